From an optimization exercise on the open Yosys and OpenROAD flow, aimed at small area; shortcuts taken in it are not production practice.
Only simulation tests tie the RTL to the original design; equivalence was not proved.
Order is by start time. A run may have started before the one above it ended, and the first run may already hold edits.
Some runs may be left out. An edit can pass the tests and still lose a function that they never use.
No activity file was given, so power comes from the tool's default toggle rates.

[design.v]
`default_nettype none
package bshd_pkg;
  localparam int BTN_W   = 4;
  localparam int TIME_W  = 32;
  localparam int HOLD_W  = 16;
  localparam int TDATA_W = 8;
  localparam logic [HOLD_W-1:0] HOLDOFF_RESET = 16'd100;
  localparam logic OP_TICK   = 1'b0;
  localparam logic OP_SAMPLE = 1'b1;
  localparam int QDEPTH = 4;
  localparam int QPTR_W = 2;
  localparam int QCNT_W = 3;
  localparam int CMD_W  = 1 + BTN_W + 1;   
  typedef struct packed {
    logic             is_sample;
    logic [BTN_W-1:0] button;
    logic             level;
  } cmd_t;
  typedef struct packed {
    logic [BTN_W-1:0] key_index;
    logic             pressed;
  } event_t;
endpackage
`default_nettype wire
`default_nettype none
module bshd_front #(
  parameter int NUM_BUTTONS = 16
) (
  input  wire logic                       clk,
  input  wire logic                       rst_n,
  input  wire logic                       in_tvalid,
  output logic                            in_tready,
  input  wire logic [bshd_pkg::TDATA_W-1:0] in_tdata,
  input  wire logic                       in_tuser,
  output logic                            push_valid,
  input  wire logic                       push_ready,
  output bshd_pkg::cmd_t                  push_cmd
);
  localparam logic [bshd_pkg::BTN_W:0] NUM_BTN_L = (bshd_pkg::BTN_W+1)'(NUM_BUTTONS);
  logic             is_sample;
  logic [bshd_pkg::BTN_W-1:0] button;
  logic             in_range;
  logic             keep;
  assign is_sample = (in_tuser == bshd_pkg::OP_SAMPLE);
  assign button    = in_tdata[bshd_pkg::BTN_W-1:0];
  assign in_range  = ({1'b0, button} < NUM_BTN_L);
  assign keep      = !is_sample || in_range;
  assign in_tready  = push_ready;
  assign push_valid = in_tvalid && keep;
  always_comb begin
    push_cmd.is_sample = is_sample;
    push_cmd.button    = button;
    push_cmd.level     = in_tdata[bshd_pkg::BTN_W];
  end
  logic unused_ok;
  assign unused_ok = clk & rst_n & (|in_tdata[bshd_pkg::TDATA_W-1:bshd_pkg::BTN_W+1]);
endmodule
`default_nettype wire
`default_nettype none
module bshd_queue (
  input  wire logic           clk,
  input  wire logic           rst_n,
  input  wire logic           push_valid,
  output logic                push_ready,
  input  wire bshd_pkg::cmd_t push_cmd,
  output logic                pop_valid,
  input  wire logic           pop_ready,
  output bshd_pkg::cmd_t      pop_cmd
);
  logic [bshd_pkg::CMD_W-1:0] mem_r [bshd_pkg::QDEPTH];
  logic [bshd_pkg::QPTR_W-1:0] wr_ptr_r, wr_ptr_nxt;
  logic [bshd_pkg::QPTR_W-1:0] rd_ptr_r, rd_ptr_nxt;
  logic [bshd_pkg::QCNT_W-1:0] cnt_r, cnt_nxt;
  logic              do_push;
  logic              do_pop;
  assign push_ready = (cnt_r != bshd_pkg::QCNT_W'(bshd_pkg::QDEPTH));
  assign pop_valid  = (cnt_r != '0);
  assign pop_cmd    = mem_r[rd_ptr_r];
  assign do_push    = push_valid && push_ready;
  assign do_pop     = pop_valid && pop_ready;
  always_comb begin
    wr_ptr_nxt = do_push ? wr_ptr_r + 1'b1 : wr_ptr_r;
    rd_ptr_nxt = do_pop ? rd_ptr_r + 1'b1 : rd_ptr_r;
    cnt_nxt    = cnt_r;
    if (do_push && !do_pop) begin
      cnt_nxt = cnt_r + 1'b1;
    end else if (do_pop && !do_push) begin
      cnt_nxt = cnt_r - 1'b1;
    end
  end
  always_ff @(posedge clk) begin
    if (!rst_n) begin
      wr_ptr_r <= '0;
      rd_ptr_r <= '0;
      cnt_r    <= '0;
    end else begin
      wr_ptr_r <= wr_ptr_nxt;
      rd_ptr_r <= rd_ptr_nxt;
      cnt_r    <= cnt_nxt;
    end
  end
  always_ff @(posedge clk) begin
    if (do_push) begin
      mem_r[wr_ptr_r] <= push_cmd;
    end
  end
endmodule
`default_nettype wire
`default_nettype none
module bshd_back #(
  parameter int NUM_BUTTONS = 16
) (
  input  wire logic                         clk,
  input  wire logic                         rst_n,
  input  wire logic                         cfg_we,
  input  wire logic [bshd_pkg::HOLD_W-1:0]  cfg_wdata,
  input  wire logic                         q_valid,
  output logic                              q_ready,
  input  wire bshd_pkg::cmd_t               q_cmd,
  output logic                              ev_valid,
  input  wire logic                         ev_ready,
  output bshd_pkg::event_t                  ev
);
  localparam int IDX_W = (NUM_BUTTONS > 1) ? $clog2(NUM_BUTTONS) : 1;
  logic [bshd_pkg::TIME_W-1:0]      cnt_r, cnt_nxt;
  logic [bshd_pkg::TIME_W-1:0]      ts_r [NUM_BUTTONS];
  logic [NUM_BUTTONS-1:0] key_bits_r, key_bits_nxt;
  logic [bshd_pkg::HOLD_W-1:0]      holdoff_r;
  logic                   ev_valid_r, ev_valid_nxt;
  bshd_pkg::event_t                 ev_r;
  logic              pop;
  logic [IDX_W-1:0]  idx;
  logic [bshd_pkg::TIME_W-1:0] age;
  logic              locked;
  logic              changed;
  logic              fire;
  assign pop     = q_valid && (!ev_valid_r || ev_ready);
  assign q_ready = !ev_valid_r || ev_ready;
  assign idx     = q_cmd.button[IDX_W-1:0];
  assign age     = cnt_r - ts_r[idx];
  assign locked  = (age < {{(bshd_pkg::TIME_W-bshd_pkg::HOLD_W){1'b0}}, holdoff_r});
  assign changed = (key_bits_r[idx] != q_cmd.level);
  assign fire    = pop && q_cmd.is_sample && !locked && changed;
  always_comb begin
    cnt_nxt      = cnt_r;
    key_bits_nxt = key_bits_r;
    ev_valid_nxt = ev_valid_r;
    if (pop && !q_cmd.is_sample) begin
      cnt_nxt = cnt_r + 1'b1;
    end
    if (fire) begin
      key_bits_nxt[idx] = q_cmd.level;
    end
    if (fire) begin
      ev_valid_nxt = 1'b1;
    end else if (ev_ready) begin
      ev_valid_nxt = 1'b0;
    end
  end
  always_ff @(posedge clk) begin
    if (!rst_n) begin
      cnt_r      <= '0;
      key_bits_r <= '0;
      ev_valid_r <= 1'b0;
      holdoff_r  <= bshd_pkg::HOLDOFF_RESET;
      for (int i = 0; i < NUM_BUTTONS; i++) begin
        ts_r[i] <= '0;
      end
    end else begin
      cnt_r      <= cnt_nxt;
      key_bits_r <= key_bits_nxt;
      ev_valid_r <= ev_valid_nxt;
      if (cfg_we) begin
        holdoff_r <= cfg_wdata;
      end
      if (fire) begin
        ts_r[idx] <= cnt_r;
      end
    end
  end
  always_ff @(posedge clk) begin
    if (fire) begin
      ev_r.key_index <= q_cmd.button;
      ev_r.pressed   <= q_cmd.level;
    end
  end
  assign ev_valid = ev_valid_r;
  assign ev       = ev_r;
endmodule
`default_nettype wire
`default_nettype none
module button_scan_holdoff_debounce_core #(
  parameter int NUM_BUTTONS = 16
) (
  input  wire logic                         clk,
  input  wire logic                         rst_n,
  input  wire logic                         cfg_we,
  input  wire logic [bshd_pkg::HOLD_W-1:0]  cfg_wdata,
  input  wire logic                         in_tvalid,
  output logic                              in_tready,
  input  wire logic [bshd_pkg::TDATA_W-1:0] in_tdata,   
  input  wire logic                         in_tuser,   
  output logic                              out_tvalid,
  input  wire logic                         out_tready,
  output logic [bshd_pkg::TDATA_W-1:0]      out_tdata   
);
  logic   push_valid, push_ready;
  bshd_pkg::cmd_t   push_cmd;
  logic   q_valid, q_ready;
  bshd_pkg::cmd_t   q_cmd;
  bshd_pkg::event_t ev;
  bshd_front #(.NUM_BUTTONS(NUM_BUTTONS)) u_front (
    .clk        (clk),
    .rst_n      (rst_n),
    .in_tvalid  (in_tvalid),
    .in_tready  (in_tready),
    .in_tdata   (in_tdata),
    .in_tuser   (in_tuser),
    .push_valid (push_valid),
    .push_ready (push_ready),
    .push_cmd   (push_cmd)
  );
  bshd_queue u_queue (
    .clk        (clk),
    .rst_n      (rst_n),
    .push_valid (push_valid),
    .push_ready (push_ready),
    .push_cmd   (push_cmd),
    .pop_valid  (q_valid),
    .pop_ready  (q_ready),
    .pop_cmd    (q_cmd)
  );
  bshd_back #(.NUM_BUTTONS(NUM_BUTTONS)) u_back (
    .clk       (clk),
    .rst_n     (rst_n),
    .cfg_we    (cfg_we),
    .cfg_wdata (cfg_wdata),
    .q_valid   (q_valid),
    .q_ready   (q_ready),
    .q_cmd     (q_cmd),
    .ev_valid  (out_tvalid),
    .ev_ready  (out_tready),
    .ev        (ev)
  );
  assign out_tdata = {{(bshd_pkg::TDATA_W-bshd_pkg::BTN_W-1){1'b0}}, ev.pressed, ev.key_index};
endmodule
`default_nettype wire
[run.sh]
#!/bin/bash
# synth_recipe.tcl (not shown) runs the flow's synth.tcl, then flattens the netlist and writes it again
# the make line also repeats each setting of config.mk as NAME=value (left out here)
make -C /OpenROAD-flow-scripts/flow DESIGN_CONFIG=/design/flow/config.mk WORK_HOME=/design/flow/orfs CLKGATE_MAP_FILE= SYNTH_SCRIPT=/design/flow/synth_recipe.tcl finish
[config.mk]
export PLATFORM = sky130hd
export DESIGN_NAME = button_scan_holdoff_debounce_core
export DESIGN_NICKNAME = button_scan_holdoff_debounce_core
export VERILOG_FILES = /design/flow/design.v
export SDC_FILE = /design/flow/constraint.sdc
export NUM_CORES = 4
export LEC_CHECK = 0
export CAP_MARGIN = 20
export CORE_MARGIN = 2
export CORE_UTILIZATION = 40
export SLEW_MARGIN = 20
[constraint.sdc]
create_clock -name core_clock -period 12.0 [get_ports {clk}]
set_input_delay 2.4000 -clock core_clock [delete_from_list [all_inputs] [get_ports {clk}]]
set_output_delay 2.4000 -clock core_clock [all_outputs]
set_load 0.01 [all_outputs]
==> impl_metrics.json, run 1 <==
{
  "status": "timing/DRC/antenna clean",
  "period_needed_ps": 9550,
  "hp-start": "u_back.key_bits_r[12]",
  "worst_ep_arrival_time_ps": 9870,
  "clockBufferDepth": 3,
  "setup_ws_ps": 2450,
  "antenna_left": 0,
  "synth-async-reset-ratio_pct": 0,
  "seq_area_um2": 17700,
  "cts_sinks": 615,
  "clkTransAtPathRegs_ps": 60,
  "multi_input_area_um2": 10900,
  "setup_viol": 0,
  "grt_pass1_vias": 19799,
  "reg2regPathDepth": 29,
  "ctsHoldBuffers": 0,
  "antenna_cells": 0,
  "post_cts_resized": 0,
  "path_class": "register to register",
  "hold_path_end": "u_back.key_bits_r[12]",
  "track_usage_pct": 21.6,
  "std_cell_rows": 99,
  "core_area_um2": 72700,
  "cellPowerDensity_nw_per_um2": 220,
  "maxCapViolCount": 0,
  "synthFlopType": "edfxtp_1",
  "clk_latency_ps": 620,
  "synth_cells": 2442,
  "cts_root_buf": "clkbuf_16",
  "gr-total-overflow": 0,
  "io_pins": 40,
  "drcViolationCount": 0,
  "drive_gt1_share_pct": 12.7,
  "fin_hold_ws_ps": 457,
  "crit_buf_inv": 3,
  "p_total_w": 0.00722,
  "netlist-cell-type-count": 75,
  "fp.dieArea_um2": 75500,
  "antenna_found_initial": 0,
  "ys_warn_count": 3,
  "grt_pass1_wl_mm": 121,
  "htree_levels": 3,
  "num_vias": 19316,
  "hp-class": "register to register",
  "syn_area_um2": 29300,
  "worst_path_max_delay_cell": "buf_4",
  "final_max_slew_viol_count": 0,
  "gp_congestion": 0.924,
  "die_y_um": 275,
  "yosysSeqAreaShare_pct": 60.5,
  "hpwl_mm": 48.5,
  "cts_tree": "done",
  "syn_to_final_growth_pct": 12.1,
  "post_drt_via_cell_ratio": 5.63,
  "p_int_w": 0.00463,
  "period_share_pct": 79.6,
  "synth-seq-cells": 615,
  "max_freq_ghz": 0.105,
  "hold_viol": 0,
  "crit_path_frequent_cell": "nand2_1",
  "rsz0062_at_grt": "no",
  "switching_share_pct": 35.9,
  "fillCellCount": 6614,
  "required_ps": 12320,
  "power_frac_clock_pct": 28.7,
  "p_sw_w": 0.00259,
  "cts_setup_buffers": 0,
  "drt_iter0_drc": 1721,
  "tns_ps": 0,
  "cts_made_buffers": 68,
  "port_buffers": 33,
  "r2r_slack_ps": 2450,
  "path_delay_family": "compound AO/OA/AOI/OAI gates",
  "cp-start-kind": "register",
  "drt_pass1_iterations": 6,
  "vdd_drop_max_mv": 0.157,
  "wl_per_cell_um": 23.5,
  "p_leak_nw": 11.2,
  "initial_core_util_pct": 40.3,
  "worstPathMaxFanout": 72,
  "relSlewSlack_pct": 29.2,
  "synth.avg_cell_area_um2": 12.0,
  "wl_mm": 80.8,
  "cp_slowest_stage_delay_ps": 750,
  "synth-edff-count": 541,
  "dp.cells": 3307,
  "pwr-share-comb_pct": 36.6,
  "nets": 2508,
  "r2r-end": "u_back.ts_r[13][13]",
  "skew_ps": 29.7,
  "worst_pin_slew_ps": 1060,
  "pre_cts_slack_ps": 2540,
  "grt_max_degree": 85,
  "fp.dieW_um": 275,
  "fin_cells": 3430,
  "p_seq_share_pct": 34.7,
  "holdPathStages": 2,
  "cp-end-kind": "register"
}
## power by group through the flow
stage / logic [W] / clock network, W / registers, W
final: 0.00264 / 0.00207 / 0.00251
after global routing: 0.00286 / 0.00219 / 0.00252
after CTS: 0.00263 / 0.00211 / 0.00251
after detailed placement: 0.00262 / 0 / 0.00256
after global placement: 0.00259 / 0 / 0.00255
after floorplan: 0.00189 / 0 / 0.00254
## layout by cell type, fill, tap and decap left out, types with 32 or more instances in the layout
master / synthesis / routed
nor2_1: 549 / 549
edfxtp_1: 541 / 541
nand2_1: 352 / 352
mux4_2: 131 / 130
a21oi_1: 109 / 109
dfxtp_1: 74 / 74
clkbuf_16: 0 / 70
ha_1: 57 / 57
mux2i_1: 40 / 40
xnor2_1: 40 / 40
inv_1: 38 / 38
buf_4: 7 / 37
and2_1: 39 / 35
clkdlybuf4s50_1: 0 / 32
## worst min-delay path: cells and delay by family, from the launching register on
family,cells,cell delay (ps)
flip-flops,1,300
AND/OR/NAND/NOR,1,50
multiplexers,1,50
## Yosys cell counts, types with 13 or more instances
cell	n	area share [%]
mux2i_1	40	1.4
dfxtp_1	74	5.1
nand2_1	352	4.5
a21oi_1	109	1.9
and3_1	24	0.51
nor2b_1	24	0.51
xor2_1	16	0.48
nor3_1	18	0.31
xnor2_1	40	1.2
and2_1	39	0.83
o211ai_1	13	0.33
mux4_2	131	10
nand4_1	21	0.45
o21ai_0	43	0.73
clkbuf_1	87	1.1
nor2_1	549	7.0
ha_1	57	2.4
buf_2	55	0.94
edfxtp_1	541	55
inv_1	38	0.49
nand3_1	22	0.38
## routing by layer
metal,vias up,GRT usage (%),wire length [um]
met3,132,3.21,5520
met2,756,37.1,40300
met5,-,0,0
met1,9734,28.2,32900
met4,0,7.05,2000
li1,8694,-,-
## area by class of cell
| type | count | share of cell area [%] |
|---|---|---|
| repair buffers | 72 | 2.07 |
| well taps | 959 | 3.65 |
| multi-input cells | 1618 | 33.1 |
| inverters | 44 | 0.526 |
| clock inverters | 26 | 0.864 |
| flip-flops and latches | 615 | 54.0 |
| clock buffers | 96 | 5.81 |
## cells by family after synthesis
family,after synthesis,synth area share [%]
AOI/OAI and AO/OA,241,5.07
DFF,615,60.5
adders and majority gates,59,2.57
and+or+nand+nor,1085,15.5
muxes,174,11.6
buffers and inverters,211,3.12
other,1,0.0128
xor gates and xnor gates,56,1.67
## state kept, by name, summed over array words and instances (netlist names), named ones only
| register | flops |
|---|---|
| u_back.ts_r | 512 |
| u_back.cnt_r | 32 |
| u_queue.mem_r | 24 |
| u_back.holdoff_r | 16 |
| u_back.key_bits_r | 16 |
| u_back.ev_r | 5 |
| u_queue.cnt_r | 3 |
| u_queue.rd_ptr_r | 2 |
| u_queue.wr_ptr_r | 2 |
| u_back.ev_valid_r | 1 |
## through the flow
step                area, um^2  utilization (%)
floorplan                29300                -
global placement         30600             42.1
detailed placement       30600             42.1
CTS                      32800             45.1
global route             32900             45.2
finish                   32900             45.2
## worst max-delay path by stage
| stage | to | startpoint | cells past startpoint | slack, ps |
|---|---|---|---|---|
| 3_5_place_dp | u_back.ts_r[15][7] | register | 29 | 2540 |
| 5_1_grt | u_back.ts_r[15][10] | register | 29 | 1660 |
| 4_1_cts | u_back.ts_r[15][7] | register | 29 | 2520 |
| 3_3_place_gp | u_back.ts_r[12][15] | register | 29 | 2600 |
| 6_report | u_back.ts_r[13][13] | register | 29 | 2450 |
| 2_1_floorplan | u_back.ts_r[0][0] | register | 33 | 3440 |
==> run 2: changes to the inputs <==
==> design.v (replaced) <==
`default_nettype none
package bshd_pkg;
  localparam int BTN_W   = 4;
  localparam int TIME_W  = 32;
  localparam int HOLD_W  = 16;
  localparam int TDATA_W = 8;
  localparam logic [HOLD_W-1:0] HOLDOFF_RESET = 16'd100;
  localparam logic OP_TICK   = 1'b0;
  localparam logic OP_SAMPLE = 1'b1;
  localparam int QDEPTH = 4;
  localparam int QPTR_W = 2;
  localparam int QCNT_W = 3;
  localparam int CMD_W  = 1 + BTN_W + 1;   
  typedef struct packed {
    logic             is_sample;
    logic [BTN_W-1:0] button;
    logic             level;
  } cmd_t;
  typedef struct packed {
    logic [BTN_W-1:0] key_index;
    logic             pressed;
  } event_t;
endpackage
`default_nettype wire
`default_nettype none
module button_scan_holdoff_debounce_core #(
  parameter int NUM_BUTTONS = 16
) (
  input  wire logic                         clk,
  input  wire logic                         rst_n,
  input  wire logic                         cfg_we,
  input  wire logic [bshd_pkg::HOLD_W-1:0]  cfg_wdata,
  input  wire logic                         in_tvalid,
  output logic                              in_tready,
  input  wire logic [bshd_pkg::TDATA_W-1:0] in_tdata,
  input  wire logic                         in_tuser,
  output logic                              out_tvalid,
  input  wire logic                         out_tready,
  output logic [bshd_pkg::TDATA_W-1:0]      out_tdata
);
  localparam int AW = 17;
  logic [AW-1:0]  cnt_r;
  logic [AW-1:0]  ts_r [16];
  logic [15:0]    level_r;
  logic [15:0]    hold_r;
  logic           ev_valid_r;
  logic [4:0]     ev_r;
  logic           acc, tick, samp;
  logic [3:0]     sel;
  logic [AW-1:0]  age;
  logic           fire, scrub, ts_we;
  logic [AW-1:0]  ts_wdata;
  assign in_tready = !ev_valid_r || out_tready;
  assign acc  = in_tvalid && in_tready;
  assign tick = acc && !in_tuser;
  assign samp = acc && in_tuser;
  assign sel   = in_tuser ? in_tdata[3:0] : cnt_r[3:0];
  assign age   = cnt_r - ts_r[sel];
  assign fire  = samp && (age >= {1'b0, hold_r}) && (level_r[sel] != in_tdata[4]);
  assign scrub = tick && age[AW-1];
  assign ts_we = fire || scrub;
  assign ts_wdata = rst_n ? {cnt_r[AW-1] ^ !in_tuser, cnt_r[AW-2:0]} : '0;
  always_ff @(posedge clk) begin
    if (!rst_n) begin
      cnt_r      <= '0;
      level_r    <= '0;
      hold_r     <= bshd_pkg::HOLDOFF_RESET;
      ev_valid_r <= 1'b0;
    end else begin
      if (tick) cnt_r <= cnt_r + 1'b1;
      if (fire) level_r[sel] <= in_tdata[4];
      if (cfg_we) hold_r <= cfg_wdata;
      if (fire) ev_valid_r <= 1'b1;
      else if (out_tready) ev_valid_r <= 1'b0;
    end
  end
  always_ff @(posedge clk) begin
    for (int i = 0; i < 16; i++) begin
      if (!rst_n || (ts_we && sel == 4'(i))) ts_r[i] <= ts_wdata;
    end
  end
  always_ff @(posedge clk) begin
    if (fire) ev_r <= in_tdata[4:0];
  end
  assign out_tvalid = ev_valid_r;
  assign out_tdata  = {3'b000, ev_r};
endmodule
`default_nettype wire
==> impl_metrics.json, run 2 <==
{
  "p_leak_nw": 5.85,
  "synthFlopType": "edfxtp_1",
  "drcViolationCount": 0,
  "yosys.area.top_type_share_pct": 59.7,
  "cp-start-kind": "primary input",
  "grtUsageMet3_pct": 3.35,
  "grt_pass1_vias": 8570,
  "antenna_cells": 0,
  "syn_area_um2": 13900,
  "cts_root_buf": "clkbuf_16",
  "ctsHoldBuffers": 0,
  "worstPathMaxFanout": 17,
  "setup_viol": 0,
  "netlist-cell-type-count": 72,
  "critPathLaunch": "in_tuser",
  "post_cts_resized": 0,
  "layout_common_cells": "277 x edfxtp_1, 65 x nor2_1, 55 x a22oi_1, 50 x nand2_1, 50 x dfxtp_1",
  "initial_core_util_pct": 40.5,
  "hp-class": "register to register",
  "fp.dieArea_um2": 36300,
  "clockBufferDepth": 3,
  "std_cell_rows": 68,
  "crit_end": "ts_r[1][12]",
  "r2r-end": "ts_r[1][12]",
  "final_common_cell": "edfxtp_1",
  "grt_use_met2_pct": 33.0,
  "maxCapViolCount": 0,
  "post_drt_via_cell_ratio": 5.77,
  "max_freq_ghz": 0.0969,
  "yosysMostFrequentCell": "edfxtp_1",
  "core_area_um2": 34400,
  "reg_top3": "ts_r: 272 flops, cnt_r: 17 flops",
  "fin_util_pct": 47.5,
  "synth-async-reset-ratio_pct": 0,
  "fin_cells": 1532,
  "worst_ep_arrival_time_ps": 10560,
  "path_class": "primary input to register",
  "largest_register": "ts_r",
  "cts_tree": "done",
  "rsz0062_at_grt": "no",
  "antenna_left": 0,
  "die_y_um": 191,
  "num_vias": 8836,
  "clk_latency_ps": 530,
  "htree_levels": 2,
  "cellPowerDensity_nw_per_um2": 166,
  "cts_sinks": 327,
  "rr_startpoint": "cnt_r[0]",
  "synth-seq-cells": 327,
  "p_total_w": 0.00272,
  "hold_viol": 0,
  "synth-edff-count": 277,
  "tns_ps": 0,
  "synth_commonest_cells": "277 x edfxtp_1, 65 x nor2_1, 55 x a22oi_1, 50 x dfxtp_1, 50 x nand2_1",
  "gr-total-overflow": 0,
  "wl_per_cell_um": 23.9,
  "largest_register_ffs": 272,
  "track_usage_pct": 20.3,
  "synth_area_leaders": "edfxtp_1 60%, dfxtp_1 7.2%, ha_1 3.3%",
  "cts_made_buffers": 35,
  "yosysSeqAreaShare_pct": 66.9,
  "synth_cells": 990,
  "fillCellCount": 2961,
  "final_max_slew_viol_count": 0,
  "ys_warn_count": 2,
  "wl_mm": 36.6,
  "gp_congestion": 0.824,
  "clkTransAtPathRegs_ps": 60,
  "grt_pass1_wl_mm": 54.3,
  "antenna_found_initial": 0,
  "nets": 1119,
  "cp_slowest_stage_delay_ps": 760,
  "yosysTopAreaCell": "edfxtp_1",
  "worst_pin_slew_ps": 1050,
  "cp-end-kind": "register",
  "period_needed_ps": 10320,
  "drt_pass1_iterations": 5,
  "syn_to_final_growth_pct": 17.3,
  "r2r_slack_ps": 3990,
  "drive_gt1_share_pct": 12.8,
  "hpwl_mm": 22.1,
  "io_pins": 40,
  "required_ps": 12240,
  "port_buffers": 33,
  "synth.avg_cell_area_um2": 14.1,
  "busiest_layer": "met2",
  "fp.dieW_um": 191,
  "relSlewSlack_pct": 30.0,
  "fin_hold_ws_ps": 457,
  "worst_path_max_delay_cell": "o21ai_4",
  "cts_setup_buffers": 0,
  "vdd_drop_max_mv": 0.111,
  "status": "timing/DRC/antenna clean",
  "period_share_pct": 86.0,
  "dp.cells": 1469,
  "use_met1_pct": 27.8,
  "drt_iter0_drc": 888,
  "grt_max_degree": 49,
  "skew_ps": 14.0,
  "reg2regPathDepth": 27
}
-- run 2: cell families (layout without fill, tap and decap cells) --
kind of cell | Yosys count | in the layout | share of synthesized area (%)
buffers and inverters | 78 | 163 | 2.47
xor gates and xnor gates | 32 | 32 | 2.22
muxes | 41 | 41 | 3.60
and+or+nand+nor | 234 | 234 | 8.57
adders and majority gates | 38 | 38 | 3.47
AOI/OAI and AO/OA | 239 | 239 | 12.7
other | 1 | 3 | 0.0269
DFF | 327 | 327 | 66.9
-- run 2: metal layers --
metal,up-vias,wire length [um]
li1,4017,-
met1,4401,15600
met2,356,17100
met3,62,2960
met4,0,952
met5,-,0
-- run 2: worst min path at each step --
stage | slack [ps] | cells after the start | startpoint | end
CTS | 460 | 2 | level_r[6] | level_r[6]
detailed placement | 450 | 2 | level_r[6] | level_r[6]
global placement | 440 | 2 | level_r[6] | level_r[6]
floorplan | 430 | 2 | level_r[14] | level_r[14]
global route | 480 | 2 | level_r[9] | level_r[9]
finish | 460 | 2 | level_r[6] | level_r[6]
-- run 2: report_power, final --
group	total (W)	internal [W]	switching [W]
clock	0.00109	0.000647	0.000443
combinational	0.000320	0.000108	0.000212
sequential	0.00131	0.00129	0.0000157
total	0.00272	0.00205	0.000671
-- run 2: layout make-up --
class	count	area, um^2	share of cell area, %
repair buffers	73	681	4.17
flip-flops and latches	327	9320	57.0
clock inverters	17	199	1.22
inverters	27	101	0.620
clock buffers	46	978	5.99
well taps	455	569	3.48
multi-input cells	587	4490	27.5
-- run 2: per-stage QoR --
stage               setup slack, ps  cell area (um^2)
floorplan                      2930             13900
global placement               1360             15200
detailed placement             1310             15200
CTS                            1810             16300
global route                   1290             16300
finish                         1680             16300
-- run 2: critical path, delay by kind of cell --
kind | cells | cell delay [ps]
AO/OA/AOI/OAI | 15 | 4010
AND/OR/NAND/NOR | 4 | 580
XOR/XNOR | 1 | 160
multiplexers | 1 | 450
buffers and inverters | 5 | 1760
adder cells (fa/ha/maj) | 3 | 1150
==> run 3: changes to the inputs <==
--- a/config.mk
+++ b/config.mk
@@ -8,4 +8,4 @@
 export CAP_MARGIN = 20
 export CORE_MARGIN = 2
-export CORE_UTILIZATION = 40
+export CORE_UTILIZATION = 65
 export SLEW_MARGIN = 20
==> impl_metrics.json, run 3 <==
{
  "status": "timing/DRC/antenna clean",
  "yosys.area.top_type_share_pct": 59.7,
  "num_vias": 9119,
  "fin_hold_ws_ps": 460,
  "tns_ps": 0,
  "period_share_pct": 84.6,
  "cp-start-kind": "primary input",
  "synth-async-reset-ratio_pct": 0,
  "p_seq_share_pct": 50.0,
  "drcViolationCount": 0,
  "p_leak_nw": 5.76,
  "yosysTopAreaCell": "edfxtp_1",
  "skew_ps": 22.7,
  "r2r-end": "ts_r[13][16]",
  "required_ps": 12220,
  "synth_cells": 990,
  "p_sw_w": 0.000650,
  "track_usage_pct": 32.1,
  "antenna_found_initial": 2,
  "final_max_slew_viol_count": 0,
  "largest_register": "ts_r",
  "clockBufferDepth": 3,
  "worst_pin_slew_ps": 1090,
  "period_needed_ps": 10160,
  "muxShareOfSynthArea_pct": 3.60,
  "cts_setup_buffers": 0,
  "design_area_um2": 15800,
  "drt_pass1_iterations": 8,
  "clkTransAtPathRegs_ps": 60,
  "wl_mm": 35.4,
  "worstPathMaxFanout": 18,
  "grt_max_degree": 49,
  "pwr-share-comb_pct": 11.8,
  "cts_made_buffers": 34,
  "largest_register_ffs": 272,
  "yosysMostFrequentCell": "edfxtp_1",
  "synth-seq-cells": 327,
  "grt_pass1_vias": 9029,
  "max_freq_ghz": 0.0985,
  "cts_root_buf": "clkbuf_16",
  "synth_xor_area_share_pct": 2.22,
  "hp-class": "register to register",
  "p_total_w": 0.00262,
  "p_int_w": 0.00197,
  "gr-total-overflow": 0,
  "post_drt_via_cell_ratio": 6.75,
  "initial_core_util_pct": 66.2,
  "worst_ep_arrival_time_ps": 10380,
  "power_frac_clock_pct": 38.2,
  "drt_iter0_drc": 1048,
  "synth.avg_cell_area_um2": 14.1,
  "synth_area_leaders": "edfxtp_1 60%, dfxtp_1 7.2%, ha_1 3.3%",
  "gp_congestion": 0.873,
  "synthSimpleGateAreaFrac_pct": 8.57,
  "r2r_slack_ps": 4130,
  "yosysSeqAreaShare_pct": 66.9,
  "reg_top3": "ts_r: 272 flops, cnt_r: 17 flops",
  "placed_cell_area_um2": 14800,
  "setup_viol": 0,
  "synthAdderAreaFrac_pct": 3.47,
  "cp-end-kind": "register",
  "clk_latency_ps": 530,
  "layout_common_cells": "277 x edfxtp_1, 65 x nor2_1, 55 x a22oi_1, 50 x nand2_1, 50 x dfxtp_1",
  "fp.dieArea_um2": 22600,
  "ys_warn_count": 2,
  "std_cell_rows": 53,
  "nets": 1117,
  "syn_to_final_growth_pct": 13.6,
  "cts_tree": "done",
  "rr_startpoint": "cnt_r[0]",
  "port_buffers": 33,
  "ctsHoldBuffers": 0,
  "fp.dieW_um": 150,
  "switching_share_pct": 24.8,
  "cts_sinks": 327,
  "synth_compound_area_share_pct": 12.7,
  "relSlewSlack_pct": 27.1,
  "syn_area_um2": 13900,
  "vdd_drop_max_mv": 0.173,
  "synth_commonest_cells": "277 x edfxtp_1, 65 x nor2_1, 55 x a22oi_1, 50 x dfxtp_1, 50 x nand2_1",
  "holdPathStages": 2,
  "wl_per_cell_um": 26.2,
  "pre_cts_slack_ps": 1390,
  "setup_ws_ps": 1840,
  "final_common_cell": "edfxtp_1",
  "rsz0062_at_grt": "no",
  "hp-start": "level_r[4]",
  "synth-edff-count": 277,
  "fillCellCount": 1292,
  "hold_path_end": "level_r[4]",
  "synth_comb_area_leader": "compound AO/OA/AOI/OAI gates",
  "maxCapViolCount": 0,
  "drive_gt1_share_pct": 11.6,
  "antenna_left": 0,
  "grt_pass1_wl_mm": 52.9,
  "synthFlopType": "edfxtp_1",
  "hpwl_mm": 21.3,
  "io_pins": 40,
  "die_y_um": 150,
  "post_cts_resized": 0,
  "core_area_um2": 21000,
  "path_class": "primary input to register",
  "htree_levels": 2,
  "cellPowerDensity_nw_per_um2": 166,
  "reg2regPathDepth": 24,
  "netlist-cell-type-count": 72,
  "hold_viol": 0
}
==> run 3: kinds of logic after synthesis <==
| logic type | after synthesis |
|---|---|
| buf+inv | 78 |
| xor+xnor | 32 |
| compound gates | 239 |
| mux | 41 |
| fa+ha+maj | 38 |
| other cells | 1 |
| simple gates | 234 |
| flops | 327 |
==> run 3: worst max-delay path by stage <==
| stage | startpoint | to | slack (ps) | cells past startpoint |
|---|---|---|---|---|
| 2_1_floorplan | in_tuser | ts_r[1][0] | 2930 | 29 |
| 3_3_place_gp | in_tuser | ts_r[13][6] | 1540 | 25 |
| 3_5_place_dp | in_tuser | ts_r[15][10] | 1390 | 24 |
| 4_1_cts | in_tuser | ts_r[13][16] | 1890 | 25 |
| 5_1_grt | in_tuser | ts_r[13][16] | 1390 | 25 |
| 6_report | in_tuser | ts_r[13][16] | 1840 | 25 |
==> run 3: final cells by class <==
class / instances / area, um^2 / share of cell area [%]
repair buffers: 72 / 636 / 4.02
diodes: 1 / 2.50 / 0.0158
clock buffers: 40 / 883 / 5.58
inverters: 27 / 101 / 0.640
well taps: 275 / 344 / 2.17
flip-flops and latches: 327 / 9320 / 58.9
multi-input cells: 587 / 4360 / 27.6
clock inverters: 21 / 180 / 1.14
==> run 3: stage by stage <==
step / instances / util (%)
after global placement: 1288 / 70.2
after CTS: 1349 / 75.2
final: 1350 / 75.3
after detailed placement: 1288 / 70.2
after floorplan: 992 / -
after global routing: 1349 / 75.3
==> run 3: layer usage <==
layer  vias up  global-route usage (%)  part of all wire, %
met4         0                    13.0                  3.4
met2       522                    53.3                   49
met3       110                    6.58                  9.7
li1       4011                       -                    -
met1      4476                    41.7                   38
met5         -                       0                    0
==> run 3: worst max-delay path, cell delays in order <==
cell and delay [ps]:
clkdlybuf4s50_1 670, mux2i_4 600, clkinv_1 400, ha_1 340
and3_1 330, buf_4 290, a22o_1 190, a221oi_1 210
nand4_1 160, o21ai_0 250, ha_1 320, nor2b_1 120
o21ai_0 200, a21boi_0 170, o21ai_0 310, a211oi_1 160
o31ai_1 640, xnor2_1 140, ha_1 340, and4_1 210
nand4_1 150, o211ai_2 580, o21ai_4 330, a2bb2oi_2 590
buf_12 240
==> run 3: power groups by stage <==
stage	sequential, W	combinational (W)	clock [W]
after CTS	0.00131	0.000308	0.00101
after global routing	0.00132	0.000337	0.00105
after detailed placement	0.00133	0.000305	0
after floorplan	0.00133	0.000193	0
final	0.00131	0.000309	0.00100
after global placement	0.00133	0.000299	0
==> run 4: changes to the inputs <==
--- a/config.mk
+++ b/config.mk
@@ -6,6 +6,9 @@
 export NUM_CORES = 4
 export LEC_CHECK = 0
-export CAP_MARGIN = 20
+export CAP_MARGIN = 0
 export CORE_MARGIN = 2
 export CORE_UTILIZATION = 65
-export SLEW_MARGIN = 20
+export CTS_BUF_LIST = sky130_fd_sc_hd__clkbuf_4
+export CTS_CLUSTER_DIAMETER = 40
+export CTS_CLUSTER_SIZE = 10
+export SLEW_MARGIN = 0
==> impl_metrics.json, run 4 <==
{
  "gp_congestion": 0.873,
  "clk_latency_ps": 710,
  "yosysMostFrequentCell": "edfxtp_1",
  "layout_common_cells": "277 x edfxtp_1, 65 x nor2_1, 55 x a22oi_1, 50 x nand2_1, 50 x dfxtp_1",
  "yosysTopAreaCell": "edfxtp_1",
  "cts_tree": "done",
  "cp-start-kind": "primary input",
  "initial_core_util_pct": 66.2,
  "max_freq_ghz": 0.0997,
  "period_share_pct": 83.6,
  "ys_warn_count": 2,
  "cts_setup_buffers": 0,
  "synth-async-reset-ratio_pct": 0,
  "port_buffers": 33,
  "clkTransAtPathRegs_ps": 100,
  "post_cts_resized": 0,
  "die_y_um": 150,
  "largest_register": "ts_r",
  "largest_register_ffs": 272,
  "cp_slowest_stage_delay_ps": 1010,
  "htree_levels": 2,
  "drt_iter0_drc": 949,
  "skew_ps": 55.1,
  "final_common_cell": "edfxtp_1",
  "fin_cells": 1352,
  "cp-end-kind": "register",
  "syn_area_um2": 13900,
  "period_needed_ps": 10030,
  "crit_buf_inv": 5,
  "drt_pass1_iterations": 6,
  "tns_ps": 0,
  "setup_viol": 0,
  "worst_ep_arrival_time_ps": 10460,
  "worst_path_max_delay_cell": "o22ai_1",
  "clockBufferDepth": 3,
  "crit_path_frequent_cell": "a21oi_1",
  "required_ps": 12440,
  "synth-seq-cells": 327,
  "track_usage_pct": 31.4,
  "syn_to_final_growth_pct": 10.3,
  "gr-total-overflow": 0,
  "hpwl_mm": 21.3,
  "relSlewSlack_pct": 13.5,
  "yosysSeqAreaShare_pct": 66.9,
  "core_area_um2": 21000,
  "fin_hold_ws_ps": 466,
  "final_max_slew_viol_count": 0,
  "antenna_left": 0,
  "rsz0062_at_grt": "no",
  "status": "timing/DRC/antenna clean",
  "hp-class": "register to register",
  "p_leak_nw": 5.57,
  "multi_input_area_um2": 4350,
  "grt_pass1_vias": 8925,
  "synth_cells": 990,
  "dp.cells": 1288,
  "yosys.area.top_type_share_pct": 59.7,
  "path_delay_family": "compound AO/OA/AOI/OAI gates",
  "path_class": "primary input to register",
  "antenna_found_initial": 1,
  "post_drt_via_cell_ratio": 6.72,
  "vdd_drop_max_mv": 0.105,
  "cellPowerDensity_nw_per_um2": 151,
  "synth-edff-count": 277,
  "nets": 1127,
  "synth_commonest_cells": "277 x edfxtp_1, 65 x nor2_1, 55 x a22oi_1, 50 x dfxtp_1, 50 x nand2_1",
  "fp.dieW_um": 150,
  "drcViolationCount": 0,
  "seq_area_um2": 9320,
  "grt_max_degree": 49,
  "synthFlopType": "edfxtp_1",
  "worst_pin_slew_ps": 1300,
  "fp.dieArea_um2": 22600,
  "num_vias": 9082,
  "grt_pass1_wl_mm": 51.6,
  "cts_sinks": 327,
  "cts_root_buf": "clkbuf_4",
  "ctsHoldBuffers": 0,
  "maxCapViolCount": 0,
  "fillCellCount": 1361,
  "hold_viol": 0,
  "cts_made_buffers": 44,
  "netlist-cell-type-count": 72,
  "drive_gt1_share_pct": 12.5,
  "reg_top3": "ts_r: 272 flops, cnt_r: 17 flops",
  "io_pins": 40,
  "wl_mm": 34.9,
  "wl_per_cell_um": 25.8,
  "synth_area_leaders": "edfxtp_1 60%, dfxtp_1 7.2%, ha_1 3.3%",
  "synth.avg_cell_area_um2": 14.1,
  "worstPathMaxFanout": 18,
  "std_cell_rows": 53
}
[run 4: worst paths after layout]
path | slack, ps | start | cells past startpoint | to
setup / recovery | 1970 | in_tuser | 30 | ts_r[13][16]
hold / removal | 470 | level_r[2] | 2 | level_r[2]
setup reg to reg | 3930 | cnt_r[0] | 29 | ts_r[13][16]
hold reg to reg | 470 | level_r[2] | 2 | level_r[2]
[run 4: routing by layer]
metal,wire [um],global-route usage [%]
met1,13200,40.7
met2,16700,51.1
met3,3500,7.00
met4,1460,14.4
met5,0,0
[run 4: final cells by class]
cell class	count	share of cell area (%)
Antenna cell	1	0.0163
Clock buffer	45	2.20
Clock inverter	18	1.69
Inverter	27	0.660
Multi-Input combinational cell	587	28.4
Sequential cell	327	60.7
Tap cell	275	2.24
Timing Repair Buffer	72	4.14
[run 4: cell families after synthesis]
| kind of cell | Yosys count | synth area share (%) |
|---|---|---|
| multiplexers | 41 | 3.60 |
| AO/OA/AOI/OAI | 239 | 12.7 |
| buffers and inverters | 78 | 2.47 |
| AND/OR/NAND/NOR | 234 | 8.57 |
| adder cells (fa/ha/maj) | 38 | 3.47 |
| other | 1 | 0.0269 |
| flip-flops | 327 | 66.9 |
| XOR/XNOR | 32 | 2.22 |
[run 4: through the flow]
| stage | setup WS, ps | instance area [um^2] | power [W] | util (%) |
|---|---|---|---|---|
| floorplan | 2930 | 13900 | 0.00152 | - |
| global placement | 1540 | 14800 | 0.00163 | 70.2 |
| detailed placement | 1390 | 14800 | 0.00164 | 70.2 |
| CTS | 2090 | 15400 | 0.00232 | 73.0 |
| global route | 1580 | 15400 | 0.00240 | 73.0 |
| finish | 1970 | 15400 | 0.00231 | 73.0 |
[run 4: power by group]
part	switching, W	internal, W	total [W]
clock	0.000376	0.000318	0.000694
sequential	0.0000171	0.00129	0.00131
combinational	0.000205	0.000104	0.000309
[run 4: worst min-delay path: stages, from the launching register on]
cell     delay, ps
dfxtp_1        320
nand2_1         50
mux2i_1         50
==> run 5: changes to the inputs <==
--- a/config.mk
+++ b/config.mk
@@ -9,6 +9,6 @@
 export CORE_MARGIN = 2
 export CORE_UTILIZATION = 65
-export CTS_BUF_LIST = sky130_fd_sc_hd__clkbuf_4
-export CTS_CLUSTER_DIAMETER = 40
-export CTS_CLUSTER_SIZE = 10
+export CTS_BUF_LIST = sky130_fd_sc_hd__clkbuf_8
+export CTS_CLUSTER_DIAMETER = 60
+export CTS_CLUSTER_SIZE = 20
 export SLEW_MARGIN = 0
==> impl_metrics.json, run 5 <==
{
  "status": "timing/DRC/antenna clean",
  "p_total_w": 0.00220,
  "fp.dieW_um": 150,
  "num_vias": 8910,
  "fin_hold_ws_ps": 467,
  "fillCellCount": 1374,
  "gr-total-overflow": 0,
  "yosysSeqAreaShare_pct": 66.9,
  "relSlewSlack_pct": 14.4,
  "holdPathStages": 2,
  "track_usage_pct": 30.8,
  "cp-start-kind": "primary input",
  "setup_viol": 0,
  "yosysTopAreaCell": "edfxtp_1",
  "cts_setup_buffers": 0,
  "fp.dieArea_um2": 22600,
  "io_pins": 40,
  "synthFlopType": "edfxtp_1",
  "hold_viol": 0,
  "period_needed_ps": 10100,
  "cp_slowest_stage_delay_ps": 1000,
  "drt_iter0_drc": 977,
  "core_area_um2": 21000,
  "cts_sinks": 327,
  "layout_common_cells": "277 x edfxtp_1, 65 x nor2_1, 55 x a22oi_1, 50 x nand2_1, 50 x dfxtp_1",
  "skew_ps": 56.6,
  "final_common_cell": "edfxtp_1",
  "clkTransAtPathRegs_ps": 100,
  "reg2regPathDepth": 29,
  "antenna_cells": 0,
  "synth-seq-cells": 327,
  "die_y_um": 150,
  "antenna_left": 0,
  "clockBufferDepth": 3,
  "p_leak_nw": 5.47,
  "post_drt_via_cell_ratio": 6.73,
  "worst_ep_arrival_time_ps": 10430,
  "drcViolationCount": 0,
  "dp.cells": 1288,
  "final_max_slew_viol_count": 0,
  "grt_pass1_vias": 8783,
  "drt_pass1_iterations": 6,
  "drive_gt1_share_pct": 10.4,
  "std_cell_rows": 53,
  "wl_per_cell_um": 25.9,
  "syn_area_um2": 13900,
  "path_class": "primary input to register",
  "maxCapViolCount": 0,
  "netlist-cell-type-count": 72,
  "post_cts_resized": 0,
  "required_ps": 12330,
  "htree_levels": 1,
  "port_buffers": 33,
  "synth-edff-count": 277,
  "yosys.area.top_type_share_pct": 59.7,
  "synth.avg_cell_area_um2": 14.1,
  "synth_commonest_cells": "277 x edfxtp_1, 65 x nor2_1, 55 x a22oi_1, 50 x dfxtp_1, 50 x nand2_1",
  "yosysMostFrequentCell": "edfxtp_1",
  "hp-class": "register to register",
  "synth_area_leaders": "edfxtp_1 60%, dfxtp_1 7.2%, ha_1 3.3%",
  "period_share_pct": 84.2,
  "r2r_slack_ps": 3970,
  "ys_warn_count": 2,
  "worst_path_max_delay_cell": "o22ai_1",
  "design_area_um2": 15200,
  "vdd_drop_max_mv": 0.122,
  "worstPathMaxFanout": 18,
  "gp_congestion": 0.873,
  "fin_cells": 1323,
  "largest_register": "ts_r",
  "wl_mm": 34.2,
  "largest_register_ffs": 272,
  "grt_max_degree": 49,
  "synth-async-reset-ratio_pct": 0,
  "hpwl_mm": 21.3,
  "max_freq_ghz": 0.0990,
  "reg_top3": "ts_r: 272 flops, cnt_r: 17 flops",
  "placed_cell_area_um2": 14800,
  "crit_path_frequent_cell": "a21oi_1",
  "cts_root_buf": "clkbuf_8",
  "synth_cells": 990,
  "antenna_found_initial": 2,
  "cellPowerDensity_nw_per_um2": 144,
  "grt_pass1_wl_mm": 50.8,
  "cts_made_buffers": 24,
  "cts_tree": "done",
  "ctsHoldBuffers": 0,
  "syn_to_final_growth_pct": 9.25,
  "tns_ps": 0,
  "worst_pin_slew_ps": 1280,
  "initial_core_util_pct": 66.2,
  "rsz0062_at_grt": "no",
  "cp-end-kind": "register",
  "clk_latency_ps": 610,
  "nets": 1107
}
## run 5: cell counts after synthesis
No cell type changed its count.
## run 5: path summary, 6_finish.rpt
| kind | startpoint | to |
|---|---|---|
| setup / recovery | in_tuser | ts_r[13][16] |
| hold / removal | level_r[0] | level_r[0] |
| setup reg to reg | cnt_r[0] | ts_r[13][16] |
| hold reg to reg | level_r[0] | level_r[0] |
## run 5: final cells by class
type,count,area (um^2),share of cell area (%)
multi-input combinational,587,4350,28.6
clock inverter,11,130,0.855
timing repair buffer,72,636,4.18
inverter,27,101,0.666
tap,275,344,2.26
clock buffer,24,330,2.17
sequential,327,9320,61.2
## run 5: cell families (layout without fill, tap and decap cells)
family	Yosys count	after routing	share of synthesized area, %
buf+inv	78	134	2.47
fa+ha+maj	38	38	3.47
mux	41	41	3.60
compound gates	239	239	12.7
other cells	1	3	0.0269
flops	327	327	66.9
simple gates	234	234	8.57
xor+xnor	32	32	2.22
## run 5: per-stage QoR
step                setup WS, ps  utilization (%)
CTS                         1960             72.4
floorplan                   2930                -
finish                      1900             72.4
global route                1450             72.4
detailed placement          1390             70.2
global placement            1540             70.2
## run 5: report_power, final
| group | switching, W | internal, W | total (W) |
|---|---|---|---|
| Sequential | 0.0000170 | 0.00129 | 0.00131 |
| Clock | 0.000372 | 0.000206 | 0.000578 |
| Combinational | 0.000206 | 0.000104 | 0.000309 |
## run 5: layer usage
metal  track usage [%]  vias up  wire length [um]
li1                  -     3965                 -
met2              51.0      505             16500
met5                 0        -                27
met3              6.33      106              3520
met4              13.4        4              1500
met1              39.7     4330             12700
## run 5: critical path: cells and delay by family
family                   cells  cell delay [ps]
AO/OA/AOI/OAI               15             4490
buffers and inverters        5             1480
adder cells (fa/ha/maj)      4             1120
AND/OR/NAND/NOR              4              410
multiplexers                 1              360
XOR/XNOR                     1              140
==> run 6: changes to the inputs <==
==> flow/run.sh (new file) <==
#!/bin/bash
# Standard ORFS layout, with two changes passed to its scripts:
#  - ports are buffered with the smallest buffer (buf_1) instead of the default choice;
#  - clock tree synthesis inserts no dummy loads and uses clkbuf_8 clusters.
set -euo pipefail
export BUFFER_PORTS_ARGS="-buffer_cell sky130_fd_sc_hd__buf_1"
export CTS_ARGS="-sink_clustering_enable -repair_clock_nets -dont_use_dummy_load -buf_list sky130_fd_sc_hd__clkbuf_8 -sink_clustering_size 20 -sink_clustering_max_diameter 60"
bash standard.sh > standard_flow.log 2>&1
==> standard.sh (new file) <==
#!/bin/bash
# synth_recipe.tcl (not shown) runs the flow's synth.tcl, then flattens the netlist and writes it again
# the make line also repeats each setting of config.mk as NAME=value (left out here)
make -C /OpenROAD-flow-scripts/flow DESIGN_CONFIG=/design/flow/config.mk WORK_HOME=/design/flow/orfs CLKGATE_MAP_FILE= SYNTH_SCRIPT=/design/flow/synth_recipe.tcl "${@:-finish}"
--- a/config.mk
+++ b/config.mk
@@ -9,6 +9,3 @@
 export CORE_MARGIN = 2
 export CORE_UTILIZATION = 65
-export CTS_BUF_LIST = sky130_fd_sc_hd__clkbuf_8
-export CTS_CLUSTER_DIAMETER = 60
-export CTS_CLUSTER_SIZE = 20
 export SLEW_MARGIN = 0
removed: run.sh
==> impl_metrics.json, run 6 <==
{
  "syn_to_final_growth_pct": 6.48,
  "max_freq_ghz": 0.0980,
  "hpwl_mm": 20.9,
  "worst_pin_slew_ps": 1250,
  "skew_ps": 85.2,
  "fp.dieArea_um2": 22600,
  "post_cts_resized": 0,
  "synth_cells": 990,
  "grt_pass1_vias": 8560,
  "fillCellCount": 1409,
  "htree_levels": 1,
  "period_share_pct": 85.1,
  "vdd_drop_max_mv": 0.110,
  "p_sw_w": 0.000538,
  "hold_viol": 0,
  "num_vias": 8808,
  "synthFlopType": "edfxtp_1",
  "cp-start-kind": "primary input",
  "synth.avg_cell_area_um2": 14.1,
  "worst_ep_arrival_time_ps": 10470,
  "clkTransAtPathRegs_ps": 90,
  "critPathLaunch": "in_tuser",
  "worstPathMaxFanout": 18,
  "drt_pass1_iterations": 5,
  "netlist-cell-type-count": 72,
  "core_area_um2": 21000,
  "synthAdderAreaFrac_pct": 3.47,
  "p_int_w": 0.00156,
  "fin_cells": 1304,
  "synth_xor_area_share_pct": 2.22,
  "initial_core_util_pct": 66.2,
  "hp-start": "level_r[2]",
  "wl_mm": 34.0,
  "tns_ps": 0,
  "required_ps": 12260,
  "grt_pass1_wl_mm": 50.4,
  "ctsHoldBuffers": 0,
  "cts_sinks": 327,
  "dp.cells": 1281,
  "final_max_slew_viol_count": 0,
  "yosysTopAreaCell": "edfxtp_1",
  "rsz0062_at_grt": "no",
  "power_frac_clock_pct": 23.3,
  "cp-end-kind": "register",
  "synth-seq-cells": 327,
  "post_drt_via_cell_ratio": 6.75,
  "synth_area_leaders": "edfxtp_1 60%, dfxtp_1 7.2%, ha_1 3.3%",
  "synth_compound_area_share_pct": 12.7,
  "muxShareOfSynthArea_pct": 3.60,
  "drive_gt1_share_pct": 8.84,
  "synthSimpleGateAreaFrac_pct": 8.57,
  "p_seq_share_pct": 62.4,
  "cts_setup_buffers": 0,
  "std_cell_rows": 53,
  "yosysMostFrequentCell": "edfxtp_1",
  "clockBufferDepth": 3,
  "synth-edff-count": 277,
  "port_buffers": 33,
  "gp_congestion": 0.873,
  "antenna_found_initial": 0,
  "synth_comb_area_leader": "compound AO/OA/AOI/OAI gates",
  "antenna_cells": 0,
  "largest_register_ffs": 272,
  "yosys.area.top_type_share_pct": 59.7,
  "path_class": "primary input to register",
  "setup_viol": 0,
  "layout_common_cells": "277 x edfxtp_1, 65 x nor2_1, 55 x a22oi_1, 50 x nand2_1, 50 x dfxtp_1",
  "relSlewSlack_pct": 16.8,
  "final_common_cell": "edfxtp_1",
  "cellPowerDensity_nw_per_um2": 141,
  "io_pins": 40,
  "gr-total-overflow": 0,
  "die_y_um": 150,
  "drcViolationCount": 0,
  "nets": 1099,
  "maxCapViolCount": 0,
  "rr_startpoint": "cnt_r[0]",
  "antenna_left": 0,
  "design_area_um2": 14800,
  "placed_cell_area_um2": 14500,
  "reg_top3": "ts_r: 272 flops, cnt_r: 17 flops",
  "p_leak_nw": 5.28,
  "status": "timing/DRC/antenna clean",
  "clk_latency_ps": 580,
  "synth-async-reset-ratio_pct": 0,
  "cts_tree": "done",
  "drt_iter0_drc": 1171,
  "cts_root_buf": "clkbuf_8",
  "syn_area_um2": 13900,
  "switching_share_pct": 25.6,
  "track_usage_pct": 30.3,
  "yosysSeqAreaShare_pct": 66.9,
  "largest_register": "ts_r",
  "cts_made_buffers": 23,
  "synth_commonest_cells": "277 x edfxtp_1, 65 x nor2_1, 55 x a22oi_1, 50 x dfxtp_1, 50 x nand2_1",
  "period_needed_ps": 10210,
  "fp.dieW_um": 150,
  "pwr-share-comb_pct": 14.2,
  "grt_max_degree": 50,
  "hp-class": "register to register",
  "wl_per_cell_um": 26.1,
  "ys_warn_count": 2
}
[run 6: cell counts after synthesis]
Identical to the previous run, type by type.
[run 6: power by group through the flow]
stage / Clock, W / Combinational, W / Sequential, W
floorplan: 0 / 0.000193 / 0.00133
global placement: 0 / 0.000289 / 0.00133
detailed placement: 0 / 0.000296 / 0.00133
CTS: 0.000497 / 0.000297 / 0.00131
global route: 0.000534 / 0.000325 / 0.00131
finish: 0.000489 / 0.000299 / 0.00131
[run 6: layout make-up]
| type | count | area, um^2 | share of cell area [%] |
|---|---|---|---|
| well taps | 275 | 344 | 2.32 |
| flip-flops and latches | 327 | 9320 | 62.8 |
| clock buffers | 23 | 317 | 2.13 |
| repair buffers | 65 | 364 | 2.46 |
| multi-input cells | 587 | 4380 | 29.6 |
| inverters | 27 | 101 | 0.683 |
[run 6: worst paths after layout]
kind                       end  slack, ps  cells past startpoint
setup reg to reg  ts_r[12][16]       3770                     27
hold reg to reg     level_r[2]        470                      2
hold / removal      level_r[2]        470                      2
setup / recovery  ts_r[12][16]       1790                     28
[run 6: per-layer routing]
layer	GRT usage, %	wire length, um
met1	42.0	13100
met2	50.1	16400
met3	5.58	3780
met4	7.74	693
met5	0	0
[run 6: kinds of logic (layout without fill, tap and decap cells)]
kind of cell,count (synthesis),count (layout)
xor+xnor,32,32
simple gates,234,234
flops,327,327
buf+inv,78,115
mux,41,41
compound gates,239,239
fa+ha+maj,38,38
other cells,1,3
[run 6: stage by stage]
step / worst slack, ps / total power, W / hold slack, ps / util (%)
floorplan: 2930 / 0.00152 / 430 / -
global placement: 1640 / 0.00162 / 441 / 69.0
detailed placement: 1470 / 0.00163 / 454 / 69.0
CTS: 2020 / 0.00210 / 465 / 70.5
global route: 1390 / 0.00217 / 487 / 70.5
finish: 1790 / 0.00210 / 465 / 70.5
[run 6: worst max-delay path, stage by stage]
cell       delay (ps)
buf_1             370
mux2i_4           610
ha_1              360
nand2b_1          140
o22ai_1           950
a222oi_1          300
nand3_1           140
nor2_1             50
a21oi_1           280
ha_1              230
inv_1              50
fa_1              410
a211o_1           330
a21oi_1           190
o21ai_0           170
a21oi_1           280
o21bai_1          100
a21oi_1           190
xnor2_1           150
ha_1              260
a21o_1            160
a21oi_1           140
nor2b_1            60
o2111ai_1         270
o211ai_2          350
o21ai_4           760
a2bb2oi_2         350
buf_4             350
==> run 7: changes to the inputs <==
--- a/config.mk
+++ b/config.mk
@@ -8,4 +8,4 @@
 export CAP_MARGIN = 0
 export CORE_MARGIN = 2
-export CORE_UTILIZATION = 65
+export CORE_UTILIZATION = 80
 export SLEW_MARGIN = 0
==> impl_metrics.json, run 7 <==
{
  "grtUsageMet3_pct": 9.99,
  "setup_viol": 0,
  "yosys.area.top_type_share_pct": 59.7,
  "synth-seq-cells": 327,
  "busiest_layer": "met2",
  "io_pins": 40,
  "clockBufferDepth": 3,
  "rsz0062_at_grt": "no",
  "nets": 1099,
  "p_total_w": 0.00210,
  "yosysTopAreaCell": "edfxtp_1",
  "gr-total-overflow": 0,
  "final_common_cell": "edfxtp_1",
  "htree_levels": 1,
  "worst_pin_slew_ps": 1300,
  "critPathLaunch": "in_tuser",
  "worst_ep_arrival_time_ps": 10420,
  "final_max_slew_viol_count": 0,
  "use_met1_pct": 51.3,
  "cts_sinks": 327,
  "std_cell_rows": 48,
  "synth_commonest_cells": "277 x edfxtp_1, 65 x nor2_1, 55 x a22oi_1, 50 x dfxtp_1, 50 x nand2_1",
  "period_share_pct": 84.6,
  "syn_to_final_growth_pct": 5.70,
  "yosysMostFrequentCell": "edfxtp_1",
  "cts_setup_buffers": 0,
  "grt_pass1_vias": 9181,
  "fp.dieW_um": 136,
  "max_freq_ghz": 0.0985,
  "clkTransAtPathRegs_ps": 80,
  "track_usage_pct": 40.0,
  "worst_path_max_delay_cell": "and3_1",
  "wl_per_cell_um": 28.8,
  "core_area_um2": 17200,
  "layout_common_cells": "277 x edfxtp_1, 65 x nor2_1, 55 x a22oi_1, 50 x nand2_1, 50 x dfxtp_1",
  "tns_ps": 0,
  "cp-end-kind": "register",
  "cellPowerDensity_nw_per_um2": 143,
  "drive_gt1_share_pct": 8.75,
  "num_vias": 9441,
  "hp-class": "register to register",
  "p_leak_nw": 5.27,
  "fp.dieArea_um2": 18500,
  "crit_path_frequent_cell": "a21oi_1",
  "seq_area_um2": 9320,
  "antenna_found_initial": 0,
  "cp-start-kind": "primary input",
  "clk_latency_ps": 560,
  "cts_tree": "done",
  "netlist-cell-type-count": 72,
  "grt_use_met2_pct": 64.6,
  "multi_input_area_um2": 4340,
  "hp-start": "level_r[12]",
  "synth_area_leaders": "edfxtp_1 60%, dfxtp_1 7.2%, ha_1 3.3%",
  "fillCellCount": 805,
  "grt_pass1_wl_mm": 53.3,
  "hpwl_mm": 21.5,
  "cts_root_buf": "clkbuf_8",
  "synth-edff-count": 277,
  "synth_cells": 990,
  "fin_hold_ws_ps": 458,
  "cp_slowest_stage_delay_ps": 1050,
  "die_y_um": 136,
  "maxCapViolCount": 0,
  "rr_startpoint": "cnt_r[0]",
  "port_buffers": 33,
  "syn_area_um2": 13900,
  "post_drt_via_cell_ratio": 7.53,
  "period_needed_ps": 10150,
  "yosysSeqAreaShare_pct": 66.9,
  "gp_congestion": 0.892,
  "drt_iter0_drc": 1508,
  "ctsHoldBuffers": 0,
  "relSlewSlack_pct": 13.3,
  "grt_max_degree": 50,
  "skew_ps": 56.6,
  "largest_register": "ts_r",
  "vdd_drop_max_mv": 0.154,
  "initial_core_util_pct": 81.1,
  "post_cts_resized": 0,
  "status": "timing/DRC/antenna clean",
  "antenna_cells": 0,
  "synth-async-reset-ratio_pct": 0,
  "cts_made_buffers": 22,
  "reg_top3": "ts_r: 272 flops, cnt_r: 17 flops",
  "largest_register_ffs": 272,
  "wl_mm": 36.1,
  "drt_pass1_iterations": 7,
  "drcViolationCount": 0,
  "ys_warn_count": 2,
  "antenna_left": 0,
  "path_class": "primary input to register",
  "required_ps": 12270,
  "hold_viol": 0,
  "synthFlopType": "edfxtp_1",
  "worstPathMaxFanout": 18,
  "synth.avg_cell_area_um2": 14.1
}
-- run 7: cell types whose count changed in the layout (fill, tap and decap cells not counted) --
cell | previous run | this run
a21oi_2 | 9 | 12
a2bb2oi_4 | 1 | 0
clkbuf_8 | 23 | 22
o22ai_1 | 13 | 14
buf_4 | 32 | 33
o22ai_2 | 3 | 2
a21oi_4 | 3 | 0
a2bb2oi_2 | 3 | 4
-- run 7: cell families after synthesis --
family          Yosys count  synth area share [%]
mux                      41                  3.60
fa+ha+maj                38                  3.47
other cells               1                0.0269
flops                   327                  66.9
simple gates            234                  8.57
compound gates          239                  12.7
buf+inv                  78                  2.47
xor+xnor                 32                  2.22
-- run 7: power breakdown --
group          leakage, nW  total [W]  switching [W]  internal [W]
Combinational         1.91   0.000301       0.000207     0.0000946
Sequential            3.20    0.00132      0.0000226       0.00129
Clock                0.158   0.000481       0.000315      0.000166
-- run 7: cell type report --
class,count,area share (%)
inverters,27,0.689
repair buffers,66,2.52
clock buffers,22,2.06
multi-input cells,587,29.5
flip-flops and latches,327,63.3
well taps,225,1.91
-- run 7: stage by stage --
stage          area, um^2  cells  utilization, %  setup WS (ps)
2_1_floorplan       13900    992               -           2930
3_3_place_gp        14400   1232            83.9           1730
3_5_place_dp        14400   1232            83.9           1530
4_1_cts             14700   1254            85.7           2060
5_1_grt             14700   1254            85.7           1370
6_report            14700   1254            85.7           1850
-- run 7: path summary, 6_finish.rpt --
kind,to,slack (ps),cells after the start
worst max-delay path,ts_r[9][0],1850,27
worst min-delay path,level_r[12],460,2
worst min register to register,level_r[12],460,2
worst max register to register,ts_r[9][0],3890,22
-- run 7: critical path, delay by kind of cell --
family,cells,cell delay (ps)
XOR/XNOR,1,140
adder cells (fa/ha/maj),3,920
AO/OA/AOI/OAI,14,3790
AND/OR/NAND/NOR,4,1400
multiplexers,1,630
buffers and inverters,4,1090
-- run 7: per-layer routing --
metal / vias up / routed length [um]
met1: 4449 / 12000
met5: - / 0
met3: 187 / 5000
li1: 3943 / -
met4: 0 / 1890
met2: 862 / 17200
==> run 8: changes to the inputs <==
--- a/config.mk
+++ b/config.mk
@@ -8,4 +8,5 @@
 export CAP_MARGIN = 0
 export CORE_MARGIN = 2
-export CORE_UTILIZATION = 80
+export CORE_UTILIZATION = 65
+export PLACE_DENSITY = 0.8
 export SLEW_MARGIN = 0
==> impl_metrics.json, run 8 <==
{
  "status": "timing/DRC/antenna clean",
  "rsz0062_at_grt": "no",
  "hold_viol": 0,
  "die_y_um": 150,
  "hpwl_mm": 19.4,
  "syn_to_final_growth_pct": 6.94,
  "fp.dieArea_um2": 22600,
  "cp-end-kind": "register",
  "fp.dieW_um": 150,
  "path_delay_family": "compound AO/OA/AOI/OAI gates",
  "syn_area_um2": 13900,
  "std_cell_rows": 53,
  "vdd_drop_max_mv": 0.123,
  "path_class": "primary input to register",
  "drive_gt1_share_pct": 9.53,
  "initial_core_util_pct": 66.2,
  "wl_mm": 33.0,
  "grt_pass1_wl_mm": 48.6,
  "nets": 1098,
  "wl_met1_mm": 12.1,
  "drt_pass1_iterations": 8,
  "period_share_pct": 84.1,
  "io_pins": 40,
  "worst_path_max_delay_cell": "a21oi_4",
  "worst_ep_arrival_time_ps": 10220,
  "port_buffers": 33,
  "reg_top3": "ts_r: 272 flops, cnt_r: 17 flops",
  "dr_wl_met3_mm": 4.45,
  "gr-total-overflow": 0,
  "pre_cts_slack_ps": 1490,
  "num_vias": 8849,
  "synth-seq-cells": 327,
  "maxCapViolCount": 0,
  "period_needed_ps": 10100,
  "cts_tree": "done",
  "yosysMostFrequentCell": "edfxtp_1",
  "gp_congestion": 0.858,
  "cts_setup_buffers": 0,
  "antenna_cells": 0,
  "required_ps": 12120,
  "grt_max_degree": 50,
  "skew_ps": 113,
  "cellPowerDensity_nw_per_um2": 142,
  "post_cts_resized": 0,
  "post_drt_via_cell_ratio": 6.79,
  "final_common_cell": "edfxtp_1",
  "tns_ps": 0,
  "yosysSeqAreaShare_pct": 66.9,
  "cts_made_buffers": 24,
  "cp_slowest_stage_delay_ps": 800,
  "synth_cells": 990,
  "ys_warn_count": 2,
  "layout_common_cells": "277 x edfxtp_1, 65 x nor2_1, 55 x a22oi_1, 50 x nand2_1, 50 x dfxtp_1",
  "htree_levels": 1,
  "clockBufferDepth": 3,
  "synth-async-reset-ratio_pct": 0,
  "largest_register": "ts_r",
  "wl_per_cell_um": 25.4,
  "synthFlopType": "edfxtp_1",
  "drt_iter0_drc": 1093,
  "final_max_slew_viol_count": 0,
  "grt_pass1_vias": 8366,
  "worstPathMaxFanout": 18,
  "worst_pin_slew_ps": 1160,
  "setup_ws_ps": 1900,
  "drcViolationCount": 0,
  "setup_viol": 0,
  "wl_met2_mm": 15.3,
  "highest_layer": "met4",
  "antenna_left": 0,
  "yosys.area.top_type_share_pct": 59.7,
  "cts_root_buf": "clkbuf_8",
  "largest_register_ffs": 272,
  "clkTransAtPathRegs_ps": 70,
  "cts_sinks": 327,
  "synth-edff-count": 277,
  "core_area_um2": 21000,
  "crit_buf_inv": 4,
  "synth_area_leaders": "edfxtp_1 60%, dfxtp_1 7.2%, ha_1 3.3%",
  "relSlewSlack_pct": 22.6,
  "ctsHoldBuffers": 0,
  "track_usage_pct": 29.4,
  "clk_latency_ps": 610,
  "p_leak_nw": 5.28,
  "hp-class": "register to register",
  "synth_commonest_cells": "277 x edfxtp_1, 65 x nor2_1, 55 x a22oi_1, 50 x dfxtp_1, 50 x nand2_1",
  "yosysTopAreaCell": "edfxtp_1",
  "synth.avg_cell_area_um2": 14.1,
  "netlist-cell-type-count": 72,
  "max_freq_ghz": 0.0990,
  "cp-start-kind": "primary input",
  "antenna_found_initial": 0
}
-- run 8: tightest hold or removal path, stage by stage (launching register included) --
cell and delay [ps]:
dfxtp_1 310, nand2_1 50, mux2i_1 50
-- run 8: cell families after synthesis --
| group | after synthesis | share of synthesized area [%] |
|---|---|---|
| other cells | 1 | 0.0269 |
| mux | 41 | 3.60 |
| xor+xnor | 32 | 2.22 |
| buf+inv | 78 | 2.47 |
| compound gates | 239 | 12.7 |
| fa+ha+maj | 38 | 3.47 |
| flops | 327 | 66.9 |
| simple gates | 234 | 8.57 |
-- run 8: metal layers --
layer	track usage, %	vias to the layer above
met1	40.7	4244
li1	-	3933
met4	10.8	0
met2	46.6	580
met5	0	-
met3	6.09	92
-- run 8: final cells by class --
type | count | area, um^2
Sequential cell | 327 | 9320
Fill cell | 1383 | 6130
Multi-Input combinational cell | 587 | 4450
Timing Repair Buffer | 63 | 349
Tap cell | 275 | 344
Clock buffer | 24 | 330
Inverter | 27 | 101
-- run 8: final timing paths --
check	end	slack, ps	cells past startpoint	startpoint
max	ts_r[2][9]	1900	25	in_tuser
min	level_r[12]	460	2	level_r[12]
max reg2reg	ts_r[2][9]	3800	23	cnt_r[0]
min reg2reg	level_r[12]	460	2	level_r[12]
-- run 8: power by group --
group,switching (W),internal [W],leakage (nW)
Sequential,0.0000164,0.00129,3.20
Clock,0.000323,0.000179,0.173
Combinational,0.000203,0.0000941,1.91
-- run 8: through the flow --
stage	total power (W)	hold WS, ps	std cells	cell area [um^2]	utilization (%)
floorplan	0.00152	430	992	13900	-
global placement	0.00162	442	1279	14600	69.3
detailed placement	0.00163	452	1279	14600	69.3
CTS	0.00211	459	1303	14900	70.8
global route	0.00218	480	1303	14900	70.8
finish	0.00211	459	1303	14900	70.8
==> run 9: changes to the inputs <==
==> flow/run.sh (replaced) <==
#!/bin/bash
# Standard ORFS layout, with two changes passed to its scripts:
#  - ports are buffered with the smallest buffer (buf_1) instead of the default choice;
#  - clock tree synthesis inserts no dummy loads and uses clkbuf_16 clusters.
set -euo pipefail
export BUFFER_PORTS_ARGS="-buffer_cell sky130_fd_sc_hd__buf_1"
export CTS_ARGS="-sink_clustering_enable -repair_clock_nets -dont_use_dummy_load -buf_list sky130_fd_sc_hd__clkbuf_16 -sink_clustering_size 35 -sink_clustering_max_diameter 80"
bash standard.sh > standard_flow.log 2>&1
--- a/config.mk
+++ b/config.mk
@@ -9,4 +9,3 @@
 export CORE_MARGIN = 2
 export CORE_UTILIZATION = 65
-export PLACE_DENSITY = 0.8
 export SLEW_MARGIN = 0
==> impl_metrics.json, run 9 <==
{
  "setup_ws_ps": 1860,
  "io_pins": 40,
  "yosys.area.top_type_share_pct": 59.7,
  "synth_cells": 990,
  "nets": 1091,
  "pre_cts_slack_ps": 1470,
  "antenna_cells": 0,
  "fp.dieArea_um2": 22600,
  "track_usage_pct": 30.5,
  "num_vias": 8815,
  "wl_mm": 34.1,
  "vdd_drop_max_mv": 0.128,
  "cts_root_buf": "clkbuf_16",
  "drt_iter0_drc": 1264,
  "std_cell_rows": 53,
  "post_cts_resized": 0,
  "dp.cells": 1281,
  "synth_commonest_cells": "277 x edfxtp_1, 65 x nor2_1, 55 x a22oi_1, 50 x dfxtp_1, 50 x nand2_1",
  "synth-async-reset-ratio_pct": 0,
  "path_class": "primary input to register",
  "max_freq_ghz": 0.0986,
  "fp.dieW_um": 150,
  "clkTransAtPathRegs_ps": 80,
  "hold_viol": 0,
  "gp_congestion": 0.873,
  "layout_common_cells": "277 x edfxtp_1, 65 x nor2_1, 55 x a22oi_1, 50 x nand2_1, 50 x dfxtp_1",
  "final_max_slew_viol_count": 0,
  "grt_max_degree": 50,
  "drive_gt1_share_pct": 8.13,
  "grt_pass1_wl_mm": 50.6,
  "cts_tree": "done",
  "maxCapViolCount": 0,
  "reg_top3": "ts_r: 272 flops, cnt_r: 17 flops",
  "antenna_left": 0,
  "skew_ps": 71.2,
  "required_ps": 12210,
  "port_buffers": 33,
  "cellPowerDensity_nw_per_um2": 145,
  "hp-class": "register to register",
  "grt_pass1_vias": 8494,
  "cts_setup_buffers": 0,
  "post_drt_via_cell_ratio": 6.80,
  "ctsHoldBuffers": 0,
  "fin_util_pct": 70.8,
  "drt_pass1_iterations": 7,
  "final_common_cell": "edfxtp_1",
  "reg2regPathDepth": 29,
  "setup_viol": 0,
  "synthFlopType": "edfxtp_1",
  "synth-edff-count": 277,
  "syn_to_final_growth_pct": 6.90,
  "die_y_um": 150,
  "cp-end-kind": "register",
  "gr-total-overflow": 0,
  "antenna_found_initial": 0,
  "synth.avg_cell_area_um2": 14.1,
  "htree_levels": 1,
  "cts_sinks": 327,
  "wl_per_cell_um": 26.3,
  "holdPathStages": 2,
  "ys_warn_count": 2,
  "period_share_pct": 84.5,
  "period_needed_ps": 10140,
  "yosysTopAreaCell": "edfxtp_1",
  "drcViolationCount": 0,
  "yosysSeqAreaShare_pct": 66.9,
  "largest_register_ffs": 272,
  "syn_area_um2": 13900,
  "worst_ep_arrival_time_ps": 10350,
  "clk_latency_ps": 530,
  "rsz0062_at_grt": "no",
  "clockBufferDepth": 3,
  "fin_cells": 1296,
  "cp-start-kind": "primary input",
  "p_leak_nw": 5.30,
  "fin_hold_ws_ps": 463,
  "status": "timing/DRC/antenna clean",
  "worst_pin_slew_ps": 1250,
  "cts_made_buffers": 15,
  "synth_area_leaders": "edfxtp_1 60%, dfxtp_1 7.2%, ha_1 3.3%",
  "synth-seq-cells": 327,
  "netlist-cell-type-count": 72,
  "yosysMostFrequentCell": "edfxtp_1",
  "hpwl_mm": 20.9,
  "largest_register": "ts_r",
  "initial_core_util_pct": 66.2,
  "tns_ps": 0,
  "worstPathMaxFanout": 18,
  "fillCellCount": 1397,
  "core_area_um2": 21000,
  "relSlewSlack_pct": 16.8
}
run 9: cell types whose count changed in the layout (fill, tap and decap cells not counted):
cell / previous run / this run
o22ai_1: 5 / 13
clkbuf_16: 0 / 15
a21oi_4: 5 / 3
buf_4: 30 / 32
a21oi_2: 7 / 9
o22ai_2: 11 / 3
clkbuf_8: 24 / 0
run 9: cell families after synthesis:
logic type	after synthesis	share of synthesized area (%)
other	1	0.0269
AO/OA/AOI/OAI	239	12.7
adder cells (fa/ha/maj)	38	3.47
multiplexers	41	3.60
buffers and inverters	78	2.47
AND/OR/NAND/NOR	234	8.57
flip-flops	327	66.9
XOR/XNOR	32	2.22
run 9: metal layers:
metal | global-route usage (%) | share of wire, % | vias to the layer above
met5 | 0 | 0 | -
met4 | 7.88 | 2.2 | 0
met3 | 5.79 | 11 | 49
met2 | 50.6 | 49 | 512
met1 | 42.1 | 38 | 4334
li1 | - | - | 3920
run 9: stage by stage:
step | cell area [um^2] | power [W]
finish | 14900 | 0.00215
global route | 14900 | 0.00222
CTS | 14900 | 0.00215
detailed placement | 14500 | 0.00163
global placement | 14500 | 0.00162
floorplan | 13900 | 0.00152
run 9: worst paths after layout:
check | slack (ps) | from | end
worst max register to register | 3840 | cnt_r[0] | ts_r[12][16]
worst max-delay path | 1860 | in_tuser | ts_r[12][16]
worst min-delay path | 460 | level_r[0] | level_r[0]
worst min register to register | 460 | level_r[0] | level_r[0]
run 9: worst max-delay path, cell delays in order:
cell and delay [ps]:
buf_1 360, mux2i_4 600, ha_1 360, nand2b_1 140, o22ai_1 900, a222oi_1 290, nand3_1 140, nor2_1 50
a21oi_1 260, ha_1 220, inv_1 50, fa_1 410, a211o_1 330, a21oi_1 190, o21ai_0 170, a21oi_1 280
o21bai_1 100, a21oi_1 190, xnor2_1 140, ha_1 260, a21o_1 160, a21oi_1 140, nor2b_1 60, o2111ai_1 280
o211ai_2 360, o21ai_4 770, a2bb2oi_2 350, buf_4 350
run 9: final cells by class:
class                      instances  area, um^2  share of cell area (%)
sequential                       327        9320                    62.6
multi-input combinational        587        4380                    29.4
timing repair buffer              65         364                    2.45
clock buffer                      15         375                    2.52
inverter                          27         101                   0.681
tap                              275         344                    2.31
run 9: where the power goes:
group | leakage, nW | internal [W] | switching (W)
logic | 1.91 | 0.0000949 | 0.000205
registers | 3.20 | 0.00129 | 0.0000172
clock network | 0.185 | 0.000226 | 0.000317
total | 5.30 | 0.00161 | 0.000538
==> run 10: changes to the inputs <==
==> flow/run.sh (replaced) <==
#!/bin/bash
# Standard ORFS layout, with three changes passed to its scripts:
#  - ports are buffered with the smallest buffer (buf_1) instead of the default choice;
#  - placement-stage repair may not use buffers larger than buf_2;
#  - clock tree synthesis inserts no dummy loads and uses clkbuf_8 clusters.
set -euo pipefail
export BUFFER_PORTS_ARGS="-buffer_cell sky130_fd_sc_hd__buf_1"
export PRE_GLOBAL_PLACE_TCL="$PWD/flow/small_bufs.tcl"
export PRE_RESIZE_TCL="$PWD/flow/small_bufs.tcl"
export CTS_ARGS="-sink_clustering_enable -repair_clock_nets -dont_use_dummy_load -buf_list sky130_fd_sc_hd__clkbuf_8 -sink_clustering_size 20 -sink_clustering_max_diameter 60"
bash standard.sh > standard_flow.log 2>&1
==> flow/small_bufs.tcl (new file) <==
# Keep placement-stage repair from using the large buffers: it then fixes slew
# with the small ones or by sizing the driver.
set_dont_use {sky130_fd_sc_hd__buf_4 sky130_fd_sc_hd__buf_6 sky130_fd_sc_hd__buf_8 sky130_fd_sc_hd__buf_12 sky130_fd_sc_hd__buf_16 sky130_fd_sc_hd__bufbuf_8 sky130_fd_sc_hd__bufbuf_16}
==> impl_metrics.json, run 10 <==
{
  "status": "timing/DRC/antenna clean",
  "drcViolationCount": 0,
  "synthFlopType": "edfxtp_1",
  "post_drt_via_cell_ratio": 6.75,
  "netlist-cell-type-count": 72,
  "synth_area_leaders": "edfxtp_1 60%, dfxtp_1 7.2%, ha_1 3.3%",
  "antenna_cells": 0,
  "setup_ws_ps": 1490,
  "drt_pass1_iterations": 6,
  "holdPathStages": 2,
  "hpwl_mm": 22.3,
  "yosysMostFrequentCell": "edfxtp_1",
  "synth-edff-count": 277,
  "reg_top3": "ts_r: 272 flops, cnt_r: 17 flops",
  "layout_common_cells": "277 x edfxtp_1, 65 x nor2_1, 55 x a22oi_1, 53 x buf_1",
  "track_usage_pct": 30.9,
  "ys_warn_count": 2,
  "initial_core_util_pct": 66.2,
  "r2r_slack_ps": 3250,
  "critPathLaunch": "in_tuser",
  "wl_mm": 34.6,
  "synth_cells": 990,
  "cts_root_buf": "clkbuf_8",
  "worst_pin_slew_ps": 1240,
  "reg2regPathDepth": 24,
  "cts_tree": "done",
  "synth-async-reset-ratio_pct": 0,
  "fp.dieArea_um2": 22600,
  "antenna_left": 0,
  "vdd_drop_max_mv": 0.119,
  "p_int_w": 0.00156,
  "pwr-share-comb_pct": 14.0,
  "maxCapViolCount": 0,
  "synth_commonest_cells": "277 x edfxtp_1, 65 x nor2_1, 55 x a22oi_1, 50 x dfxtp_1, 50 x nand2_1",
  "worstPathMaxFanout": 18,
  "yosysTopAreaCell": "edfxtp_1",
  "gp_congestion": 0.878,
  "antenna_found_initial": 0,
  "grt_pass1_vias": 8542,
  "syn_to_final_growth_pct": 5.99,
  "hold_viol": 0,
  "drt_iter0_drc": 1032,
  "max_freq_ghz": 0.0952,
  "port_buffers": 33,
  "synth-seq-cells": 327,
  "largest_register_ffs": 272,
  "cp-start-kind": "primary input",
  "hp-class": "register to register",
  "syn_area_um2": 13900,
  "p_sw_w": 0.000545,
  "final_max_slew_viol_count": 0,
  "drive_gt1_share_pct": 7.54,
  "post_cts_resized": 0,
  "cp-end-kind": "register",
  "skew_ps": 111,
  "cts_setup_buffers": 0,
  "fp.dieW_um": 150,
  "htree_levels": 1,
  "p_leak_nw": 5.22,
  "yosysSeqAreaShare_pct": 66.9,
  "nets": 1105,
  "io_pins": 40,
  "die_y_um": 150,
  "gr-total-overflow": 0,
  "power_frac_clock_pct": 23.8,
  "grt_max_degree": 38,
  "rsz0062_at_grt": "no",
  "wl_per_cell_um": 26.4,
  "tns_ps": 0,
  "crit_end": "ts_r[8][10]",
  "ctsHoldBuffers": 0,
  "relSlewSlack_pct": 17.6,
  "synth.avg_cell_area_um2": 14.1,
  "cts_made_buffers": 24,
  "rr_startpoint": "cnt_r[0]",
  "clkTransAtPathRegs_ps": 80,
  "period_share_pct": 87.6,
  "path_class": "primary input to register",
  "core_area_um2": 21000,
  "switching_share_pct": 25.9,
  "std_cell_rows": 53,
  "clk_latency_ps": 620,
  "cellPowerDensity_nw_per_um2": 143,
  "largest_register": "ts_r",
  "final_common_cell": "edfxtp_1",
  "required_ps": 12140,
  "pre_cts_slack_ps": 1070,
  "p_seq_share_pct": 62.2,
  "yosys.area.top_type_share_pct": 59.7,
  "worst_ep_arrival_time_ps": 10650,
  "grt_pass1_wl_mm": 51.0,
  "r2r-end": "ts_r[8][10]",
  "clockBufferDepth": 3,
  "setup_viol": 0,
  "cts_sinks": 327,
  "period_needed_ps": 10510,
  "num_vias": 8845
}
run 10: cell counts after synthesis:
Identical to the previous run, type by type.
run 10: power by group through the flow:
| stage | registers (W) | clock network, W | logic (W) |
|---|---|---|---|
| after floorplan | 0.00133 | 0 | 0.000193 |
| after global placement | 0.00133 | 0 | 0.000286 |
| after detailed placement | 0.00134 | 0 | 0.000293 |
| after CTS | 0.00131 | 0.000507 | 0.000295 |
| after global routing | 0.00131 | 0.000547 | 0.000323 |
| final | 0.00131 | 0.000502 | 0.000296 |
run 10: how the worst min path moves through the flow:
stage	startpoint	end	slack, ps
final	level_r[9]	level_r[9]	460
after global routing	level_r[14]	level_r[14]	490
after CTS	level_r[2]	level_r[2]	460
after detailed placement	level_r[14]	level_r[14]	450
after global placement	level_r[14]	level_r[14]	440
after floorplan	level_r[14]	level_r[14]	430
run 10: logic make-up after synthesis:
group           Yosys count  share of synthesized area (%)
flops                   327                           66.9
compound gates          239                           12.7
simple gates            234                           8.57
buf+inv                  78                           2.47
mux                      41                           3.60
fa+ha+maj                38                           3.47
xor+xnor                 32                           2.22
other cells               1                         0.0269
run 10: per-layer routing:
metal	global-route usage, %	part of all wire [%]	vias up	wire (um)
met4	10.9	3.0	0	1030
met3	6.30	10	70	3470
met1	41.7	39	4327	13500
li1	-	-	3951	-
met2	50.6	48	497	16500
met5	0	0	-	0
run 10: worst max-delay path, cell delays in order:
cell and delay [ps]:
buf_1 290, mux2i_4 600, clkinv_1 400, ha_1 340, nand2_1 140, o22ai_1 380, buf_2 380, a22oi_1 230
nand4_1 130, nand4b_1 280, o21ai_0 230, ha_1 340, o21ai_0 110, a21boi_0 160, o21ai_0 330, a211oi_1 210
o31ai_1 620, xnor2_1 140, ha_1 310, and4_1 180, nand4_1 140, o211ai_2 560, o21ai_4 340, a21oi_2 800
buf_1 570
run 10: area by class of cell:
class,count,area (um^2)
Tap cell,275,344
Inverter,27,101
Timing Repair Buffer,70,284
Fill cell,1392,6260
Multi-Input combinational cell,587,4380
Clock buffer,24,330
Sequential cell,327,9320
run 10: per-stage QoR:
stage / power [W] / hold slack [ps] / instance area [um^2] / cells / utilization [%]
final: 0.00211 / 463 / 14800 / 1310 / 70.2
after global routing: 0.00218 / 486 / 14800 / 1310 / 70.2
after CTS: 0.00211 / 464 / 14800 / 1310 / 70.2
after detailed placement: 0.00163 / 449 / 14400 / 1286 / 68.6
after global placement: 0.00162 / 442 / 14400 / 1286 / 68.6
after floorplan: 0.00152 / 430 / 13900 / 992 / -

-- afterwards: timing with drivers on the ports --
No port has a modelled driver above. Below, the same layouts with a new extraction and two added sets of constraints.
Step 1 (the two cells are an assumption about what drives the block):
set clk [get_ports {clk}]
set_driving_cell -lib_cell sky130_fd_sc_hd__clkbuf_16 $clk
set_driving_cell -lib_cell sky130_fd_sc_hd__buf_2 [delete_from_list [all_inputs] $clk]
Step 2, shift: input delay + t, output delay - t, t = (earliest + latest rising clock arrival at the registers) / 2. This alone moves slack from input paths to output paths.
a / b / c = ideal ports / drivers / drivers and shift; a / b = the first two.
run | t (ns) | setup WS [ns] | worst setup path after step 2 | worst register clock-pin slew, ns
run 1 | 0.666 | 2.447 / 2.447 / 2.447 | register to register | 0.06 / 0.06
run 2 | 0.577 | 1.681 / 1.708 / 1.131 | input to register | 0.06 / 0.06
run 3 | 0.563 | 1.844 / 1.857 / 1.294 | input to register | 0.06 / 0.06
run 4 | 0.724 | 1.972 / 1.986 / 1.263 | input to register | 0.11 / 0.11
run 5 | 0.630 | 1.899 / 1.913 / 1.283 | input to register | 0.12 / 0.12
run 6 | 0.585 | 1.792 / 1.813 / 1.229 | input to register | 0.11 / 0.11
run 7 | 0.576 | 1.852 / 1.871 / 1.295 | input to register | 0.12 / 0.12
run 8 | 0.592 | 1.902 / 1.918 / 1.326 | input to register | 0.12 / 0.12
run 9 | 0.544 | 1.859 / 1.888 / 1.344 | input to register | 0.12 / 0.12
run 10 | 0.607 | 1.492 / 1.507 / 0.900 | input to register | 0.11 / 0.11
After both steps every run listed still meets setup and hold. The setup slack of run 4, which loses most, moves by +0.014 ns with the drivers and by -0.709 ns with both steps.
